From an optimization exercise on the open Yosys and OpenROAD flow, aimed at small area; shortcuts taken in it are not production practice.
Where RTL was checked, it was by simulation tests only, not by an equivalence proof against the original.
The runs stand in the order in which they began. Some may have run side by side, so a run need not build on the results above it, and the first need not be the original design.
Not every run is shown, and edits may drop behaviour that the tests do not exercise.
Function not checked in runs 2, 11 and 12: the RTL went through the layout flow alone.
No activity file was given, so power comes from the tool's default toggle rates.

==> design.v <==
package csr_pkg;
    localparam int XLEN         = 64;
    localparam int CSR_IDX_W    = 12;
    localparam int OPCODE_W     = 7;
    localparam int TRAP_CAUSE_W = 6;
    localparam logic [XLEN-1:0] MISA_VALUE      = 64'h8000_0000_0000_1100;
    localparam logic [XLEN-1:0] MHARTID_VALUE   = '0;
    localparam logic [XLEN-1:0] MVENDORID_VALUE = '0;
    localparam logic [XLEN-1:0] MARCHID_VALUE   = '0;
    localparam logic [XLEN-1:0] MIMPID_VALUE    = '0;
    localparam int         MSTATUS_MIE_BIT  = 3;
    localparam int         MSTATUS_MPIE_BIT = 7;
    localparam int         MSTATUS_MPP_LSB  = 11;
    localparam logic [1:0] MSTATUS_MPP_M    = 2'b11;
    localparam logic [XLEN-1:0] MTVEC_WMASK         = ~64'h2;
    localparam logic [XLEN-1:0] MEPC_WMASK          = ~64'h3;
    localparam logic [XLEN-1:0] MCOUNTINHIBIT_WMASK = 64'h5;
    localparam int              INHIBIT_CY_BIT      = 0;
    localparam int              INHIBIT_IR_BIT      = 2;
    typedef enum logic [CSR_IDX_W-1:0] {
        CSR_MSTATUS       = 12'h300,
        CSR_MISA          = 12'h301,
        CSR_MTVEC         = 12'h305,
        CSR_MCOUNTINHIBIT = 12'h320,
        CSR_MSCRATCH      = 12'h340,
        CSR_MEPC          = 12'h341,
        CSR_MCAUSE        = 12'h342,
        CSR_MTVAL         = 12'h343,
        CSR_MCYCLE        = 12'hB00,
        CSR_MINSTRET      = 12'hB02,
        CSR_MVENDORID     = 12'hF11,
        CSR_MARCHID       = 12'hF12,
        CSR_MIMPID        = 12'hF13,
        CSR_MHARTID       = 12'hF14
    } csr_index_e;
    typedef enum logic [OPCODE_W-1:0] {
        OPC_MISCMEM = 7'b0001111,
        OPC_SYSTEM  = 7'b1110011,
        OPC_OTHER   = 7'b0110011
    } commit_opcode_e;
    typedef struct packed {
        logic            valid;
        logic            csren;
        csr_index_e      index;
        logic [XLEN-1:0] data;
        logic            mret;
    } csr_write_t;
    typedef struct packed {
        logic                    valid;
        commit_opcode_e          opcode;
        logic [XLEN-1:0]         pc;
        logic                    trap;
        logic                    trap_async;
        logic [TRAP_CAUSE_W-1:0] trap_cause;
        logic [XLEN-1:0]         trap_value;
    } instr_commit_t;
    typedef struct packed {
        logic mpie;
        logic mie;
    } mstatus_t;
    typedef struct packed {
        mstatus_t        mstatus;
        logic [XLEN-1:0] mtvec;
        logic [XLEN-1:0] mscratch;
        logic [XLEN-1:0] mepc;
        logic [XLEN-1:0] mcause;
        logic [XLEN-1:0] mtval;
    } trap_csrs_t;
    typedef struct packed {
        logic [XLEN-1:0] mcycle;
        logic [XLEN-1:0] minstret;
        logic [XLEN-1:0] mcountinhibit;
    } counter_csrs_t;
    typedef struct packed {
        logic            req;
        logic [XLEN-1:0] newpc;
    } flush_t;
endpackage
import csr_pkg::*;
module csr_trap_unit (
    input  logic                   clk_i,
    input  logic                   arst_n_i,
    input  csr_pkg::csr_write_t    csr_commit_i,
    input  csr_pkg::instr_commit_t instr_commit_i,
    output csr_pkg::trap_csrs_t    trap_csrs_o,
    output csr_pkg::flush_t        flush_o
);
    logic            mie_q;
    logic            mpie_q;
    logic [XLEN-1:0] mtvec_q;
    logic [XLEN-1:0] mscratch_q;
    logic [XLEN-1:0] mepc_q;
    logic [XLEN-1:0] mcause_q;
    logic [XLEN-1:0] mtval_q;
    logic            csr_wr;
    logic            trap_take;
    logic            mret_take;
    logic            fence_take;
    logic [XLEN-1:0] trap_base;
    logic [XLEN-1:0] trap_target;
    assign csr_wr    = csr_commit_i.valid && csr_commit_i.csren;
    assign trap_take = instr_commit_i.valid && instr_commit_i.trap;
    assign mret_take = csr_commit_i.valid && csr_commit_i.mret;
    assign fence_take = instr_commit_i.valid &&
                        ((instr_commit_i.opcode == OPC_MISCMEM) ||
                         (instr_commit_i.opcode == OPC_SYSTEM));
    always_ff @(posedge clk_i or negedge arst_n_i) begin
        if (!arst_n_i) begin
            mie_q      <= 1'b0;
            mpie_q     <= 1'b0;
            mtvec_q    <= '0;
            mscratch_q <= '0;
            mepc_q     <= '0;
            mcause_q   <= '0;
            mtval_q    <= '0;
        end else if (trap_take) begin
            mepc_q   <= instr_commit_i.pc;
            mcause_q <= {instr_commit_i.trap_async,
                         {(XLEN-TRAP_CAUSE_W-1){1'b0}},
                         instr_commit_i.trap_cause};
            mtval_q  <= instr_commit_i.trap_value;
            mpie_q   <= mie_q;
            mie_q    <= 1'b0;
        end else begin
            if (csr_wr) begin
                case (csr_commit_i.index)
                    CSR_MSTATUS: begin
                        mie_q  <= csr_commit_i.data[MSTATUS_MIE_BIT];
                        mpie_q <= csr_commit_i.data[MSTATUS_MPIE_BIT];
                    end
                    CSR_MTVEC: begin
                        mtvec_q <= csr_commit_i.data & MTVEC_WMASK;
                    end
                    CSR_MSCRATCH: begin
                        mscratch_q <= csr_commit_i.data;
                    end
                    CSR_MEPC: begin
                        mepc_q <= csr_commit_i.data & MEPC_WMASK;
                    end
                    CSR_MCAUSE: begin
                        mcause_q <= csr_commit_i.data;
                    end
                    CSR_MTVAL: begin
                        mtval_q <= csr_commit_i.data;
                    end
                    default: begin
                    end
                endcase
            end
            if (mret_take) begin
                mie_q  <= mpie_q;
                mpie_q <= 1'b1;
            end
        end
    end
    always_comb begin
        trap_csrs_o.mstatus.mie  = mie_q;
        trap_csrs_o.mstatus.mpie = mpie_q;
        trap_csrs_o.mtvec        = mtvec_q;
        trap_csrs_o.mscratch     = mscratch_q;
        trap_csrs_o.mepc         = mepc_q;
        trap_csrs_o.mcause       = mcause_q;
        trap_csrs_o.mtval        = mtval_q;
    end
    assign trap_base = {mtvec_q[XLEN-1:2], 2'b00};
    always_comb begin
        if (mtvec_q[0] && instr_commit_i.trap_async) begin
            trap_target = trap_base +
                          {{(XLEN-TRAP_CAUSE_W-2){1'b0}}, instr_commit_i.trap_cause, 2'b00};
        end else begin
            trap_target = trap_base;
        end
    end
    always_comb begin
        flush_o.req = trap_take || mret_take || fence_take;
        if (trap_take) begin
            flush_o.newpc = trap_target;
        end else if (mret_take) begin
            flush_o.newpc = mepc_q;
        end else begin
            flush_o.newpc = instr_commit_i.pc + XLEN'(4);
        end
    end
endmodule
import csr_pkg::*;
module csr_counters (
    input  logic                   clk_i,
    input  logic                   arst_n_i,
    input  csr_pkg::csr_write_t    csr_commit_i,
    input  csr_pkg::instr_commit_t instr_commit_i,
    output csr_pkg::counter_csrs_t counter_csrs_o
);
    logic [XLEN-1:0] mcycle_q;
    logic [XLEN-1:0] minstret_q;
    logic [XLEN-1:0] mcountinhibit_q;
    logic csr_wr;
    logic mcycle_wr;
    logic minstret_wr;
    logic inhibit_wr;
    logic minstret_inc;
    assign csr_wr      = csr_commit_i.valid && csr_commit_i.csren;
    assign mcycle_wr   = csr_wr && (csr_commit_i.index == CSR_MCYCLE);
    assign minstret_wr = csr_wr && (csr_commit_i.index == CSR_MINSTRET);
    assign inhibit_wr  = csr_wr && (csr_commit_i.index == CSR_MCOUNTINHIBIT);
    assign minstret_inc = instr_commit_i.valid && !instr_commit_i.trap &&
                          !mcountinhibit_q[INHIBIT_IR_BIT];
    always_ff @(posedge clk_i or negedge arst_n_i) begin
        if (!arst_n_i) begin
            mcycle_q        <= '0;
            minstret_q      <= '0;
            mcountinhibit_q <= '0;
        end else begin
            if (mcycle_wr) begin
                mcycle_q <= csr_commit_i.data;
            end else if (!mcountinhibit_q[INHIBIT_CY_BIT]) begin
                mcycle_q <= mcycle_q + XLEN'(1);
            end
            if (minstret_wr) begin
                minstret_q <= csr_commit_i.data;
            end else if (minstret_inc) begin
                minstret_q <= minstret_q + XLEN'(1);
            end
            if (inhibit_wr) begin
                mcountinhibit_q <= csr_commit_i.data & MCOUNTINHIBIT_WMASK;
            end
        end
    end
    assign counter_csrs_o.mcycle        = mcycle_q;
    assign counter_csrs_o.minstret      = minstret_q;
    assign counter_csrs_o.mcountinhibit = mcountinhibit_q;
endmodule
import csr_pkg::*;
module csr_read_mux (
    input  csr_pkg::csr_index_e     read_index_i,
    input  csr_pkg::trap_csrs_t     trap_csrs_i,
    input  csr_pkg::counter_csrs_t  counter_csrs_i,
    output logic [csr_pkg::XLEN-1:0] read_data_o,
    output logic                    read_illegal_o
);
    logic [XLEN-1:0] mstatus_view;
    always_comb begin
        mstatus_view                                      = '0;
        mstatus_view[MSTATUS_MIE_BIT]                     = trap_csrs_i.mstatus.mie;
        mstatus_view[MSTATUS_MPIE_BIT]                    = trap_csrs_i.mstatus.mpie;
        mstatus_view[MSTATUS_MPP_LSB+1:MSTATUS_MPP_LSB]   = MSTATUS_MPP_M;
    end
    always_comb begin
        read_illegal_o = 1'b0;
        case (read_index_i)
            CSR_MSTATUS:       read_data_o = mstatus_view;
            CSR_MISA:          read_data_o = MISA_VALUE;
            CSR_MTVEC:         read_data_o = trap_csrs_i.mtvec;
            CSR_MSCRATCH:      read_data_o = trap_csrs_i.mscratch;
            CSR_MEPC:          read_data_o = trap_csrs_i.mepc;
            CSR_MCAUSE:        read_data_o = trap_csrs_i.mcause;
            CSR_MTVAL:         read_data_o = trap_csrs_i.mtval;
            CSR_MCOUNTINHIBIT: read_data_o = counter_csrs_i.mcountinhibit;
            CSR_MCYCLE:        read_data_o = counter_csrs_i.mcycle;
            CSR_MINSTRET:      read_data_o = counter_csrs_i.minstret;
            CSR_MHARTID:       read_data_o = MHARTID_VALUE;
            CSR_MVENDORID:     read_data_o = MVENDORID_VALUE;
            CSR_MARCHID:       read_data_o = MARCHID_VALUE;
            CSR_MIMPID:        read_data_o = MIMPID_VALUE;
            default: begin
                read_data_o    = '0;
                read_illegal_o = 1'b1;
            end
        endcase
    end
endmodule
import csr_pkg::*;
module csr_top (
    input  logic                          clk_i,
    input  logic                          arst_n_i,
    input  logic                          csr_valid_i,
    input  logic                          csr_csren_i,
    input  logic [csr_pkg::CSR_IDX_W-1:0] csr_index_i,
    input  logic [csr_pkg::XLEN-1:0]      csr_data_i,
    input  logic                          csr_mret_i,
    input  logic                          commit_valid_i,
    input  logic [csr_pkg::OPCODE_W-1:0]  commit_opcode_i,
    input  logic [csr_pkg::XLEN-1:0]      commit_pc_i,
    input  logic                          commit_trap_i,
    input  logic                          commit_trap_async_i,
    input  logic [csr_pkg::TRAP_CAUSE_W-1:0] commit_trap_cause_i,
    input  logic [csr_pkg::XLEN-1:0]      commit_trap_value_i,
    input  logic [csr_pkg::CSR_IDX_W-1:0] read_index_i,
    output logic [csr_pkg::XLEN-1:0]      read_data_o,
    output logic                          read_illegal_o,
    output logic                          flush_req_o,
    output logic [csr_pkg::XLEN-1:0]      flush_newpc_o
);
    csr_pkg::csr_write_t    csr_commit_i;
    csr_pkg::instr_commit_t instr_commit_i;
    csr_pkg::csr_index_e    read_index;
    csr_pkg::flush_t        flush_o;
    csr_pkg::trap_csrs_t    trap_csrs;
    csr_pkg::counter_csrs_t counter_csrs;
    assign csr_commit_i.valid = csr_valid_i;
    assign csr_commit_i.csren = csr_csren_i;
    assign csr_commit_i.index = csr_pkg::csr_index_e'(csr_index_i);
    assign csr_commit_i.data  = csr_data_i;
    assign csr_commit_i.mret  = csr_mret_i;
    assign instr_commit_i.valid      = commit_valid_i;
    assign instr_commit_i.opcode     = csr_pkg::commit_opcode_e'(commit_opcode_i);
    assign instr_commit_i.pc         = commit_pc_i;
    assign instr_commit_i.trap       = commit_trap_i;
    assign instr_commit_i.trap_async = commit_trap_async_i;
    assign instr_commit_i.trap_cause = commit_trap_cause_i;
    assign instr_commit_i.trap_value = commit_trap_value_i;
    assign read_index = csr_pkg::csr_index_e'(read_index_i);
    assign flush_req_o   = flush_o.req;
    assign flush_newpc_o = flush_o.newpc;
    csr_trap_unit u_trap_unit (
        .clk_i          (clk_i),
        .arst_n_i       (arst_n_i),
        .csr_commit_i   (csr_commit_i),
        .instr_commit_i (instr_commit_i),
        .trap_csrs_o    (trap_csrs),
        .flush_o        (flush_o)
    );
    csr_counters u_counters (
        .clk_i          (clk_i),
        .arst_n_i       (arst_n_i),
        .csr_commit_i   (csr_commit_i),
        .instr_commit_i (instr_commit_i),
        .counter_csrs_o (counter_csrs)
    );
    csr_read_mux u_read_mux (
        .read_index_i   (read_index),
        .trap_csrs_i    (trap_csrs),
        .counter_csrs_i (counter_csrs),
        .read_data_o    (read_data_o),
        .read_illegal_o (read_illegal_o)
    );
endmodule
==> run.sh <==
#!/bin/bash
# synth_recipe.tcl (not shown) runs the flow's synth.tcl, then flattens the netlist and writes it again
# the make line also repeats each setting of config.mk as NAME=value (left out here)
make -C /OpenROAD-flow-scripts/flow DESIGN_CONFIG=/design/flow/config.mk WORK_HOME=/design/flow/orfs CLKGATE_MAP_FILE= SYNTH_SCRIPT=/design/flow/synth_recipe.tcl finish
==> config.mk <==
export PLATFORM = sky130hd
export DESIGN_NAME = csr_top
export DESIGN_NICKNAME = csr_top
export VERILOG_FILES = /design/flow/design.v
export SDC_FILE = /design/flow/constraint.sdc
export NUM_CORES = 4
export LEC_CHECK = 0
export CAP_MARGIN = 20
export CORE_MARGIN = 2
export CORE_UTILIZATION = 40
export SLEW_MARGIN = 20
==> constraint.sdc <==
create_clock -name core_clock -period 7.0 [get_ports {clk_i}]
set_input_delay 1.4000 -clock core_clock [delete_from_list [all_inputs] [get_ports {clk_i}]]
set_output_delay 1.4000 -clock core_clock [all_outputs]
set_load 0.01 [all_outputs]
==> results of run 1 <==
-- sequential cells by signal, indices dropped and copies added (netlist names) --
| name | cells |
|---|---|
| u_counters.mcountinhibit_q | 2 |
| u_counters.mcycle_q | 64 |
| u_trap_unit.mtvec_q | 63 |
| u_trap_unit.mcause_q | 64 |
| u_trap_unit.mscratch_q | 64 |
| u_trap_unit.mepc_q | 64 |
| u_trap_unit.mpie_q | 1 |
| u_trap_unit.mie_q | 1 |
| u_trap_unit.mtval_q | 64 |
| u_counters.minstret_q | 64 |
-- critical path, cell delays in order --
cell	delay (ps)
clkdlybuf4s50_1	530
ha_1	220
fa_1	210
a21o_1	170
a221oi_1	90
buf_4	170
nor2_1	820
and3_1	380
xnor2_1	230
o22ai_1	300
clkdlybuf4s50_1	580
-- power by group through the flow --
stage,registers [mW],clock network (mW),logic [mW]
finish,2.90,2.92,0.820
global route,2.91,3.07,0.889
CTS,2.89,2.96,0.817
detailed placement,2.94,0,0.812
global placement,2.93,0,0.801
floorplan,2.88,0,0.335
-- through the flow --
stage	instance area, sq um	setup WS [ps]	instances	utilization (%)	total power, mW
2_1_floorplan	26930	1956	3025	-	3.213
3_3_place_gp	31670	591.1	4127	47.32	3.733
3_5_place_dp	31670	616.1	4128	47.33	3.751
4_1_cts	33460	570.4	4222	50.00	6.669
5_1_grt	33520	393.2	4224	50.09	6.867
6_report	33520	496.0	4225	50.09	6.636
-- layout by cell type (no fill, tap or decap), types with 54 or more instances in the layout --
cell type / Yosys / layout
nor4_1: 64 / 61
nor2_1: 173 / 167
a21oi_1: 153 / 153
a22oi_1: 129 / 129
a222oi_1: 67 / 67
nand3_1: 166 / 165
mux2_2: 122 / 122
mux2i_1: 135 / 135
dfrtp_1: 451 / 451
nand4_1: 88 / 88
xor2_1: 104 / 104
xnor2_1: 107 / 107
clkdlybuf4s50_1: 0 / 365
buf_4: 0 / 66
clkbuf_16: 0 / 54
o21ai_0: 250 / 250
nand2_1: 453 / 449
-- cell type report --
| type | count | area, sq um | share of cell area, % |
|---|---|---|---|
| multi-input cells | 2326 | 14830 | 44.24 |
| flip-flops and latches | 451 | 11290 | 33.67 |
| repair buffers | 443 | 4384 | 13.08 |
| clock buffers | 74 | 1496 | 4.464 |
| well taps | 873 | 1092 | 3.258 |
| clock inverters | 20 | 294.0 | 0.8771 |
| inverters | 37 | 138.9 | 0.4143 |
| diodes | 1 | 2.502 | 0.007465 |
-- layer usage --
| metal | vias to the layer above | part of all wire [%] | wire [um] |
|---|---|---|---|
| met5 | - | 0.065 | 73 |
| met4 | 12 | 3.0 | 3342 |
| met3 | 205 | 9.1 | 10270 |
| met2 | 1321 | 45 | 50250 |
| met1 | 13130 | 43 | 48670 |
| li1 | 11670 | - | - |
-- worst max-delay path by stage --
stage | cells after the start | end | startpoint | slack, ps
detailed placement | 11 | flush_newpc_o[62] | commit_trap_cause_i[0] | 620
global route | 11 | flush_newpc_o[38] | commit_trap_cause_i[0] | 390
finish | 11 | flush_newpc_o[38] | commit_trap_cause_i[0] | 500
floorplan | 8 | flush_newpc_o[62] | commit_trap_cause_i[0] | 1960
global placement | 11 | flush_newpc_o[62] | commit_trap_cause_i[0] | 590
CTS | 11 | flush_newpc_o[62] | commit_trap_cause_i[0] | 570
-- cells by family (layout without fill, tap and decap cells) --
logic type               Yosys count  in the layout  synth area share [%]
multiplexers                     257            257                 10.12
AND/OR/NAND/NOR                 1133           1133                 20.22
adder cells (fa/ha/maj)           10             10                0.4924
other                              0              1                     0
XOR/XNOR                         211            211                 6.861
AO/OA/AOI/OAI                    715            715                 16.89
buffers and inverters            248            574                 3.521
flip-flops                       451            451                 41.90
==> flow_metrics.tcl, run 1 <==
set metrics [dict create \
    critical_path_arrival_ps 5100 \
    synthFlopType "dfrtp_1" \
    crit_path_start_kind "input port" \
    cts_buffers 52 \
    dieArea_sq_mm 0.06943 \
    r2r_slack_ps 3730 \
    power.leakage_nw 14.14 \
    pwr_density_cell_mw_per_mm2 198.0 \
    netlist_top_cells_count "nand2_1, dfrtp_1, o21ai_0" \
    postSynth.asyncResetShare_pct 100.0 \
    hold_class "reg2reg" \
    clock_latency_ps 620 \
    die_w_um 263.5 \
    start_util_pct 40.25 \
    hpwl_mm 80.27 \
    status "no timing/DRC/antenna violations" \
    overflow 0 \
    htree_levels 2 \
    synth_top_area_share_pct 41.90 \
    use_met2_pct 48.99 \
    synth_most_common_cell "nand2_1" \
    max_freq_ghz 0.1538 \
    ir_drop_v 0.0001903 \
    cts_tree "done" \
    busiest_layer "met2" \
    ant_nets 0 \
    drive_above_1_share_pct 9.669 \
    synth-edff-count 0 \
    grt_max_degree 150 \
    synthesis.area_sq_mm 0.02693 \
    std_cell_rows 95 \
    synth.area.top_cells "dfrtp_1, nand2_1, mux2_2" \
    dr.pass1.iters 10 \
    p_comb_share_pct 12.4 \
    post-cts-setup-buffer-count 0 \
    pwr-share-seq_pct 43.7 \
    cts_root_buffer "clkbuf_16" \
    syn_nets 3272 \
    pin_count 367 \
    skew_ps 30.45 \
    dr_total_vias 26350 \
    switching_share_pct 27.02 \
    antenna_found_initial 8 \
    drv_cap 0 \
    critical_path_class "in2out" \
    cts_num_sinks 451 \
    rr_startpoint "u_counters.mcycle_q[20]" \
    drv_slew 0 \
    port_buffers 366 \
    yosysTopAreaCell "dfrtp_1" \
    grt_pass1_wl_mm 168.3 \
    p_clk_share_pct 44.0 \
    post-route-period-util_pct 92.91 \
    area_growth_pct 24.46 \
    cts_max_path_buffers 3 \
    wl_per_cell_um 26.65 \
    holdPathStages 1 \
    vias_per_cell 6.236 \
    path_clk_slew_ps 60 \
    slew_headroom_pct 21.16 \
    final-hold-violation-count 0 \
    die_h_um 263.5 \
    routabilityCongestion 0.9581 \
    ys_ff_latch 451 \
    crit_fanout 9 \
    core-area_sq_mm 0.06692 \
    met3_usage_pct 6.622 \
    setup-violations-final 0 \
    r2r_end "u_counters.mcycle_q[63]" \
    final.min_clock_period_ps 6504 \
    ys_types 73 \
    syn_inst 3025 \
    ys_seq_area_share_pct 41.90 \
    end_kind "output port" \
    hold_slack_ps 505.9 \
    synth.avg_cell_area_sq_um 8.904 \
    hold_start "u_trap_unit.mscratch_q[14]" \
    wirelength_mm 112.6 \
    rsz0062_at_grt "false" \
    grt_pass1_vias 25630 \
    drt_iter0_markers 3343 \
    post-route-drc-count 0 \
    finalSetupTns_ps 0 \
    met1_usage_pct 44.77 \
    yosysWarnings 3 \
    r2r_cells 6 \
    cts_repair_resize_count 0 \
    grtUsageTotal_pct 31.73 \
    intPower_mw 4.843 \
    final_nets 3558 \
    crit_required_ps 5600 \
    power.switching_mw 1.793 \
    tightest_slew_ps 1183 \
    cts_hold_buf 0 \
    fill_cells 6242 \
    min_to "u_trap_unit.mscratch_q[14]" \
]
==> inputs of run 2 (changes only) <==
==> design.v (replaced) <==
package csr_pkg;
    localparam int XLEN         = 64;
    localparam int CSR_IDX_W    = 12;
    localparam int OPCODE_W     = 7;
    localparam int TRAP_CAUSE_W = 6;
    localparam logic [CSR_IDX_W-1:0] CSR_MSTATUS       = 12'h300;
    localparam logic [CSR_IDX_W-1:0] CSR_MISA          = 12'h301;
    localparam logic [CSR_IDX_W-1:0] CSR_MTVEC         = 12'h305;
    localparam logic [CSR_IDX_W-1:0] CSR_MCOUNTINHIBIT = 12'h320;
    localparam logic [CSR_IDX_W-1:0] CSR_MSCRATCH      = 12'h340;
    localparam logic [CSR_IDX_W-1:0] CSR_MEPC          = 12'h341;
    localparam logic [CSR_IDX_W-1:0] CSR_MCAUSE        = 12'h342;
    localparam logic [CSR_IDX_W-1:0] CSR_MTVAL         = 12'h343;
    localparam logic [CSR_IDX_W-1:0] CSR_MCYCLE        = 12'hB00;
    localparam logic [CSR_IDX_W-1:0] CSR_MINSTRET      = 12'hB02;
    localparam logic [OPCODE_W-1:0] OPC_MISCMEM = 7'b0001111;
    localparam logic [OPCODE_W-1:0] OPC_SYSTEM  = 7'b1110011;
endpackage
import csr_pkg::*;
module csr_trap_unit (
    input  logic            clk_i,
    input  logic            arst_n_i,
    input  logic            wr_i,
    input  logic [11:0]     index_i,
    input  logic [XLEN-1:0] data_i,
    input  logic            trap_i,
    input  logic            mret_i,
    input  logic [XLEN-1:0] pc_i,
    input  logic            trap_async_i,
    input  logic [5:0]      trap_cause_i,
    input  logic [XLEN-1:0] trap_value_i,
    output logic            mie_o,
    output logic            mpie_o,
    output logic [XLEN-1:0] mtvec_o,
    output logic [XLEN-1:0] mscratch_o,
    output logic [XLEN-1:0] mepc_o,
    output logic [XLEN-1:0] mcause_o,
    output logic [XLEN-1:0] mtval_o,
    output logic [XLEN-1:0] newpc_o
);
    logic            mie_q;
    logic            mpie_q;
    logic [XLEN-1:0] mtvec_q;    
    logic [XLEN-1:0] mscratch_q;
    logic [XLEN-1:0] mepc_q;
    logic [XLEN-1:0] mcause_q;
    logic [XLEN-1:0] mtval_q;
    wire wr        = wr_i && !trap_i;
    wire status_wr = wr && (index_i == CSR_MSTATUS);
    always_ff @(posedge clk_i or negedge arst_n_i) begin
        if (!arst_n_i) begin
            mie_q  <= 1'b0;
            mpie_q <= 1'b0;
        end else if (trap_i) begin
            mpie_q <= mie_q;
            mie_q  <= 1'b0;
        end else if (mret_i) begin
            mie_q  <= mpie_q;
            mpie_q <= 1'b1;
        end else if (status_wr) begin
            mie_q  <= data_i[3];
            mpie_q <= data_i[7];
        end
    end
    always_ff @(posedge clk_i) begin
        if (wr && index_i == CSR_MTVEC)    mtvec_q    <= {data_i[XLEN-1:2], 1'b0, data_i[0]};
        if (wr && index_i == CSR_MSCRATCH) mscratch_q <= data_i;
        if (trap_i)                        mepc_q     <= pc_i;
        else if (wr && index_i == CSR_MEPC) mepc_q    <= {data_i[XLEN-1:2], 2'b00};
        if (trap_i)                        mcause_q   <= {trap_async_i, 57'b0, trap_cause_i};
        else if (wr && index_i == CSR_MCAUSE) mcause_q <= data_i;
        if (trap_i)                        mtval_q    <= trap_value_i;
        else if (wr && index_i == CSR_MTVAL) mtval_q  <= data_i;
    end
    assign mie_o      = mie_q;
    assign mpie_o     = mpie_q;
    assign mtvec_o    = {mtvec_q[XLEN-1:2], 1'b0, mtvec_q[0]};
    assign mscratch_o = mscratch_q;
    assign mepc_o     = mepc_q;
    assign mcause_o   = mcause_q;
    assign mtval_o    = mtval_q;
    logic [XLEN-1:2] base;
    logic [5:0]      addend;
    logic            cin;
    always_comb begin
        if (trap_i)      base = mtvec_q[XLEN-1:2];
        else if (mret_i) base = mepc_q[XLEN-1:2];
        else             base = pc_i[XLEN-1:2];
    end
    assign addend = (trap_i && mtvec_q[0] && trap_async_i) ? trap_cause_i : 6'd0;
    assign cin    = !trap_i && !mret_i;
    assign newpc_o[XLEN-1:2] = base + {56'd0, addend} + {61'd0, cin};
    assign newpc_o[1:0]      = trap_i ? 2'b00 : mret_i ? mepc_q[1:0] : pc_i[1:0];
endmodule
import csr_pkg::*;
module csr_counters (
    input  logic            clk_i,
    input  logic            arst_n_i,
    input  logic            wr_i,
    input  logic [11:0]     index_i,
    input  logic [XLEN-1:0] data_i,
    input  logic            retire_i,
    output logic [XLEN-1:0] mcycle_o,
    output logic [XLEN-1:0] minstret_o,
    output logic            cy_inh_o,
    output logic            ir_inh_o
);
    logic [XLEN-1:0] mcycle_q;
    logic [XLEN-1:0] minstret_q;
    logic            cy_inh_q;
    logic            ir_inh_q;
    wire mcycle_wr   = wr_i && (index_i == CSR_MCYCLE);
    wire minstret_wr = wr_i && (index_i == CSR_MINSTRET);
    wire inhibit_wr  = wr_i && (index_i == CSR_MCOUNTINHIBIT);
    always_ff @(posedge clk_i or negedge arst_n_i) begin
        if (!arst_n_i) begin
            mcycle_q   <= '0;
            minstret_q <= '0;
            cy_inh_q   <= 1'b0;
            ir_inh_q   <= 1'b0;
        end else begin
            if (mcycle_wr)           mcycle_q <= data_i;
            else if (!cy_inh_q)      mcycle_q <= mcycle_q + XLEN'(1);
            if (minstret_wr)                minstret_q <= data_i;
            else if (retire_i && !ir_inh_q) minstret_q <= minstret_q + XLEN'(1);
            if (inhibit_wr) begin
                cy_inh_q <= data_i[0];
                ir_inh_q <= data_i[2];
            end
        end
    end
    assign mcycle_o   = mcycle_q;
    assign minstret_o = minstret_q;
    assign cy_inh_o   = cy_inh_q;
    assign ir_inh_o   = ir_inh_q;
endmodule
import csr_pkg::*;
module csr_read_mux (
    input  logic [11:0]     index_i,
    input  logic            mie_i,
    input  logic            mpie_i,
    input  logic [XLEN-1:0] mtvec_i,
    input  logic [XLEN-1:0] mscratch_i,
    input  logic [XLEN-1:0] mepc_i,
    input  logic [XLEN-1:0] mcause_i,
    input  logic [XLEN-1:0] mtval_i,
    input  logic [XLEN-1:0] mcycle_i,
    input  logic [XLEN-1:0] minstret_i,
    input  logic            cy_inh_i,
    input  logic            ir_inh_i,
    output logic [XLEN-1:0] data_o,
    output logic            illegal_o
);
    always_comb begin
        case (index_i)
            12'h300, 12'h301, 12'h305, 12'h320,
            12'h340, 12'h341, 12'h342, 12'h343,
            12'hB00, 12'hB02,
            12'hF11, 12'hF12, 12'hF13, 12'hF14: illegal_o = 1'b0;
            default:                            illegal_o = 1'b1;
        endcase
    end
    wire i3  = !index_i[11];
    wire ib  = index_i[11] && !index_i[10];
    wire i30 = i3 && !index_i[6] && !index_i[5];
    wire s_mstatus  = i30 && !index_i[2] && !index_i[0];
    wire s_misa     = i30 && !index_i[2] &&  index_i[0];
    wire s_mtvec    = i30 &&  index_i[2];
    wire s_inhibit  = i3  &&  index_i[5];
    wire s_mscratch = i3  &&  index_i[6] && !index_i[1] && !index_i[0];
    wire s_mepc     = i3  &&  index_i[6] && !index_i[1] &&  index_i[0];
    wire s_mcause   = i3  &&  index_i[6] &&  index_i[1] && !index_i[0];
    wire s_mtval    = i3  &&  index_i[6] &&  index_i[1] &&  index_i[0];
    wire s_mcycle   = ib  && !index_i[1];
    wire s_minstret = ib  &&  index_i[1];
    logic [XLEN-1:0] fixed;
    always_comb begin
        fixed     = '0;
        fixed[0]  = s_inhibit && cy_inh_i;
        fixed[2]  = s_inhibit && ir_inh_i;
        fixed[3]  = s_mstatus && mie_i;
        fixed[7]  = s_mstatus && mpie_i;
        fixed[8]  = s_misa;
        fixed[11] = s_mstatus;
        fixed[12] = s_mstatus || s_misa;
        fixed[63] = s_misa;
    end
    assign data_o = fixed
                  | ({XLEN{s_mtvec}}    & mtvec_i)
                  | ({XLEN{s_mscratch}} & mscratch_i)
                  | ({XLEN{s_mepc}}     & mepc_i)
                  | ({XLEN{s_mcause}}   & mcause_i)
                  | ({XLEN{s_mtval}}    & mtval_i)
                  | ({XLEN{s_mcycle}}   & mcycle_i)
                  | ({XLEN{s_minstret}} & minstret_i);
endmodule
import csr_pkg::*;
module csr_top (
    input  logic                          clk_i,
    input  logic                          arst_n_i,
    input  logic                          csr_valid_i,
    input  logic                          csr_csren_i,
    input  logic [csr_pkg::CSR_IDX_W-1:0] csr_index_i,
    input  logic [csr_pkg::XLEN-1:0]      csr_data_i,
    input  logic                          csr_mret_i,
    input  logic                          commit_valid_i,
    input  logic [csr_pkg::OPCODE_W-1:0]  commit_opcode_i,
    input  logic [csr_pkg::XLEN-1:0]      commit_pc_i,
    input  logic                          commit_trap_i,
    input  logic                          commit_trap_async_i,
    input  logic [csr_pkg::TRAP_CAUSE_W-1:0] commit_trap_cause_i,
    input  logic [csr_pkg::XLEN-1:0]      commit_trap_value_i,
    input  logic [csr_pkg::CSR_IDX_W-1:0] read_index_i,
    output logic [csr_pkg::XLEN-1:0]      read_data_o,
    output logic                          read_illegal_o,
    output logic                          flush_req_o,
    output logic [csr_pkg::XLEN-1:0]      flush_newpc_o
);
    wire wr   = csr_valid_i && csr_csren_i;
    wire trap = commit_valid_i && commit_trap_i;
    wire mret = csr_valid_i && csr_mret_i;
    logic            mie, mpie, cy_inh, ir_inh;
    logic [XLEN-1:0] mtvec, mscratch, mepc, mcause, mtval, mcycle, minstret;
    csr_trap_unit u_trap_unit (
        .clk_i        (clk_i),
        .arst_n_i     (arst_n_i),
        .wr_i         (wr),
        .index_i      (csr_index_i),
        .data_i       (csr_data_i),
        .trap_i       (trap),
        .mret_i       (mret),
        .pc_i         (commit_pc_i),
        .trap_async_i (commit_trap_async_i),
        .trap_cause_i (commit_trap_cause_i),
        .trap_value_i (commit_trap_value_i),
        .mie_o        (mie),
        .mpie_o       (mpie),
        .mtvec_o      (mtvec),
        .mscratch_o   (mscratch),
        .mepc_o       (mepc),
        .mcause_o     (mcause),
        .mtval_o      (mtval),
        .newpc_o      (flush_newpc_o)
    );
    csr_counters u_counters (
        .clk_i      (clk_i),
        .arst_n_i   (arst_n_i),
        .wr_i       (wr),
        .index_i    (csr_index_i),
        .data_i     (csr_data_i),
        .retire_i   (commit_valid_i && !commit_trap_i),
        .mcycle_o   (mcycle),
        .minstret_o (minstret),
        .cy_inh_o   (cy_inh),
        .ir_inh_o   (ir_inh)
    );
    csr_read_mux u_read_mux (
        .index_i    (read_index_i),
        .mie_i      (mie),
        .mpie_i     (mpie),
        .mtvec_i    (mtvec),
        .mscratch_i (mscratch),
        .mepc_i     (mepc),
        .mcause_i   (mcause),
        .mtval_i    (mtval),
        .mcycle_i   (mcycle),
        .minstret_i (minstret),
        .cy_inh_i   (cy_inh),
        .ir_inh_i   (ir_inh),
        .data_o     (read_data_o),
        .illegal_o  (read_illegal_o)
    );
    assign flush_req_o = trap || mret ||
                         (commit_valid_i && (commit_opcode_i == OPC_MISCMEM ||
                                             commit_opcode_i == OPC_SYSTEM));
endmodule
==> flow/run.sh (new file) <==
#!/bin/bash
# standard layout, with the smallest buffer on the ports
export BUFFER_PORTS_ARGS="-buffer_cell sky130_fd_sc_hd__buf_1"
cp standard.sh synth_recipe.tcl config.mk flow/ 2>/dev/null
bash standard.sh > standard.log 2>&1
==> flow/synth_recipe.tcl (new file) <==
proc synth {args} { yosys synth -nofsm -noshare {*}$args }
source $::env(SCRIPTS_DIR)/synth.tcl
# left out here: clear keep_hierarchy, flatten, clean up, hide names made inside functions, write 1_2_yosys.v
==> flow/config.mk (new file) <==
export PLATFORM = sky130hd
export DESIGN_NAME = csr_top
export DESIGN_NICKNAME = bench
export VERILOG_FILES = /design/flow/design.v
export SDC_FILE = /design/flow/constraint.sdc
export NUM_CORES = 4
export LEC_CHECK = 0
export CAP_MARGIN = 20
export CORE_MARGIN = 2
export CORE_UTILIZATION = 40
export SLEW_MARGIN = 20
==> flow/standard.sh (new file) <==
#!/bin/bash
# The standard flow's own layout of this design, on the ORFS make targets given (by default finish). After
# finish it leaves the final layout's DEF at /design/flow/out/final.def.
set -euo pipefail
make -C /OpenROAD-flow-scripts/flow DESIGN_CONFIG=/design/flow/config.mk WORK_HOME=/design/flow/orfs CLKGATE_MAP_FILE= SYNTH_SCRIPT=/design/flow/synth_recipe.tcl CAP_MARGIN=20 CORE_MARGIN=2 CORE_UTILIZATION=40 SLEW_MARGIN=20 "${@:-finish}"
if [[ -f /design/flow/orfs/results/sky130hd/csr_top/base/6_final.odb ]]; then
  : # left out here: write the final layout as DEF
fi
==> standard.sh (new file) <==
#!/bin/bash
# synth_recipe.tcl (not shown) runs the flow's synth.tcl, then flattens the netlist and writes it again
# the make line also repeats each setting of config.mk as NAME=value (left out here)
make -C /OpenROAD-flow-scripts/flow DESIGN_CONFIG=/design/flow/config.mk WORK_HOME=/design/flow/orfs CLKGATE_MAP_FILE= SYNTH_SCRIPT=/design/flow/synth_recipe.tcl "${@:-finish}"
removed: run.sh
==> flow_metrics.tcl, run 2 <==
set metrics [dict create \
    status "no timing/DRC/antenna violations" \
    synthesis.area_sq_mm 0.02461 \
    placedInstanceArea_sq_mm 0.02692 \
    fin_area_sq_mm 0.02857 \
    dr_total_vias 23350 \
    post-route-drc-count 0 \
    crit_fanout 8 \
    synth_top_area_share_pct 31.97 \
    antenna_found_initial 0 \
    cts_tree "done" \
    layout_common_cells "nand2_1, buf_1, edfxtp_1" \
    yosysTopAreaCell "edfxtp_1" \
    ys_ff_latch 451 \
    area_growth_pct 16.10 \
    rsz0062_at_grt "false" \
    tightest_slew_ps 1170 \
    synth.area.top_cells "edfxtp_1, dfrtp_1, nand2_1" \
    wl_per_cell_um 25.30 \
    diodes 0 \
    syn_inst 2679 \
    max_freq_ghz 0.1487 \
    grt_pass1_vias 23000 \
    syn_nets 2925 \
    grtUsageTotal_pct 29.71 \
    post-route-period-util_pct 96.05 \
    skew_ps 23.14 \
    port_buffers 366 \
    critical_path_arrival_ps 5320 \
    die_h_um 252.0 \
    pwr_density_cell_mw_per_mm2 225.8 \
    std_cell_rows 90 \
    grt_max_degree 106 \
    wirelength_mm 96.31 \
    start_util_pct 40.62 \
    drv_cap 0 \
    yosysWarnings 3 \
    crit_required_ps 5600 \
    synth.avg_cell_area_sq_um 9.185 \
    finalSetupTns_ps 0 \
    htree_levels 2 \
    routabilityCongestion 0.9545 \
    hold_class "reg2reg" \
    ant_nets 0 \
    final.min_clock_period_ps 6724 \
    cts_root_buffer "clkbuf_16" \
    drv_slew 0 \
    ys_types 75 \
    dieArea_sq_mm 0.06351 \
    cts_hold_buf 0 \
    end_kind "output port" \
    crit_path_start_kind "input port" \
    netlist_top_cells_count "nand2_1, edfxtp_1, a21oi_1" \
    synth_most_common_cell "nand2_1" \
    hpwl_mm 67.23 \
    slew_headroom_pct 21.71 \
    hold_slack_ps 450.0 \
    dr.pass1.iters 6 \
    cts_max_path_buffers 3 \
    crit_chain "clkbuf_2, and2_2, nand2_1, a21oi_1, a21oi_1, fa_1, nor2b_1, o31a_1, o311ai_2, buf_4, or3_1, nor4_4, buf_4, a311oi_1, nor4_2, buf_1" \
    cts_num_sinks 451 \
    critPathSlowestCell "or3_1" \
    ys_seq_area_share_pct 50.04 \
    critical_path_class "in2out" \
    fill_cells 5758 \
    ir_drop_v 0.0001635 \
    synth-edff-count 262 \
    grt_pass1_wl_mm 143.6 \
    cts_buffers 51 \
    overflow 0 \
    drive_above_1_share_pct 6.545 \
    postSynth.asyncResetShare_pct 29.27 \
    core-area_sq_mm 0.06058 \
    vias_per_cell 6.133 \
    clock_latency_ps 610 \
    synthFlopType "edfxtp_1" \
    power.leakage_nw 10.24 \
    die_w_um 252.0 \
    mostFrequentLayoutCell "nand2_1" \
    final_util_pct 47.16 \
    final_nets 3228 \
    path_clk_slew_ps 60 \
    critPathMaxStageDelay_ps 590 \
    pin_count 367 \
    drt_iter0_markers 2710 \
    setup-violations-final 0 \
    final-hold-violation-count 0 \
]
run 2: changes by cell type after synthesis, sizes merged, moves of 24 or more:
cell and change:
a21oi +87, clkbuf -45, dfrtp -319, dfxtp +57, edfxtp +262, mux2 -111, mux2i -120, nand2 +142
nand4 -30, nor2 +41, nor4 -35, o21ai -228, xnor2 -24
run 2: metal layers:
layer	track usage (%)	vias up	routed length [um]	share of wire (%)
met5	0	-	0	0
met4	12.65	0	4041	4.2
met3	4.271	229	8544	8.9
met2	48.40	1297	45180	47
met1	39.62	11390	38540	40
li1	-	10430	-	-
run 2: layout make-up:
type                    count  area (sq um)  area share [%]
clock buffers              68          1410           4.936
inverters                  23         86.33          0.3022
repair buffers            423          1891           6.618
flip-flops and latches    451         12310           43.10
multi-input cells        2032         11690           40.91
clock inverters            28         203.9          0.7139
well taps                 782         978.4           3.425
run 2: critical path: cells and delay by family:
family / cells / cell delay, ps
AOI/OAI and AO/OA: 5 / 700
adders and majority gates: 1 / 430
buffers and inverters: 4 / 880
and+or+nand+nor: 6 / 1890
run 2: report_power, final:
part | switching, mW | internal (mW)
Sequential | 0.0957 | 2.93
Combinational | 0.544 | 0.253
Clock | 1.14 | 1.49
run 2: kinds of logic (layout without fill, tap and decap cells):
| kind of cell | after synthesis | count (layout) | share of synthesized area [%] |
|---|---|---|---|
| adders and majority gates | 9 | 9 | 0.5187 |
| AOI/OAI and AO/OA | 570 | 570 | 15.73 |
| xor gates and xnor gates | 183 | 183 | 6.514 |
| buffers and inverters | 196 | 542 | 3.076 |
| and+or+nand+nor | 1244 | 1244 | 23.01 |
| DFF | 451 | 451 | 50.04 |
| muxes | 26 | 26 | 1.114 |
run 2: repair_timing:
item	CTS	global route
setup buffers	0	3
gates resized for setup	0	2
endpoints found under the setup margin	0	7
run 2: worst paths after layout:
check                                            endpoint  cells past startpoint  slack (ps)                      from
worst max-delay path                    flush_newpc_o[49]                     16         280                csr_mret_i
worst min-delay path             u_trap_unit.mcause_q[14]                      2         450  u_trap_unit.mcause_q[14]
worst max register to register    u_counters.mcycle_q[59]                      7        3470    u_counters.mcycle_q[5]
worst min register to register   u_trap_unit.mcause_q[14]                      2         450  u_trap_unit.mcause_q[14]
max in group asynchronous       u_counters.minstret_q[46]                      2        5160                  arst_n_i
min in group asynchronous       u_counters.minstret_q[23]                      1         650                  arst_n_i
run 2: through the flow:
step	total power [mW]	instances	setup slack, ps
after global routing	6.638	3807	98.95
final	6.450	3807	276.2
after global placement	3.848	3708	120.1
after CTS	6.460	3804	99.48
after detailed placement	3.861	3708	113.6
after floorplan	3.471	2679	40.65
==> inputs of run 3 (changes only) <==
--- a/design.v
+++ b/design.v
@@ -35,8 +35,7 @@
     output logic [XLEN-1:0] mscratch_o,
     output logic [XLEN-1:0] mepc_o,
     output logic [XLEN-1:0] mcause_o,
-    output logic [XLEN-1:0] mtval_o,
-    output logic [XLEN-1:0] newpc_o
+    output logic [XLEN-1:0] mtval_o
 );
     logic            mie_q;
     logic            mpie_q;
@@ -62,15 +61,21 @@
             mpie_q <= data_i[7];
         end
     end
+    wire epc_wr   = wr && index_i == CSR_MEPC;
+    wire cause_wr = wr && index_i == CSR_MCAUSE;
+    wire tval_wr  = wr && index_i == CSR_MTVAL;
     always_ff @(posedge clk_i) begin
         if (wr && index_i == CSR_MTVEC)    mtvec_q    <= {data_i[XLEN-1:2], 1'b0, data_i[0]};
         if (wr && index_i == CSR_MSCRATCH) mscratch_q <= data_i;
-        if (trap_i)                        mepc_q     <= pc_i;
-        else if (wr && index_i == CSR_MEPC) mepc_q    <= {data_i[XLEN-1:2], 2'b00};
-        if (trap_i)                        mcause_q   <= {trap_async_i, 57'b0, trap_cause_i};
-        else if (wr && index_i == CSR_MCAUSE) mcause_q <= data_i;
-        if (trap_i)                        mtval_q    <= trap_value_i;
-        else if (wr && index_i == CSR_MTVAL) mtval_q  <= data_i;
+        mepc_q   <= ({XLEN{trap_i}}   & pc_i)
+                  | ({XLEN{epc_wr}}   & {data_i[XLEN-1:2], 2'b00})
+                  | ({XLEN{!trap_i && !epc_wr}} & mepc_q);
+        mcause_q <= ({XLEN{trap_i}}   & {trap_async_i, 57'b0, trap_cause_i})
+                  | ({XLEN{cause_wr}} & data_i)
+                  | ({XLEN{!trap_i && !cause_wr}} & mcause_q);
+        mtval_q  <= ({XLEN{trap_i}}   & trap_value_i)
+                  | ({XLEN{tval_wr}}  & data_i)
+                  | ({XLEN{!trap_i && !tval_wr}} & mtval_q);
     end
     assign mie_o      = mie_q;
     assign mpie_o     = mpie_q;
@@ -79,18 +84,46 @@
     assign mepc_o     = mepc_q;
     assign mcause_o   = mcause_q;
     assign mtval_o    = mtval_q;
-    logic [XLEN-1:2] base;
-    logic [5:0]      addend;
-    logic            cin;
-    always_comb begin
-        if (trap_i)      base = mtvec_q[XLEN-1:2];
-        else if (mret_i) base = mepc_q[XLEN-1:2];
-        else             base = pc_i[XLEN-1:2];
-    end
-    assign addend = (trap_i && mtvec_q[0] && trap_async_i) ? trap_cause_i : 6'd0;
-    assign cin    = !trap_i && !mret_i;
-    assign newpc_o[XLEN-1:2] = base + {56'd0, addend} + {61'd0, cin};
-    assign newpc_o[1:0]      = trap_i ? 2'b00 : mret_i ? mepc_q[1:0] : pc_i[1:0];
+endmodule
+module csr_flush (
+    input  logic            trap_i,
+    input  logic            mret_i,
+    input  logic [XLEN-1:0] pc_i,
+    input  logic            trap_async_i,
+    input  logic [5:0]      trap_cause_i,
+    input  logic [XLEN-1:0] mtvec_i,
+    input  logic [XLEN-1:0] mepc_i,
+    output logic [XLEN-1:0] newpc_o
+);
+    wire sel_pc = !trap_i && !mret_i;
+    wire vec    = trap_i && mtvec_i[0] && trap_async_i;
+    wire [XLEN-1:2] base = ({(XLEN-2){trap_i}} & mtvec_i[XLEN-1:2])
+                         | ({(XLEN-2){mret_i}} & mepc_i[XLEN-1:2])
+                         | ({(XLEN-2){sel_pc}} & pc_i[XLEN-1:2]);
+    wire [5:0] addend = ({6{vec}} & trap_cause_i) | {5'd0, sel_pc};
+    wire [6:0] low    = {1'b0, base[7:2]} + {1'b0, addend};
+    wire c0 = low[6];
+    logic [XLEN-1:8] p;    
+    logic [6:0]      g;    
+    logic [6:0]      gg;   
+    for (genvar b = 0; b < 7; b++) begin : g_byte
+        assign p[8+8*b] = 1'b1;
+        for (genvar i = 1; i < 8; i++) begin : g_bit
+            assign p[8+8*b+i] = p[8+8*b+i-1] & base[8+8*b+i-1];
+        end
+        assign g[b] = &base[8+8*b +: 8];
+    end
+    assign gg[0] = 1'b1;
+    for (genvar b = 1; b < 7; b++) begin : g_gg
+        assign gg[b] = &g[b-1:0];
+    end
+    logic [XLEN-1:8] t;
+    for (genvar b = 0; b < 7; b++) begin : g_t
+        assign t[8+8*b +: 8] = {8{c0 & gg[b]}} & p[8+8*b +: 8];
+    end
+    assign newpc_o[XLEN-1:8] = base[XLEN-1:8] ^ t;
+    assign newpc_o[7:2]      = low[5:0];
+    assign newpc_o[1:0]      = ({2{mret_i}} & mepc_i[1:0]) | ({2{sel_pc}} & pc_i[1:0]);
 endmodule
 import csr_pkg::*;
 module csr_counters (
@@ -112,6 +145,22 @@
     wire mcycle_wr   = wr_i && (index_i == CSR_MCYCLE);
     wire minstret_wr = wr_i && (index_i == CSR_MINSTRET);
     wire inhibit_wr  = wr_i && (index_i == CSR_MCOUNTINHIBIT);
+    wire cy_en = !cy_inh_q;
+    wire ir_en = retire_i && !ir_inh_q;
+    logic [XLEN-1:0] cy_t, ir_t;
+    logic [XLEN/8:0] cy_c, ir_c;
+    assign cy_c[0] = cy_en;
+    assign ir_c[0] = ir_en;
+    for (genvar b = 0; b < XLEN / 8; b++) begin : g_byte
+        assign cy_c[b+1] = cy_c[b] & (&mcycle_q[8*b +: 8]);
+        assign ir_c[b+1] = ir_c[b] & (&minstret_q[8*b +: 8]);
+        assign cy_t[8*b] = cy_c[b];
+        assign ir_t[8*b] = ir_c[b];
+        for (genvar i = 1; i < 8; i++) begin : g_bit
+            assign cy_t[8*b+i] = cy_t[8*b+i-1] & mcycle_q[8*b+i-1];
+            assign ir_t[8*b+i] = ir_t[8*b+i-1] & minstret_q[8*b+i-1];
+        end
+    end
     always_ff @(posedge clk_i or negedge arst_n_i) begin
         if (!arst_n_i) begin
             mcycle_q   <= '0;
@@ -119,10 +168,8 @@
             cy_inh_q   <= 1'b0;
             ir_inh_q   <= 1'b0;
         end else begin
-            if (mcycle_wr)           mcycle_q <= data_i;
-            else if (!cy_inh_q)      mcycle_q <= mcycle_q + XLEN'(1);
-            if (minstret_wr)                minstret_q <= data_i;
-            else if (retire_i && !ir_inh_q) minstret_q <= minstret_q + XLEN'(1);
+            mcycle_q   <= mcycle_wr   ? data_i : (mcycle_q ^ cy_t);
+            minstret_q <= minstret_wr ? data_i : (minstret_q ^ ir_t);
             if (inhibit_wr) begin
                 cy_inh_q <= data_i[0];
                 ir_inh_q <= data_i[2];
@@ -239,7 +286,16 @@
         .mscratch_o   (mscratch),
         .mepc_o       (mepc),
         .mcause_o     (mcause),
-        .mtval_o      (mtval),
+        .mtval_o      (mtval)
+    );
+    csr_flush u_flush (
+        .trap_i       (trap),
+        .mret_i       (mret),
+        .pc_i         (commit_pc_i),
+        .trap_async_i (commit_trap_async_i),
+        .trap_cause_i (commit_trap_cause_i),
+        .mtvec_i      (mtvec),
+        .mepc_i       (mepc),
         .newpc_o      (flush_newpc_o)
     );
     csr_counters u_counters (
==> flow/run.sh (replaced) <==
#!/bin/bash
# Layout flow: the standard ORFS flow with three changes
#  - synthesis maps the logic with an area-oriented ABC script (flow/abc_area.script);
#    everything else in synthesis (synth_recipe.tcl, the register mapping) is unchanged
#  - port buffers use the smallest buffer, sky130_fd_sc_hd__buf_1
#  - CTS options from flow/cts_args.txt
set -euo pipefail
here=$(pwd)

# synthesis script: ORFS synth.tcl with the ABC script swapped, sourced by synth_recipe.tcl
sed "s|^\( *\)log_cmd abc {\*}\$abc_args|\1set abc_args [lreplace \$abc_args 1 1 $here/flow/abc_area.script]\n\1log_cmd abc {*}\$abc_args|" \
    "$FLOW_HOME/scripts/synth.tcl" > my_synth_core.tcl
grep -q "abc_area.script" my_synth_core.tcl
sed "s|source \$::env(SCRIPTS_DIR)/synth.tcl|source $here/my_synth_core.tcl|" synth_recipe.tcl > my_synth.tcl
grep -q "my_synth_core.tcl" my_synth.tcl
sed "s|SYNTH_SCRIPT=[^ ]*synth_recipe.tcl|SYNTH_SCRIPT=$here/my_synth.tcl|" standard.sh > my_standard.sh
grep -q "my_synth.tcl" my_standard.sh

export BUFFER_PORTS_ARGS="-buffer_cell sky130_fd_sc_hd__buf_1"
if [[ -f flow/cts_args.txt ]]; then
  export CTS_ARGS="$(cat flow/cts_args.txt)"
fi

bash my_standard.sh > flow.log 2>&1
==> flow/abc_area.script (new file) <==
&get -n
&st
&dch
&nf
&put
topo
stime -c
dnsize -c
==> flow/cts_args.txt (new file) <==
-sink_clustering_enable -repair_clock_nets -dont_use_dummy_load -buf_list sky130_fd_sc_hd__clkbuf_2
removed: flow/synth_recipe.tcl
removed: flow/config.mk
removed: flow/standard.sh
==> flow_metrics.tcl, run 3 <==
set metrics [dict create \
    die_w_um 234.6 \
    skew_ps 127.3 \
    drv_slew 0 \
    drt_iter0_markers 2278 \
    mostFrequentLayoutCell "nand2_1" \
    met3_usage_pct 7.352 \
    cts_repair_resize_count 0 \
    use_met2_pct 46.25 \
    layout_common_cells "nand2_1, buf_1, a22oi_1" \
    critical-path-top-delay-family "simple AND/OR/NAND/NOR gates" \
    overflow 0 \
    synth.avg_cell_area_sq_um 11.25 \
    syn_inst 1891 \
    synth.area.top_cells "dfxtp_1, edfxtp_1, dfrtp_1" \
    wirelength_mm 81.24 \
    vias_per_cell 6.269 \
    finalSetupTns_ps 0 \
    met1_usage_pct 37.57 \
    pin_count 367 \
    crit_path_start_kind "input port" \
    final.min_clock_period_ps 6737 \
    yosysTopAreaCell "dfxtp_1" \
    hpwl_mm 53.52 \
    crit_fanout 23 \
    end_kind "output port" \
    grtUsageTotal_pct 28.96 \
    ant_nets 0 \
    drive_above_1_share_pct 7.955 \
    slew_headroom_pct 24.90 \
    grt_pass1_vias 19680 \
    core-area_sq_mm 0.05255 \
    dr.pass1.iters 9 \
    pre_cts_ws_ps 391.9 \
    layout_setup_ws_ps 262.8 \
    critical_path_arrival_ps 5340 \
    synthFlopType "dfxtp_1" \
    critPathMaxStageDelay_ps 600 \
    ys_seq_area_share_pct 51.54 \
    status "no timing/DRC/antenna violations" \
    start_util_pct 40.47 \
    area_growth_pct 16.44 \
    ys_types 44 \
    cts_num_sinks 451 \
    pwr_density_cell_mw_per_mm2 204.9 \
    placed_cells 2995 \
    synth_most_common_cell "nand2_1" \
    fin_area_sq_mm 0.02476 \
    r2r_end "u_counters.mcycle_q[62]" \
    power.leakage_nw 10.91 \
    cts_tree "done" \
    final_nets 2791 \
    die_h_um 234.6 \
    cts_max_path_buffers 3 \
    post-cts-setup-buffer-count 0 \
    setup-violations-final 0 \
    hold_class "in2async" \
    fill_cells 4977 \
    synth_top_area_share_pct 18.07 \
    crit_chain "buf_1, and2_2, buf_12, a22oi_1, nand2_1, fa_1, nand3_1, nand2_1, a31o_1, nand3_1, nor4_4, buf_12, buf_4, nand3b_1, a21boi_0, buf_1" \
    clock_latency_ps 1150 \
    postSynth.asyncResetShare_pct 29.27 \
    antenna_found_initial 7 \
    critPathSlowestCell "nor4_4" \
    syn_nets 2254 \
    std_cell_rows 84 \
    critPathBufInv 5 \
    synthesis.area_sq_mm 0.02127 \
    htree_levels 3 \
    seqCellArea_sq_mm 0.01096 \
    max_freq_ghz 0.1484 \
    rsz0062_at_grt "false" \
    routabilityCongestion 0.9095 \
    crit_required_ps 5600 \
    post-route-period-util_pct 96.25 \
    ys_ff_latch 451 \
    r2r_cells 15 \
    rr_startpoint "u_counters.mcycle_q[5]" \
    port_buffers 366 \
    cts_buffers 119 \
    netlist_top_cells_count "nand2_1, a22oi_1, dfxtp_1" \
    power_mw 5.073 \
    tightest_slew_ps 1126 \
    grt_pass1_wl_mm 119.5 \
    wl_per_cell_um 26.04 \
    critical_path_class "in2out" \
    yosysWarnings 3 \
    r2r_slack_ps 2570 \
    dieArea_sq_mm 0.05503 \
    cts_hold_buf 0 \
    cts_root_buffer "clkbuf_2" \
    ir_drop_v 0.00009648 \
    multiInputGateArea_sq_mm 0.01043 \
    dr_total_vias 19560 \
    post-route-drc-count 0 \
    grt_max_degree 73 \
    finalNonFillerCells 3120 \
    synth-edff-count 127 \
    path_clk_slew_ps 100 \
    final-hold-violation-count 0 \
    busiest_layer "met2" \
    placedInstanceArea_sq_mm 0.02415 \
    drv_cap 0 \
]
run 3: cell types whose count changed after synthesis, sizes merged, moves of 44 or more:
| cell | change |
|---|---|
| nand2 | -215 |
| a22o | +78 |
| xnor2 | -51 |
| dfxtp | +135 |
| a22oi | +78 |
| a221oi | +44 |
| edfxtp | -135 |
| a21oi | -216 |
| ha | +118 |
| clkbuf | -140 |
| nand3 | -116 |
| nor2 | -177 |
| mux2 | +104 |
| xor2 | -90 |
run 3: routing by layer:
layer	vias to the layer above	routed length (um)
met4	4	2931
met5	-	27
li1	8630	-
met1	9613	32820
met3	194	8097
met2	1117	37360
run 3: worst max path at each step:
stage                     cells after the start  slack [ps]          start                end
after floorplan                              13         180  commit_trap_i  flush_newpc_o[49]
after global placement                       16         400     csr_mret_i  flush_newpc_o[57]
after detailed placement                     16         390     csr_mret_i  flush_newpc_o[57]
after CTS                                    16         360     csr_mret_i  flush_newpc_o[57]
after global routing                         16          80     csr_mret_i  flush_newpc_o[57]
final                                        16         260     csr_mret_i  flush_newpc_o[46]
run 3: cells by family (layout without fill, tap and decap cells):
kind of cell	Yosys count	count (layout)	synth area share [%]
AND/OR/NAND/NOR	618	618	13.12
adder cells (fa/ha/maj)	126	126	7.448
AO/OA/AOI/OAI	523	523	19.80
other	0	6	0
XOR/XNOR	42	42	1.730
multiplexers	115	115	6.089
buffers and inverters	16	551	0.2824
flip-flops	451	451	51.54
run 3: layout make-up:
class | count | area share (%)
flip-flops and latches | 451 | 44.26
multi-input cells | 1424 | 42.11
repair buffers | 416 | 7.442
well taps | 688 | 3.476
clock buffers | 119 | 2.405
inverters | 16 | 0.2425
diodes | 6 | 0.06063
run 3: power by group:
group | internal, mW | switching [mW] | total [mW]
registers | 2.83 | 0.110 | 2.94
logic | 0.250 | 0.471 | 0.722
clock network | 0.440 | 0.968 | 1.41
total | 3.52 | 1.55 | 5.07
run 3: worst reg2reg max path, delay by kind of cell (launching register included):
kind | cells | cell delay, ps
flip-flops | 1 | 400
adder cells (fa/ha/maj) | 7 | 1240
multiplexers | 1 | 270
AND/OR/NAND/NOR | 7 | 2430
run 3: stage by stage:
step	hold slack, ps	utilization (%)
3_3_place_gp	423.2	45.96
3_5_place_dp	430.6	45.96
4_1_cts	64.90	47.10
2_1_floorplan	410.5	-
6_report	186.3	47.12
5_1_grt	71.32	47.12
==> inputs of run 4 (changes only) <==
--- a/config.mk
+++ b/config.mk
@@ -7,5 +7,5 @@
 export LEC_CHECK = 0
 export CAP_MARGIN = 20
 export CORE_MARGIN = 2
-export CORE_UTILIZATION = 40
+export CORE_UTILIZATION = 60
 export SLEW_MARGIN = 20
==> flow_metrics.tcl, run 4 <==
set metrics [dict create \
    final_nets 2780 \
    post-route-period-util_pct 97.53 \
    cts_hold_buf 0 \
    skew_ps 81.31 \
    die_h_um 192.3 \
    power_mw 5.007 \
    ys_ff_latch 451 \
    grt_pass1_wl_mm 110.2 \
    ys_types 44 \
    layout_setup_ws_ps 172.8 \
    antenna_found_initial 6 \
    yosysTopAreaCell "dfxtp_1" \
    fill_cells 2772 \
    crit_required_ps 5600 \
    core-area_sq_mm 0.03471 \
    seqCellArea_sq_mm 0.01096 \
    yosysWarnings 3 \
    synth-edff-count 127 \
    dieArea_sq_mm 0.03697 \
    clock_latency_ps 1040 \
    std_cell_rows 68 \
    multiInputGateArea_sq_mm 0.01043 \
    layout_common_cells "nand2_1, buf_1, a22oi_1" \
    path_clk_slew_ps 100 \
    overflow 0 \
    r2r_end "u_counters.mcycle_q[62]" \
    drive_above_1_share_pct 7.578 \
    hpwl_mm 46.65 \
    wirelength_mm 73.55 \
    drv_slew 0 \
    final-hold-violation-count 0 \
    power.leakage_nw 10.85 \
    tightest_slew_ps 1157 \
    cts_root_buffer "clkbuf_2" \
    placed_cells 2758 \
    pwr_density_cell_mw_per_mm2 205.3 \
    r2r_slack_ps 2560 \
    synthesis.area_sq_mm 0.02127 \
    synthXorXnorAreaFrac_pct 1.730 \
    status "no timing/DRC/antenna violations" \
    synth-simple-area-share_pct 13.12 \
    hold_class "in2async" \
    synth_comb_area_leader "compound AO/OA/AOI/OAI gates" \
    synth_top_area_share_pct 18.07 \
    port_buffers 366 \
    rr_startpoint "u_counters.mcycle_q[4]" \
    routabilityCongestion 0.9281 \
    synth_most_common_cell "nand2_1" \
    postSynth.asyncResetShare_pct 29.27 \
    final_util_pct 70.26 \
    hold_slack_ps 354.1 \
    crit_fanout 45 \
    drv_cap 0 \
    muxShareOfSynthArea_pct 6.089 \
    start_util_pct 61.27 \
    crit_path_start_kind "input port" \
    grt_pass1_vias 19370 \
    synthFlopType "dfxtp_1" \
    pin_count 367 \
    cts_max_path_buffers 3 \
    vias_per_cell 6.846 \
    synth_adder_area_share_pct 7.448 \
    synth.area.top_cells "dfxtp_1, edfxtp_1, dfrtp_1" \
    cts_buffers 112 \
    wl_per_cell_um 25.56 \
    cts_tree "done" \
    synth_compound_area_share_pct 19.80 \
    setup-violations-final 0 \
    critical_path_arrival_ps 5430 \
    finalNonFillerCells 2878 \
    post-route-drc-count 0 \
    drt_iter0_markers 2341 \
    grt_max_degree 73 \
    crit_start "csr_mret_i" \
    dr.pass1.iters 7 \
    netlist_top_cells_count "nand2_1, a22oi_1, dfxtp_1" \
    final.min_clock_period_ps 6827 \
    ys_seq_area_share_pct 51.54 \
    slew_headroom_pct 22.87 \
    syn_nets 2254 \
    pre_cts_ws_ps -99.99 \
    max_freq_ghz 0.1465 \
    cts_num_sinks 451 \
    die_w_um 192.3 \
    crit_end "flush_newpc_o[35]" \
    grtUsageTotal_pct 39.57 \
    ant_nets 0 \
    rsz0062_at_grt "false" \
    htree_levels 3 \
    syn_inst 1891 \
    post-cts-setup-buffer-count 0 \
    ir_drop_v 0.0001635 \
    end_kind "output port" \
    critical_path_class "in2out" \
    dr_total_vias 19700 \
    synth.avg_cell_area_sq_um 11.25 \
    r2r_cells 15 \
    area_growth_pct 14.68 \
    mostFrequentLayoutCell "nand2_1" \
]
run 4: cell type report:
| cell class | instances | area share, % |
|---|---|---|
| clock buffers | 112 | 2.298 |
| inverters | 16 | 0.2462 |
| multi-input cells | 1424 | 42.76 |
| diodes | 8 | 0.08208 |
| flip-flops and latches | 451 | 44.94 |
| well taps | 455 | 2.334 |
| repair buffers | 412 | 7.336 |
run 4: timing repair:
action | 4_1_cts | 5_1_grt
cloned | 0 | 0
endpoints found under the setup margin | 8 | 9
resized for setup | 1 | 1
run 4: metrics by stage:
step	setup TNS, ps	area [sq um]
6_report	0	24390
5_1_grt	0	24380
4_1_cts	0	24370
3_5_place_dp	-289.9	23810
3_3_place_gp	0	23810
2_1_floorplan	0	21340
run 4: metal layers:
layer	wire, um	vias up	GRT usage, %
met1	28150	9497	52.36
met4	3047	4	19.55
met3	8740	205	9.038
met5	30	-	0
met2	33580	1378	61.54
li1	-	8620	-
run 4: cells by family (layout without fill, tap and decap cells):
family,Yosys count,count (layout)
buf+inv,16,540
mux,115,115
simple gates,618,618
xor+xnor,42,42
other cells,0,8
compound gates,523,523
fa+ha+maj,126,126
flops,451,451
run 4: worst min-delay path by stage:
| stage | start | end | slack, ps |
|---|---|---|---|
| after floorplan | u_trap_unit.mcause_q[4] | u_trap_unit.mcause_q[4] | 410 |
| after global routing | arst_n_i | u_counters.mcycle_q[24] | 290 |
| after global placement | u_trap_unit.mcause_q[4] | u_trap_unit.mcause_q[4] | 420 |
| final | arst_n_i | u_counters.mcycle_q[24] | 350 |
| after CTS | arst_n_i | u_counters.mcycle_q[24] | 290 |
| after detailed placement | u_trap_unit.mcause_q[2] | u_trap_unit.mcause_q[2] | 430 |
run 4: power breakdown:
group | internal [mW] | switching [mW] | leakage (nW)
clock network | 0.414 | 0.951 | 0.465
logic | 0.248 | 0.455 | 5.88
registers | 2.83 | 0.106 | 4.51
run 4: worst max-delay path, cell delays in order:
cell and delay [ps]:
clkbuf_2 270, a22oi_2 290, buf_12 300, nand2_1 100, nand2_1 70, ha_1 210, fa_1 250, nand3_1 80
nand2_1 120, a31o_1 350, nand3_1 310, buf_4 300, nor3_1 660, buf_4 270, nand3b_1 80, a32oi_1 170
buf_1 170
==> inputs of run 5 (changes only) <==
==> config.mk (replaced) <==
export PLATFORM = sky130hd
export DESIGN_NAME = csr_top
export DESIGN_NICKNAME = csr_top
export VERILOG_FILES = /design/flow/design.v
export SDC_FILE = /design/flow/constraint.sdc
export NUM_CORES = 4
export LEC_CHECK = 0
export CAP_MARGIN = 0
export CORE_MARGIN = 2
export CORE_UTILIZATION = 40
export SLEW_MARGIN = 0
==> flow_metrics.tcl, run 5 <==
set metrics [dict create \
    synth_top_area_share_pct 18.07 \
    cts_max_path_buffers 3 \
    skew_ps 127.3 \
    drive_above_1_share_pct 7.955 \
    post-route-period-util_pct 96.25 \
    fill_cells 4977 \
    synth.area.top_cells "dfxtp_1, edfxtp_1, dfrtp_1" \
    drv_cap 0 \
    path_clk_slew_ps 100 \
    synth-edff-count 127 \
    crit_path_start_kind "input port" \
    crit_chain "buf_1, and2_2, buf_12, a22oi_1, nand2_1, fa_1, nand3_1, nand2_1, a31o_1, nand3_1, nor4_4, buf_12, buf_4, nand3b_1, a21boi_0, buf_1" \
    setup-violations-final 0 \
    ys_ff_latch 451 \
    overflow 0 \
    tightest_slew_ps 1126 \
    antenna_found_initial 7 \
    crit_required_ps 5600 \
    routabilityCongestion 0.9095 \
    grt_max_degree 73 \
    start_util_pct 40.47 \
    cts_hold_buf 0 \
    p_comb_share_pct 14.2 \
    die_w_um 234.6 \
    pwr-share-seq_pct 58.0 \
    htree_levels 3 \
    cts_buffers 119 \
    post-route-drc-count 0 \
    hold_class "in2async" \
    r2r_cells 15 \
    critical_path_arrival_ps 5340 \
    grt_pass1_vias 19680 \
    synthFlopType "dfxtp_1" \
    cts_num_sinks 451 \
    rsz0062_at_grt "false" \
    finalNonFillerCells 3120 \
    final.min_clock_period_ps 6737 \
    cts_root_buffer "clkbuf_2" \
    pwr_density_cell_mw_per_mm2 204.9 \
    status "no timing/DRC/antenna violations" \
    critPathBufInv 5 \
    pin_count 367 \
    critPathMaxStageDelay_ps 600 \
    dr_total_vias 19560 \
    ys_types 44 \
    max_freq_ghz 0.1484 \
    wirelength_mm 81.24 \
    r2r_slack_ps 2570 \
    intPower_mw 3.524 \
    std_cell_rows 84 \
    layout_common_cells "nand2_1, buf_1, a22oi_1" \
    p_clk_share_pct 27.7 \
    yosysTopAreaCell "dfxtp_1" \
    vias_per_cell 6.269 \
    path_depth 16 \
    grt_pass1_wl_mm 119.5 \
    syn_nets 2254 \
    final_nets 2791 \
    grtUsageTotal_pct 28.96 \
    ys_seq_area_share_pct 51.54 \
    switching_share_pct 30.54 \
    crit_start "csr_mret_i" \
    synth.avg_cell_area_sq_um 11.25 \
    die_h_um 234.6 \
    power.switching_mw 1.549 \
    postSynth.asyncResetShare_pct 29.27 \
    syn_inst 1891 \
    core-area_sq_mm 0.05255 \
    dieArea_sq_mm 0.05503 \
    ant_nets 0 \
    netlist_top_cells_count "nand2_1, a22oi_1, dfxtp_1" \
    crit_fanout 23 \
    hold_slack_ps 186.3 \
    wl_per_cell_um 26.04 \
    clock_latency_ps 1150 \
    power_mw 5.073 \
    critical_path_class "in2out" \
    mostFrequentLayoutCell "nand2_1" \
    placed_cells 2995 \
    drv_slew 0 \
    hpwl_mm 53.52 \
    pre_cts_ws_ps 391.9 \
    end_kind "output port" \
    ir_drop_v 0.00009648 \
    layout_setup_ws_ps 262.8 \
    yosysWarnings 3 \
    cts_repair_resize_count 0 \
    critPathSlowestCell "nor4_4" \
    rr_startpoint "u_counters.mcycle_q[5]" \
    synthesis.area_sq_mm 0.02127 \
    finalSetupTns_ps 0 \
    cts_tree "done" \
    critical-path-top-delay-family "simple AND/OR/NAND/NOR gates" \
    final-hold-violation-count 0 \
    synth_most_common_cell "nand2_1" \
    dr.pass1.iters 9 \
    port_buffers 366 \
    area_growth_pct 16.44 \
    slew_headroom_pct 24.90 \
    drt_iter0_markers 2278 \
    power.leakage_nw 10.91 \
    post-cts-setup-buffer-count 0 \
]
## run 5: cell count changes in the layout (fill, tap and decap cells not counted)
cell      change
and2_4        -1
buf_12        +2
clkbuf_2      +6
buf_1         +1
diode_2       -2
and2_2        +1
buf_4         +2
## run 5: cells by family after synthesis
group,count (synthesis),share of synthesized area [%]
AND/OR/NAND/NOR,618,13.12
AO/OA/AOI/OAI,523,19.80
flip-flops,451,51.54
adder cells (fa/ha/maj),126,7.448
multiplexers,115,6.089
XOR/XNOR,42,1.730
buffers and inverters,16,0.2824
## run 5: worst paths after layout
kind / to
max: flush_newpc_o[46]
min: u_counters.mcycle_q[16]
max reg2reg: u_counters.mcycle_q[62]
min reg2reg: u_trap_unit.mcause_q[4]
max in group asynchronous: u_counters.mcycle_q[4]
min in group core_clock: u_trap_unit.mcause_q[4]
## run 5: area by class of cell
cell class	count	area [sq um]	area share, %
flip-flops and latches	451	10960	44.26
multi-input cells	1424	10430	42.11
repair buffers	416	1843	7.442
well taps	688	860.8	3.476
clock buffers	119	595.6	2.405
inverters	16	60.06	0.2425
diodes	6	15.01	0.06063
## run 5: through the flow
step	area [sq um]	util [%]
after floorplan	21340	-
after global placement	24150	45.96
after detailed placement	24150	45.96
after CTS	24750	47.10
after global routing	24760	47.12
final	24760	47.12
## run 5: layer usage
| metal | GRT usage [%] | up-vias | wire length, um | share of wire [%] |
|---|---|---|---|---|
| li1 | - | 8630 | - | - |
| met1 | 37.57 | 9613 | 32820 | 40 |
| met2 | 46.25 | 1117 | 37360 | 46 |
| met3 | 7.352 | 194 | 8097 | 10 |
| met4 | 11.58 | 4 | 2931 | 3.6 |
| met5 | 0 | - | 27 | 0.033 |
## run 5: power groups by stage
stage                     Combinational, mW  Clock, mW  Sequential, mW
after floorplan                       0.374          0            2.96
after global placement                0.700          0            2.99
after detailed placement              0.717          0            3.00
after CTS                             0.720       1.46            2.94
after global routing                  0.793       1.59            2.96
final                                 0.722       1.41            2.94
==> inputs of run 6 (changes only) <==
--- a/flow/run.sh
+++ b/flow/run.sh
@@ -4,6 +4,7 @@
 #    everything else in synthesis (synth_recipe.tcl, the register mapping) is unchanged
 #  - port buffers use the smallest buffer, sky130_fd_sc_hd__buf_1
 #  - CTS options from flow/cts_args.txt
+#  - power recovery (downsizing non-critical gates) after global routing
 set -euo pipefail
 here=$(pwd)
 
@@ -21,4 +22,7 @@
   export CTS_ARGS="$(cat flow/cts_args.txt)"
 fi
 
+# downsize gates on paths with positive slack after global routing
+export RECOVER_POWER=100
+
 bash my_standard.sh > flow.log 2>&1
==> flow/abc_area.script (replaced) <==
&get -n
&st
&dch
&nf -R 30
&put
topo
stime -c
dnsize -c
--- a/config.mk
+++ b/config.mk
@@ -5,7 +5,7 @@
 export SDC_FILE = /design/flow/constraint.sdc
 export NUM_CORES = 4
 export LEC_CHECK = 0
-export CAP_MARGIN = 0
+export CAP_MARGIN = 20
 export CORE_MARGIN = 2
 export CORE_UTILIZATION = 40
-export SLEW_MARGIN = 0
+export SLEW_MARGIN = 20
==> flow_metrics.tcl, run 6 <==
set metrics [dict create \
    antenna_found_initial 4 \
    critPathSlowestCell "clkbuf_1" \
    end_kind "output port" \
    drt_iter0_markers 2057 \
    synthXorXnorAreaFrac_pct 1.734 \
    finalSetupTns_ps 0 \
    cts_root_buffer "clkbuf_2" \
    synthFlopType "dfxtp_1" \
    cts_num_sinks 451 \
    crit_required_ps 5600 \
    skew_ps 122.9 \
    tightest_slew_ps 4660 \
    rsz0062_at_grt "false" \
    synth_adder_area_share_pct 7.467 \
    final.min_clock_period_ps 6665 \
    ys_types 44 \
    yosysWarnings 3 \
    pin_count 367 \
    intPower_mw 3.525 \
    crit_chain "clkbuf_1, and2_4, and3_1, a21o_1, ha_1, fa_1, nand3_1, nand2_1, a31o_1, nand3_1, nor2_2, clkbuf_1, and3_1, nand2b_1, a22oi_1, buf_1" \
    slew_headroom_pct -210.7 \
    dr_total_vias 19460 \
    synth-simple-area-share_pct 12.95 \
    ant_nets 0 \
    p_comb_share_pct 14.2 \
    std_cell_rows 84 \
    max_freq_ghz 0.1500 \
    port_buffers 366 \
    synthesis.area_sq_mm 0.02121 \
    final-hold-violation-count 0 \
    crit_path_start_kind "input port" \
    die_w_um 234.3 \
    final_nets 2806 \
    netlist_top_cells_count "nand2_1, a22oi_1, dfxtp_1" \
    setup-violations-final 0 \
    hpwl_mm 54.18 \
    ir_drop_v 0.00008910 \
    dieArea_sq_mm 0.05489 \
    synth_top_area_share_pct 18.12 \
    synth_compound_area_share_pct 19.74 \
    drv_slew 517 \
    overflow 0 \
    cts_max_path_buffers 3 \
    synth_most_common_cell "nand2_1" \
    die_h_um 234.3 \
    post-route-period-util_pct 95.22 \
    ys_seq_area_share_pct 51.67 \
    cts_hold_buf 0 \
    pwr_density_cell_mw_per_mm2 206.9 \
    grt_pass1_wl_mm 121.1 \
    muxShareOfSynthArea_pct 6.105 \
    mostFrequentLayoutCell "nand2_1" \
    vias_per_cell 6.211 \
    start_util_pct 40.45 \
    power.switching_mw 1.570 \
    drive_above_1_share_pct 7.620 \
    grtUsageTotal_pct 29.48 \
    synth_comb_area_leader "compound AO/OA/AOI/OAI gates" \
    core-area_sq_mm 0.05245 \
    dr.pass1.iters 6 \
    grt_pass1_vias 19800 \
    syn_nets 2258 \
    path_clk_slew_ps 80 \
    area_growth_pct 16.07 \
    clock_latency_ps 1120 \
    yosysTopAreaCell "dfxtp_1" \
    critical_path_class "in2out" \
    synth-edff-count 127 \
    power.leakage_nw 10.85 \
    hold_class "reg2reg" \
    critical_path_arrival_ps 5270 \
    routabilityCongestion 0.8630 \
    switching_share_pct 30.81 \
    post-route-drc-count 0 \
    drv_cap 11 \
    synth.area.top_cells "dfxtp_1, edfxtp_1, dfrtp_1" \
    cts_buffers 119 \
    wl_per_cell_um 26.02 \
    hold_slack_ps 441.2 \
    failed_checks "capacitance limit, slew limit" \
    htree_levels 3 \
    synth.avg_cell_area_sq_um 11.19 \
    wirelength_mm 81.51 \
    layout_common_cells "nand2_1, buf_1, a22oi_1" \
    critPathMaxStageDelay_ps 420 \
    pwr-share-seq_pct 57.8 \
    power_mw 5.094 \
    ys_ff_latch 451 \
    status "complete, but fails checks" \
    syn_inst 1895 \
    postSynth.asyncResetShare_pct 29.27 \
    grt_max_degree 76 \
    p_clk_share_pct 28.1 \
    crit_fanout 20 \
    cts_tree "done" \
]
[run 6: cells by family after synthesis]
| logic type | Yosys count |
|---|---|
| XOR/XNOR | 42 |
| flip-flops | 451 |
| buffers and inverters | 19 |
| multiplexers | 115 |
| AO/OA/AOI/OAI | 522 |
| adder cells (fa/ha/maj) | 126 |
| AND/OR/NAND/NOR | 620 |
[run 6: worst paths after layout]
path	from	slack [ps]	cells after the start	end
worst max-delay path	commit_trap_i	330	16	flush_newpc_o[30]
worst min-delay path	u_trap_unit.mcause_q[5]	440	2	u_trap_unit.mcause_q[5]
worst max register to register	u_counters.mcycle_q[5]	2260	18	u_counters.mcycle_q[63]
worst min register to register	u_trap_unit.mcause_q[5]	440	2	u_trap_unit.mcause_q[5]
max in group asynchronous	arst_n_i	1990	2	u_counters.minstret_q[0]
min in group asynchronous	arst_n_i	1400	1	u_counters.mcycle_q[38]
[run 6: worst max-delay path: cells and delay by family]
| family | cells | cell delay, ps |
|---|---|---|
| AO/OA/AOI/OAI | 3 | 750 |
| adder cells (fa/ha/maj) | 2 | 460 |
| buffers and inverters | 3 | 900 |
| AND/OR/NAND/NOR | 8 | 1740 |
[run 6: per-layer routing]
layer	global-route usage, %	wire length, um
met1	37.49	32490
met3	5.180	6879
met2	49.41	39430
met5	0	13
met4	12.40	2690
[run 6: layout make-up]
cell class              instances  area, sq um
diodes                          4        10.01
multi-input cells            1425        10290
fillers                      5016        27820
clock buffers                 119        595.6
flip-flops and latches        451        10960
repair buffers                427         1833
well taps                     688        860.8
inverters                      19        71.32
[run 6: through the flow]
| stage | util (%) | instance area [sq um] | setup WS (ps) | std cells |
|---|---|---|---|---|
| 5_1_grt | 46.94 | 24620 | 74.33 | 3132 |
| 3_5_place_dp | 46.04 | 24150 | 116.6 | 3010 |
| 3_3_place_gp | 46.02 | 24130 | 252.3 | 3009 |
| 2_1_floorplan | - | 21280 | 225.9 | 1895 |
| 6_report | 46.95 | 24620 | 334.9 | 3133 |
| 4_1_cts | 47.18 | 24740 | 64.82 | 3129 |
[run 6: timing repair]
item,in CTS,in global routing
resized for setup,0,2
setup endpoints to repair,0,8
setup buffers,0,0
[run 6: power by group through the flow]
stage	Sequential, mW	Clock (mW)	Combinational [mW]
finish	2.94	1.43	0.722
global route	2.96	1.59	0.798
CTS	2.94	1.47	0.723
detailed placement	3.00	0	0.720
global placement	2.99	0	0.702
floorplan	2.96	0	0.372
==> inputs of run 7 (changes only) <==
--- a/flow/run.sh
+++ b/flow/run.sh
@@ -4,7 +4,6 @@
 #    everything else in synthesis (synth_recipe.tcl, the register mapping) is unchanged
 #  - port buffers use the smallest buffer, sky130_fd_sc_hd__buf_1
 #  - CTS options from flow/cts_args.txt
-#  - power recovery (downsizing non-critical gates) after global routing
 set -euo pipefail
 here=$(pwd)
 
@@ -22,7 +21,4 @@
   export CTS_ARGS="$(cat flow/cts_args.txt)"
 fi
 
-# downsize gates on paths with positive slack after global routing
-export RECOVER_POWER=100
-
 bash my_standard.sh > flow.log 2>&1
==> flow_metrics.tcl, run 7 <==
set metrics [dict create \
    final_nets 2806 \
    finalSetupTns_ps 0 \
    drt_iter0_markers 2068 \
    r2r_end "u_counters.mcycle_q[62]" \
    mostFrequentLayoutCell "nand2_1" \
    synth.avg_cell_area_sq_um 11.19 \
    dr.pass1.iters 7 \
    pin_count 367 \
    post-route-drc-count 0 \
    hpwl_mm 54.18 \
    synthesis.area_sq_mm 0.02121 \
    wirelength_mm 81.20 \
    final_util_pct 47.20 \
    area_growth_pct 16.70 \
    setup-violations-final 0 \
    cts_num_sinks 451 \
    post-cts-setup-buffer-count 0 \
    synth-edff-count 127 \
    netlist_top_cells_count "nand2_1, a22oi_1, dfxtp_1" \
    drv_cap 0 \
    synth.area.top_cells "dfxtp_1, edfxtp_1, dfrtp_1" \
    yosysWarnings 3 \
    dieArea_sq_mm 0.05489 \
    grtUsageTotal_pct 29.48 \
    crit_fanout 20 \
    grt_pass1_wl_mm 121.1 \
    cts_max_path_buffers 3 \
    cts_tree "done" \
    wl_per_cell_um 25.93 \
    max_freq_ghz 0.1497 \
    rr_startpoint "u_counters.mcycle_q[5]" \
    std_cell_rows 84 \
    layout_common_cells "nand2_1, buf_1, a22oi_1" \
    routabilityCongestion 0.8630 \
    hold_class "in2async" \
    pwr_density_cell_mw_per_mm2 205.7 \
    rsz0062_at_grt "false" \
    synthFlopType "dfxtp_1" \
    crit_path_start_kind "input port" \
    start_util_pct 40.45 \
    final-hold-violation-count 0 \
    ys_types 44 \
    ir_drop_v 0.00008839 \
    die_h_um 234.3 \
    status "no timing/DRC/antenna violations" \
    syn_nets 2258 \
    post-route-period-util_pct 95.41 \
    syn_inst 1895 \
    cts_buffers 119 \
    clock_latency_ps 1120 \
    grt_pass1_vias 19800 \
    overflow 0 \
    synth_top_area_share_pct 18.12 \
    ys_seq_area_share_pct 51.67 \
    skew_ps 120.3 \
    path_clk_slew_ps 90 \
    tightest_slew_ps 1168 \
    grt_max_degree 76 \
    final.min_clock_period_ps 6678 \
    antenna_found_initial 4 \
    slew_headroom_pct 22.12 \
    htree_levels 3 \
    yosysTopAreaCell "dfxtp_1" \
    r2r_cells 17 \
    port_buffers 366 \
    synth_most_common_cell "nand2_1" \
    ys_ff_latch 451 \
    core-area_sq_mm 0.05245 \
    drive_above_1_share_pct 8.316 \
    end_kind "output port" \
    critical_path_class "in2out" \
    vias_per_cell 6.188 \
    cts_root_buffer "clkbuf_2" \
    drv_slew 0 \
    die_w_um 234.3 \
    power.leakage_nw 10.94 \
    crit_required_ps 5600 \
    postSynth.asyncResetShare_pct 29.27 \
    ant_nets 0 \
    r2r_slack_ps 2270 \
    dr_total_vias 19380 \
    critical_path_arrival_ps 5280 \
]
==> run 7: how the worst max path moves through the flow <==
| stage | slack, ps | from | depth (start not counted) | to |
|---|---|---|---|---|
| floorplan | 230 | read_index_i[1] | 3 | read_data_o[11] |
| global placement | 250 | commit_trap_i | 17 | flush_newpc_o[63] |
| detailed placement | 120 | commit_trap_i | 17 | flush_newpc_o[63] |
| CTS | 60 | commit_trap_i | 17 | flush_newpc_o[63] |
| global route | 60 | commit_valid_i | 17 | flush_newpc_o[63] |
| finish | 320 | commit_valid_i | 17 | flush_newpc_o[63] |
==> run 7: routing by layer <==
layer / global-route usage (%) / vias up / share of wire [%]
met4: 12.40 / 2 / 3.4
met1: 37.49 / 9592 / 40
met2: 49.41 / 988 / 48
li1: - / 8624 / -
met5: 0 / - / 0.016
met3: 5.180 / 176 / 7.9
==> run 7: report_power, final <==
part	internal [mW]	switching, mW
Sequential	2.83	0.109
Combinational	0.253	0.472
Clock	0.440	0.985
Total	3.53	1.57
==> run 7: logic make-up after synthesis <==
| family | count (synthesis) | synth area share [%] |
|---|---|---|
| xor gates and xnor gates | 42 | 1.734 |
| buffers and inverters | 19 | 0.3362 |
| AOI/OAI and AO/OA | 522 | 19.74 |
| DFF | 451 | 51.67 |
| and+or+nand+nor | 620 | 12.95 |
| muxes | 115 | 6.105 |
| adders and majority gates | 126 | 7.467 |
==> run 7: per-stage QoR <==
step           cell area, sq um  hold WS [ps]  worst slack (ps)  std cells  power, mW
6_report                  24760         392.7             321.5       3132      5.093
5_1_grt                   24760         384.9             56.04       3132      5.346
4_1_cts                   24740         314.8             64.82       3129      5.130
3_5_place_dp              24150         428.8             116.6       3010      3.717
3_3_place_gp              24130         421.5             252.3       3009      3.696
2_1_floorplan             21280         410.5             225.9       1895      3.334
==> run 7: area by class of cell <==
class | instances | area (sq um)
Multi-Input combinational cell | 1425 | 10350
Fill cell | 4989 | 27690
Timing Repair Buffer | 427 | 1906
Clock buffer | 119 | 595.6
Antenna cell | 3 | 7.507
Inverter | 19 | 71.32
Tap cell | 688 | 860.8
Sequential cell | 451 | 10960
==> run 7: repair_timing <==
item,4_1_cts,5_1_grt
hold buffers,0,0
setup endpoints to repair,0,8
gates resized for setup,0,2
==> run 7: worst max-delay path: stages <==
cell and delay (ps):
buf_1 290, and2_4 380, and3_1 300, a21o_1 160, ha_1 210, fa_1 240
nand3_1 80, nand2_1 100, a31o_1 290, nand3_1 200, nor2_2 270, nand2_1 270
clkinv_1 210, and3_2 340, and3_1 230, xnor2_1 120, buf_1 170
==> inputs of run 8 (changes only) <==
--- a/config.mk
+++ b/config.mk
@@ -7,5 +7,6 @@
 export LEC_CHECK = 0
 export CAP_MARGIN = 20
 export CORE_MARGIN = 2
-export CORE_UTILIZATION = 40
+export CORE_UTILIZATION = 50
+export PLACE_DENSITY = 0.75
 export SLEW_MARGIN = 20
==> flow_metrics.tcl, run 8 <==
set metrics [dict create \
    path_clk_slew_ps 90 \
    routabilityCongestion 0.8732 \
    cts_buffers 113 \
    final-hold-violation-count 0 \
    ys_types 44 \
    crit_required_ps 5600 \
    p_clk_share_pct 27.3 \
    post-route-period-util_pct 98.04 \
    drive_above_1_share_pct 7.527 \
    yosysWarnings 3 \
    layout_common_cells "nand2_1, buf_1, a22oi_1" \
    finalSetupTns_ps 0 \
    clock_latency_ps 1090 \
    busiest_layer "met2" \
    ys_ff_latch 451 \
    met3_usage_pct 7.151 \
    cts_max_path_buffers 3 \
    drt_iter0_markers 2319 \
    post-route-drc-count 0 \
    end_kind "output port" \
    r2r_end "u_counters.mcycle_q[62]" \
    mostFrequentLayoutCell "nand2_1" \
    netlist_top_cells_count "nand2_1, a22oi_1, dfxtp_1" \
    dr.pass1.iters 10 \
    dieArea_sq_mm 0.04409 \
    hold_class "reg2reg" \
    wirelength_mm 75.33 \
    cts_root_buffer "clkbuf_2" \
    crit_end "flush_newpc_o[63]" \
    final.min_clock_period_ps 6863 \
    r2r_cells 17 \
    drv_cap 0 \
    ir_drop_v 0.0001226 \
    ant_nets 0 \
    grt_pass1_vias 19860 \
    synth_top_area_share_pct 18.12 \
    synthesis.area_sq_mm 0.02121 \
    use_met2_pct 54.61 \
    area_growth_pct 15.22 \
    htree_levels 3 \
    p_comb_share_pct 14.2 \
    power.switching_mw 1.525 \
    die_h_um 210.0 \
    hpwl_mm 48.39 \
    pwr-share-seq_pct 58.5 \
    status "no timing/DRC/antenna violations" \
    intPower_mw 3.502 \
    grt_pass1_wl_mm 113.6 \
    pwr_density_cell_mw_per_mm2 205.7 \
    synth.area.top_cells "dfxtp_1, edfxtp_1, dfrtp_1" \
    syn_nets 2258 \
    placedInstanceArea_sq_mm 0.02385 \
    synthFlopType "dfxtp_1" \
    crit_fanout 9 \
    syn_inst 1895 \
    slew_headroom_pct 26.60 \
    critical_path_class "in2out" \
    rsz0062_at_grt "false" \
    yosysTopAreaCell "dfxtp_1" \
    critical_path_arrival_ps 5460 \
    vias_per_cell 6.607 \
    synth_most_common_cell "nand2_1" \
    synth-edff-count 127 \
    core-area_sq_mm 0.04195 \
    cts_tree "done" \
    skew_ps 137.7 \
    rr_startpoint "u_counters.mcycle_q[7]" \
    cts_num_sinks 451 \
    max_freq_ghz 0.1457 \
    tightest_slew_ps 1098 \
    grtUsageTotal_pct 33.49 \
    hold_start "u_trap_unit.mtval_q[9]" \
    switching_share_pct 30.34 \
    met1_usage_pct 42.66 \
    power.leakage_nw 10.85 \
    dr_total_vias 19560 \
    fin_area_sq_mm 0.02444 \
    post-cts-setup-buffer-count 0 \
    crit_start "csr_mret_i" \
    setup-violations-final 0 \
    ys_seq_area_share_pct 51.67 \
    start_util_pct 50.57 \
    crit_path_start_kind "input port" \
    cts_hold_buf 0 \
    die_w_um 210.0 \
    wl_per_cell_um 25.44 \
    antenna_found_initial 4 \
    postSynth.asyncResetShare_pct 29.27 \
    pin_count 367 \
    final_nets 2783 \
    r2r_slack_ps 2530 \
    std_cell_rows 75 \
    overflow 0 \
    drv_slew 0 \
    synth.avg_cell_area_sq_um 11.19 \
    port_buffers 366 \
    grt_max_degree 73 \
]
[run 8: worst max-delay path: stages]
cell and delay [ps]:
buf_1 440, and2_2 440, a22oi_1 130, nand2_1 100
ha_1 200, fa_1 220, nand3_1 80, nand2_1 110
a31o_1 310, nand3_1 200, nor2_1 380, nand2_1 320
clkinv_1 240, and3_2 350, and3_1 240, xnor2_1 130
buf_1 170
[run 8: power by group through the flow]
stage | registers (mW) | logic (mW) | clock network (mW)
global route | 2.96 | 0.780 | 1.51
CTS | 2.94 | 0.706 | 1.39
detailed placement | 3.00 | 0.701 | 0
floorplan | 2.96 | 0.372 | 0
global placement | 2.99 | 0.675 | 0
finish | 2.94 | 0.715 | 1.37
[run 8: area by class of cell]
type / instances / area (sq um)
Timing Repair Buffer: 409 / 1798
Antenna cell: 4 / 10.01
Multi-Input combinational cell: 1426 / 10360
Inverter: 19 / 71.32
Sequential cell: 451 / 10960
Tap cell: 539 / 674.4
Fill cell: 3662 / 17500
Clock buffer: 113 / 565.5
[run 8: per-layer routing]
metal	wire, um	vias up
li1	-	8575
met1	29440	9531
met2	35360	1217
met3	7322	238
met4	3189	2
met5	8	-
[run 8: worst min-delay path by stage]
stage                                   end  slack [ps]  cells past startpoint
finish               u_trap_unit.mtval_q[9]         440                      2
global placement    u_trap_unit.mcause_q[4]         420                      2
global route        u_trap_unit.mtval_q[16]         460                      2
detailed placement   u_trap_unit.mtval_q[9]         430                      2
CTS                 u_counters.mcycle_q[36]         440                      1
floorplan           u_trap_unit.mcause_q[4]         410                      2
[run 8: through the flow]
step                      hold WS, ps  utilization [%]  total power, mW  cells  worst slack, ps
final                           438.8            58.27            5.028   2961            137.2
after global routing            455.6            58.26            5.249   2959            31.22
after CTS                       439.6            58.23            5.037   2957            60.22
after detailed placement        429.0            56.86            3.697   2843            2.955
after global placement          422.1            56.79            3.664   2842            136.1
after floorplan                 410.5                -            3.334   1895            225.9
[run 8: logic make-up after synthesis]
logic type,after synthesis,synth area share [%]
AOI/OAI and AO/OA,522,19.74
xor gates and xnor gates,42,1.734
adders and majority gates,126,7.467
buffers and inverters,19,0.3362
DFF,451,51.67
muxes,115,6.105
and+or+nand+nor,620,12.95
[run 8: timing repair]
action,4_1_cts,5_1_grt
setup endpoints to repair,1,8
gates resized for setup,1,3
pin swaps,1,0
gates cloned,1,0
hold endpoints to repair,0,0
==> inputs of run 9 (changes only) <==
--- a/config.mk
+++ b/config.mk
@@ -7,6 +7,6 @@
 export LEC_CHECK = 0
 export CAP_MARGIN = 20
 export CORE_MARGIN = 2
-export CORE_UTILIZATION = 50
-export PLACE_DENSITY = 0.75
+export CORE_UTILIZATION = 40
+export PLACE_DENSITY = 0.85
 export SLEW_MARGIN = 20
==> flow_metrics.tcl, run 9 <==
set metrics [dict create \
    status "no timing/DRC/antenna violations" \
    hpwl_mm 49.94 \
    skew_ps 141.9 \
    crit_fanout 8 \
    placedInstanceArea_sq_mm 0.02406 \
    synthFlopType "dfxtp_1" \
    crit_chain "buf_1, buf_4, a22oi_2, buf_4, nand2_1, nand2_1, fa_1, nand3_1, nand2_1, a31o_1, nand3_1, buf_4, nor3_1, and2_0, nand2b_1, a21boi_0, buf_1" \
    synth.avg_cell_area_sq_um 11.19 \
    p_comb_share_pct 14.0 \
    overflow 0 \
    synth_top_area_share_pct 18.12 \
    cts_root_buffer "clkbuf_2" \
    switching_share_pct 30.43 \
    fin_area_sq_mm 0.02463 \
    core-area_sq_mm 0.05245 \
    critical-path-top-delay-family "simple AND/OR/NAND/NOR gates" \
    htree_levels 3 \
    routabilityCongestion 0.9086 \
    cts_tree "done" \
    finalNonFillerCells 3113 \
    dr.pass1.iters 8 \
    netlist_top_cells_count "nand2_1, a22oi_1, dfxtp_1" \
    postSynth.asyncResetShare_pct 29.27 \
    critical_path_class "in2out" \
    setup-violations-final 0 \
    yosysTopAreaCell "dfxtp_1" \
    ir_drop_v 0.00008899 \
    p_clk_share_pct 27.4 \
    cts_num_sinks 451 \
    ys_seq_area_share_pct 51.67 \
    drt_iter0_markers 2608 \
    post-route-drc-count 0 \
    cts_max_path_buffers 3 \
    wirelength_mm 74.19 \
    area_growth_pct 16.11 \
    final-hold-violation-count 0 \
    end_kind "output port" \
    intPower_mw 3.502 \
    layout_common_cells "nand2_1, buf_1, a22oi_1" \
    final_nets 2788 \
    placed_cells 2998 \
    grt_pass1_wl_mm 111.2 \
    ys_ff_latch 451 \
    grt_pass1_vias 19510 \
    pwr_density_cell_mw_per_mm2 204.4 \
    grt_max_degree 73 \
    critPathSlowestCell "nor3_1" \
    clock_latency_ps 1130 \
    ys_types 44 \
    dieArea_sq_mm 0.05489 \
    rsz0062_at_grt "false" \
    ant_nets 0 \
    cts_buffers 113 \
    die_h_um 234.3 \
    die_w_um 234.3 \
    wl_per_cell_um 23.83 \
    syn_nets 2258 \
    syn_inst 1895 \
    synth_compound_area_share_pct 19.74 \
    crit_path_start_kind "input port" \
    drive_above_1_share_pct 7.676 \
    synthesis.area_sq_mm 0.02121 \
    pin_count 367 \
    power.switching_mw 1.532 \
    final.min_clock_period_ps 6662 \
    dr_total_vias 19550 \
    tightest_slew_ps 1113 \
    critical_path_arrival_ps 5260 \
    start_util_pct 40.45 \
    synth-simple-area-share_pct 12.95 \
    drv_cap 0 \
    hold_class "in2async" \
    path_depth 17 \
    std_cell_rows 84 \
    synth_comb_area_leader "compound AO/OA/AOI/OAI gates" \
    r2r_cells 16 \
    pwr-share-seq_pct 58.6 \
    grtUsageTotal_pct 26.50 \
    synth-edff-count 127 \
    cts_hold_buf 0 \
    slew_headroom_pct 25.62 \
    vias_per_cell 6.281 \
    port_buffers 366 \
    final_util_pct 46.97 \
    finalSetupTns_ps 0 \
    power.leakage_nw 10.86 \
    mostFrequentLayoutCell "nand2_1" \
    synth_most_common_cell "nand2_1" \
    yosysWarnings 3 \
    drv_slew 0 \
    synthXorXnorAreaFrac_pct 1.734 \
    synth.area.top_cells "dfxtp_1, edfxtp_1, dfrtp_1" \
    muxShareOfSynthArea_pct 6.105 \
    antenna_found_initial 3 \
    synth_adder_area_share_pct 7.467 \
    hold_slack_ps 423.8 \
    post-route-period-util_pct 95.17 \
    critPathBufInv 5 \
    path_clk_slew_ps 90 \
    max_freq_ghz 0.1501 \
    critPathMaxStageDelay_ps 530 \
    crit_required_ps 5600 \
]
run 9: power by group through the flow:
| stage | sequential (mW) | combinational, mW | clock [mW] |
|---|---|---|---|
| after floorplan | 2.96 | 0.372 | 0 |
| after global placement | 3.00 | 0.677 | 0 |
| after detailed placement | 3.00 | 0.697 | 0 |
| after CTS | 2.94 | 0.699 | 1.42 |
| after global routing | 2.96 | 0.774 | 1.53 |
| final | 2.95 | 0.706 | 1.38 |
run 9: cells by family (layout without fill, tap and decap cells):
kind of cell | count (synthesis) | after routing
XOR/XNOR | 42 | 42
AO/OA/AOI/OAI | 522 | 522
adder cells (fa/ha/maj) | 126 | 126
flip-flops | 451 | 451
buffers and inverters | 19 | 547
other | 0 | 2
multiplexers | 115 | 115
AND/OR/NAND/NOR | 620 | 620
run 9: path summary, 6_finish.rpt:
path / start / endpoint / slack [ps]
max: commit_trap_i / flush_newpc_o[35] / 340
min: arst_n_i / u_counters.mcycle_q[52] / 420
max reg2reg: u_counters.ir_inh_q / u_counters.minstret_q[62] / 2020
min reg2reg: u_trap_unit.mcause_q[63] / u_trap_unit.mcause_q[63] / 440
max in group asynchronous: arst_n_i / u_counters.minstret_q[27] / 5120
min in group core_clock: u_trap_unit.mcause_q[63] / u_trap_unit.mcause_q[63] / 440
run 9: final cells by class:
| type | count | area (sq um) |
|---|---|---|
| clock buffer | 113 | 565.5 |
| fill | 4855 | 27810 |
| sequential | 451 | 10960 |
| tap | 688 | 860.8 |
| inverter | 19 | 71.32 |
| multi-input combinational | 1425 | 10350 |
| antenna | 2 | 5.005 |
| timing repair buffer | 415 | 1813 |
run 9: stage by stage:
step	power [mW]	worst slack, ps
4_1_cts	5.058	246.8
3_5_place_dp	3.698	265.1
6_report	5.034	337.8
3_3_place_gp	3.674	341.4
2_1_floorplan	3.334	225.9
5_1_grt	5.271	59.49
run 9: timing repair:
item | in CTS | in global routing
setup buffers | 0 | 0
endpoints found under the setup margin | 0 | 2
gates resized for setup | 0 | 1
run 9: routing by layer:
metal | up-vias | part of all wire (%) | track usage, %
met5 | - | 0.022 | 0
met4 | 2 | 4.3 | 13.29
met3 | 228 | 11 | 5.618
met2 | 1364 | 47 | 42.90
met1 | 9371 | 38 | 33.52
li1 | 8587 | - | -
==> inputs of run 10 (changes only) <==
--- a/config.mk
+++ b/config.mk
@@ -8,5 +8,5 @@
 export CAP_MARGIN = 20
 export CORE_MARGIN = 2
 export CORE_UTILIZATION = 40
-export PLACE_DENSITY = 0.85
+export PLACE_DENSITY = 0.95
 export SLEW_MARGIN = 20
==> flow_metrics.tcl, run 10 <==
set metrics [dict create \
    power.switching_mw 1.560 \
    overflow 0 \
    switching_share_pct 30.75 \
    fin_area_sq_mm 0.02483 \
    hold_slack_ps 255.6 \
    end_kind "output port" \
    power.leakage_nw 10.95 \
    die_h_um 234.3 \
    syn_inst 1895 \
    layout_setup_ws_ps 167.9 \
    pwr_density_cell_mw_per_mm2 204.3 \
    yosysWarnings 3 \
    pwr-share-seq_pct 58.0 \
    wirelength_mm 79.99 \
    cts_buffers 115 \
    ys_ff_latch 451 \
    dieArea_sq_mm 0.05489 \
    placed_cells 3010 \
    crit_chain "buf_1, buf_4, a22oi_2, buf_12, a221oi_1, nor4_1, nand3_1, nor2_1, nand2_1, clkinv_1, and3_1, buf_12, buf_4, nand2_1, a21boi_0, buf_1" \
    max_freq_ghz 0.1464 \
    final_util_pct 47.35 \
    wl_per_cell_um 25.51 \
    cts_root_buffer "clkbuf_2" \
    synth.avg_cell_area_sq_um 11.19 \
    skew_ps 83.33 \
    final.min_clock_period_ps 6832 \
    hold_class "in2async" \
    antenna_found_initial 10 \
    drt_iter0_markers 2729 \
    post-route-drc-count 0 \
    std_cell_rows 84 \
    vias_per_cell 6.365 \
    dr.pass1.iters 7 \
    synthFlopType "dfxtp_1" \
    grt_pass1_vias 19870 \
    critPathBufInv 7 \
    p_clk_share_pct 27.6 \
    start_util_pct 40.45 \
    ir_drop_v 0.0001178 \
    finalNonFillerCells 3136 \
    synth_top_area_share_pct 18.12 \
    drv_cap 0 \
    cts_tree "done" \
    cts_hold_buf 0 \
    routabilityCongestion 0.9162 \
    htree_levels 3 \
    synthesis.area_sq_mm 0.02121 \
    netlist_top_cells_count "nand2_1, a22oi_1, dfxtp_1" \
    power_mw 5.073 \
    clock_latency_ps 1100 \
    cts_repair_resize_count 0 \
    placedInstanceArea_sq_mm 0.02421 \
    slew_headroom_pct 21.99 \
    critical_path_class "in2out" \
    critical-path-top-delay-family "simple AND/OR/NAND/NOR gates" \
    synth.area.top_cells "dfxtp_1, edfxtp_1, dfrtp_1" \
    dr_total_vias 19960 \
    grt_pass1_wl_mm 118.4 \
    ant_nets 0 \
    mostFrequentLayoutCell "nand2_1" \
    synth-edff-count 127 \
    pre_cts_ws_ps 271.7 \
    critPathSlowestCell "nor4_1" \
    rsz0062_at_grt "false" \
    drive_above_1_share_pct 8.203 \
    p_comb_share_pct 14.4 \
    fill_cells 4732 \
    critical_path_arrival_ps 5430 \
    port_buffers 366 \
    synth_most_common_cell "nand2_1" \
    crit_required_ps 5600 \
    status "no timing/DRC/antenna violations" \
    tightest_slew_ps 1170 \
    path_clk_slew_ps 100 \
    post-route-period-util_pct 97.60 \
    hpwl_mm 52.70 \
    grt_max_degree 73 \
    syn_nets 2258 \
    intPower_mw 3.513 \
    pin_count 367 \
    grtUsageTotal_pct 28.64 \
    postSynth.asyncResetShare_pct 29.27 \
    layout_common_cells "nand2_1, buf_1, a22oi_1" \
    drv_slew 0 \
    ys_seq_area_share_pct 51.67 \
    yosysTopAreaCell "dfxtp_1" \
    ys_types 44 \
    crit_fanout 40 \
    crit_path_start_kind "input port" \
    core-area_sq_mm 0.05245 \
    finalSetupTns_ps 0 \
    setup-violations-final 0 \
    final-hold-violation-count 0 \
    critPathMaxStageDelay_ps 550 \
    die_w_um 234.3 \
    cts_num_sinks 451 \
    post-cts-setup-buffer-count 0 \
    final_nets 2803 \
    cts_max_path_buffers 3 \
    area_growth_pct 17.06 \
]
run 10: cell counts after synthesis:
No cell type changed its count.
run 10: power groups by stage:
stage / logic [mW] / clock network [mW] / registers [mW]
after floorplan: 0.372 / 0 / 2.96
after global placement: 0.693 / 0 / 2.99
after detailed placement: 0.716 / 0 / 2.99
after CTS: 0.720 / 1.42 / 2.94
after global routing: 0.797 / 1.55 / 2.96
final: 0.731 / 1.40 / 2.94
run 10: worst reg2reg max path: stages (launching register included):
cell and delay [ps]:
dfrtp_1 410, nand4_1 120, nor3_1 400, nand2_1 220
nor3_1 400, nand2_1 210, nor3_1 590, clkinv_1 170
nor3_1 460, and2_0 290, ha_1 200, ha_1 150
ha_1 170, ha_1 150, ha_1 160, ha_1 160
ha_1 220, mux2_1 280
run 10: routing by layer:
metal | GRT usage (%) | vias to the layer above | part of all wire (%)
met2 | 45.44 | 1567 | 46
met1 | 35.36 | 9447 | 36
li1 | - | 8610 | -
met4 | 16.00 | 0 | 5.9
met3 | 7.624 | 337 | 12
met5 | 0 | - | 0
run 10: logic make-up after synthesis:
family          share of synthesized area, %
flops                                  51.67
buf+inv                               0.3362
simple gates                           12.95
xor+xnor                               1.734
fa+ha+maj                              7.467
mux                                    6.105
compound gates                         19.74
run 10: area by class of cell:
| cell class | count | area, sq um | area share, % |
|---|---|---|---|
| clock buffer | 115 | 575.6 | 2.318 |
| sequential | 451 | 10960 | 44.14 |
| timing repair buffer | 428 | 1986 | 7.996 |
| multi-input combinational | 1425 | 10350 | 41.69 |
| antenna | 10 | 25.02 | 0.1008 |
| tap | 688 | 860.8 | 3.467 |
| inverter | 19 | 71.32 | 0.2872 |
run 10: worst paths after layout:
kind,cells after the start,slack (ps),startpoint,to
setup / recovery,16,170,commit_trap_i,flush_newpc_o[60]
hold / removal,1,260,arst_n_i,u_counters.mcycle_q[63]
setup reg to reg,17,2120,u_counters.mcycle_q[7],u_counters.mcycle_q[62]
hold reg to reg,2,440,u_trap_unit.mtval_q[29],u_trap_unit.mtval_q[29]
max in group asynchronous,2,5490,arst_n_i,u_counters.mcycle_q[38]
min in group core_clock,2,440,u_trap_unit.mtval_q[29],u_trap_unit.mtval_q[29]
==> inputs of run 11 (changes only) <==
--- a/design.v
+++ b/design.v
@@ -103,23 +103,21 @@
     wire [5:0] addend = ({6{vec}} & trap_cause_i) | {5'd0, sel_pc};
     wire [6:0] low    = {1'b0, base[7:2]} + {1'b0, addend};
     wire c0 = low[6];
-    logic [XLEN-1:8] p;    
-    logic [6:0]      g;    
-    logic [6:0]      gg;   
-    for (genvar b = 0; b < 7; b++) begin : g_byte
-        assign p[8+8*b] = 1'b1;
-        for (genvar i = 1; i < 8; i++) begin : g_bit
-            assign p[8+8*b+i] = p[8+8*b+i-1] & base[8+8*b+i-1];
+    localparam int NG = (XLEN - 8) / 4;
+    logic [NG-1:0]   g;     
+    logic [NG-1:0]   gg;    
+    logic [XLEN-1:8] t;     
+    for (genvar k = 0; k < NG; k++) begin : g_grp
+        assign g[k] = &base[8+4*k +: 4];
+        if (k == 0) begin : g_first
+            assign gg[k] = 1'b1;
+        end else begin : g_rest
+            assign gg[k] = &g[k-1:0];
+        end
+        assign t[8+4*k] = c0 & gg[k];
+        for (genvar i = 1; i < 4; i++) begin : g_bit
+            assign t[8+4*k+i] = t[8+4*k+i-1] & base[8+4*k+i-1];
         end
-        assign g[b] = &base[8+8*b +: 8];
-    end
-    assign gg[0] = 1'b1;
-    for (genvar b = 1; b < 7; b++) begin : g_gg
-        assign gg[b] = &g[b-1:0];
-    end
-    logic [XLEN-1:8] t;
-    for (genvar b = 0; b < 7; b++) begin : g_t
-        assign t[8+8*b +: 8] = {8{c0 & gg[b]}} & p[8+8*b +: 8];
     end
     assign newpc_o[XLEN-1:8] = base[XLEN-1:8] ^ t;
     assign newpc_o[7:2]      = low[5:0];
--- a/config.mk
+++ b/config.mk
@@ -8,5 +8,5 @@
 export CAP_MARGIN = 20
 export CORE_MARGIN = 2
 export CORE_UTILIZATION = 40
-export PLACE_DENSITY = 0.95
+export PLACE_DENSITY = 0.85
 export SLEW_MARGIN = 20
==> flow_metrics.tcl, run 11 <==
set metrics [dict create \
    placedInstanceArea_sq_mm 0.02416 \
    hold_class "in2async" \
    drt_iter0_markers 2219 \
    netlist_top_cells_count "nand2_1, a22oi_1, dfxtp_1" \
    muxShareOfSynthArea_pct 6.092 \
    pwr_density_cell_mw_per_mm2 202.7 \
    critical_path_class "in2out" \
    power.leakage_nw 11.09 \
    pre_cts_ws_ps -30.45 \
    synth.area.top_cells "dfxtp_1, edfxtp_1, dfrtp_1" \
    crit_required_ps 5600 \
    rsz0062_at_grt "false" \
    r2r_cells 15 \
    post-route-drc-count 0 \
    wirelength_mm 76.51 \
    synth_most_common_cell "nand2_1" \
    critPathMaxStageDelay_ps 650 \
    syn_inst 1874 \
    r2r_slack_ps 2550 \
    cpMostUsedCell "ha_1" \
    layout_common_cells "nand2_1, buf_1, a22oi_1" \
    synthesis.area_sq_mm 0.02126 \
    status "no timing/DRC/antenna violations" \
    fin_area_sq_mm 0.02477 \
    post-route-period-util_pct 97.72 \
    finalNonFillerCells 3104 \
    grtUsageTotal_pct 27.45 \
    ys_seq_area_share_pct 51.56 \
    max_freq_ghz 0.1462 \
    antenna_found_initial 5 \
    wl_per_cell_um 24.65 \
    critical_path_arrival_ps 5440 \
    setup-violations-final 0 \
    postSynth.asyncResetShare_pct 29.27 \
    skew_ps 129.7 \
    cts_num_sinks 451 \
    routabilityCongestion 0.9182 \
    seqCellArea_sq_mm 0.01096 \
    critPathBufInv 4 \
    synth_compound_area_share_pct 18.58 \
    cts_buffers 111 \
    crit_chain "buf_1, and2_4, and3_1, and2_0, ha_1, a21oi_1, o21ai_0, a21oi_1, nand4b_1, or4_4, nor3_1, buf_4, buf_4, and2_0, ha_1, ha_1, ha_1, xnor2_1, buf_1" \
    yosysTopAreaCell "dfxtp_1" \
    synth_top_area_share_pct 18.08 \
    grt_max_degree 96 \
    htree_levels 3 \
    synth-simple-area-share_pct 12.50 \
    cts_max_path_buffers 3 \
    tightest_slew_ps 1106 \
    critical-path-top-delay-family "simple AND/OR/NAND/NOR gates" \
    final_nets 2811 \
    dr_total_vias 19330 \
    drive_above_1_share_pct 8.171 \
    grt_pass1_wl_mm 113.8 \
    area_growth_pct 16.51 \
    final-hold-violation-count 0 \
    path_clk_slew_ps 100 \
    overflow 0 \
    grt_pass1_vias 19220 \
    slew_headroom_pct 26.28 \
    multiInputGateArea_sq_mm 0.01041 \
    die_h_um 234.5 \
    std_cell_rows 84 \
    ant_nets 0 \
    ys_types 37 \
    power_mw 5.021 \
    hpwl_mm 50.80 \
    rr_startpoint "u_counters.cy_inh_q" \
    crit_fanout 9 \
    drv_slew 0 \
    vias_per_cell 6.228 \
    dr.pass1.iters 11 \
    crit_start "commit_valid_i" \
    yosysWarnings 3 \
    synthXorXnorAreaFrac_pct 1.401 \
    core-area_sq_mm 0.05255 \
    mostFrequentLayoutCell "nand2_1" \
    start_util_pct 40.45 \
    finalSetupTns_ps 0 \
    pin_count 367 \
    synth.avg_cell_area_sq_um 11.34 \
    cts_root_buffer "clkbuf_2" \
    fill_cells 4943 \
    cts_tree "done" \
    critPathSlowestCell "or4_4" \
    syn_nets 2272 \
    ir_drop_v 0.0001134 \
    ys_ff_latch 451 \
    clock_latency_ps 1150 \
    placed_cells 2987 \
    die_w_um 234.5 \
    end_kind "output port" \
    port_buffers 366 \
    final.min_clock_period_ps 6840 \
    cts_hold_buf 0 \
    crit_path_start_kind "input port" \
    drv_cap 0 \
    synth_comb_area_leader "compound AO/OA/AOI/OAI gates" \
    synth_adder_area_share_pct 9.512 \
    dieArea_sq_mm 0.05500 \
    layout_setup_ws_ps 159.7 \
    synthFlopType "dfxtp_1" \
    synth-edff-count 127 \
    final_util_pct 47.13 \
    r2r_end "u_counters.mcycle_q[62]" \
    hold_slack_ps 217.2 \
]
run 11: cell types whose count changed after synthesis, sizes merged, moves of 17 or more:
cell	previous run	this run
a22oi	197	217
nor2	43	26
a21boi	25	0
and3	41	23
ha	125	160
run 11: logic make-up after synthesis:
| family | Yosys count |
|---|---|
| and+or+nand+nor | 602 |
| AOI/OAI and AO/OA | 491 |
| DFF | 451 |
| adders and majority gates | 161 |
| muxes | 115 |
| xor gates and xnor gates | 34 |
| buffers and inverters | 20 |
run 11: cell type report:
| class | instances | share of cell area [%] |
|---|---|---|
| Sequential cell | 451 | 44.26 |
| Multi-Input combinational cell | 1403 | 42.04 |
| Timing Repair Buffer | 426 | 7.634 |
| Tap cell | 688 | 3.476 |
| Clock buffer | 111 | 2.243 |
| Inverter | 20 | 0.3031 |
| Antenna cell | 5 | 0.05052 |
run 11: per-layer routing:
layer | global-route usage (%) | up-vias | share of wire [%]
li1 | - | 8489 | -
met3 | 5.862 | 199 | 10
met1 | 34.88 | 9412 | 39
met2 | 44.68 | 1229 | 47
met5 | 0 | - | 0.017
met4 | 12.89 | 2 | 3.7
run 11: worst max path at each step:
stage          slack (ps)                end  depth (start not counted)
2_1_floorplan          90    read_data_o[15]                          4
3_3_place_gp           30  flush_newpc_o[55]                         15
3_5_place_dp          -30  flush_newpc_o[55]                         15
4_1_cts                30  flush_newpc_o[55]                         17
5_1_grt                40  flush_newpc_o[59]                         18
6_report              160  flush_newpc_o[59]                         19
run 11: power breakdown:
part / total, mW / internal (mW) / switching [mW]
combinational: 0.708 / 0.253 / 0.455
clock: 1.37 / 0.410 / 0.957
sequential: 2.94 / 2.83 / 0.111
total: 5.02 / 3.50 / 1.52
run 11: timing repair:
action                     4_1_cts  5_1_grt
setup buffers                    1        0
pin swaps                        1        0
setup endpoints to repair        2        5
gates resized for setup          0        5
==> inputs of run 12 (changes only) <==
==> flow/abc_area.script (replaced) <==
&get -n
&st
&dch
&nf
&put
topo
stime -c
dnsize -c
==> flow_metrics.tcl, run 12 <==
set metrics [dict create \
    status "no timing/DRC/antenna violations" \
    critical_path_class "in2out" \
    crit_fanout 18 \
    ys_ff_latch 451 \
    yosysTopAreaCell "dfxtp_1" \
    grtUsageTotal_pct 27.81 \
    synthFlopType "dfxtp_1" \
    drv_cap 0 \
    hpwl_mm 53.95 \
    post-cts-setup-buffer-count 0 \
    cts_max_path_buffers 3 \
    drv_slew 0 \
    crit_path_start_kind "input port" \
    pin_count 367 \
    power.leakage_nw 11.09 \
    synth_top_area_share_pct 18.02 \
    r2r_slack_ps 2550 \
    skew_ps 130.0 \
    crit_end "flush_newpc_o[63]" \
    final.min_clock_period_ps 6689 \
    rsz0062_at_grt "false" \
    slew_headroom_pct 21.93 \
    cts_root_buffer "clkbuf_2" \
    crit_start "csr_valid_i" \
    busiest_layer "met2" \
    tightest_slew_ps 1160 \
    vias_per_cell 6.332 \
    post-route-period-util_pct 95.56 \
    std_cell_rows 84 \
    dieArea_sq_mm 0.05518 \
    overflow 0 \
    rr_startpoint "u_counters.cy_inh_q" \
    critical_path_arrival_ps 5290 \
    crit_chain "buf_1, buf_4, and2_2, buf_4, a221oi_1, buf_4, nor4_1, buf_4, nand2_1, nor4_1, buf_4, and4_1, ha_1, ha_1, ha_1, xnor2_1, buf_1" \
    ant_nets 0 \
    setup-violations-final 0 \
    use_met2_pct 45.61 \
    r2r_end "u_counters.mcycle_q[62]" \
    clock_latency_ps 1100 \
    synth.avg_cell_area_sq_um 11.37 \
    max_freq_ghz 0.1495 \
    cts_tree "done" \
    drive_above_1_share_pct 7.957 \
    r2r_cells 14 \
    cpMostUsedCell "buf_4" \
    drt_iter0_markers 2731 \
    synth_most_common_cell "nand2_1" \
    hold_slack_ps 441.4 \
    hold_class "reg2reg" \
    netlist_top_cells_count "nand2_1, a22oi_1, dfxtp_1" \
    grt_pass1_wl_mm 117.9 \
    final-hold-violation-count 0 \
    critical-path-top-delay-family "simple AND/OR/NAND/NOR gates" \
    yosysWarnings 3 \
    synth-edff-count 127 \
    end_kind "output port" \
    pwr_density_cell_mw_per_mm2 203.5 \
    holdPathStages 2 \
    ys_seq_area_share_pct 51.39 \
    ys_types 39 \
    syn_nets 2274 \
    cts_hold_buf 0 \
    die_h_um 234.9 \
    routabilityCongestion 0.8842 \
    layout_common_cells "nand2_1, buf_1, a22oi_1" \
    area_growth_pct 16.47 \
    post-route-drc-count 0 \
    start_util_pct 40.50 \
    syn_inst 1876 \
    path_clk_slew_ps 90 \
    cts_num_sinks 451 \
    antenna_found_initial 4 \
    critPathBufInv 7 \
    dr_total_vias 19690 \
    cts_buffers 113 \
    wl_per_cell_um 25.48 \
    ir_drop_v 0.0001184 \
    grt_pass1_vias 19530 \
    power_mw 5.054 \
    cts_repair_resize_count 0 \
    path_depth 17 \
    final_nets 2813 \
    met3_usage_pct 6.861 \
    wirelength_mm 79.21 \
    critPathMaxStageDelay_ps 470 \
    met1_usage_pct 34.42 \
    critPathSlowestCell "and2_2" \
    crit_required_ps 5600 \
    synthesis.area_sq_mm 0.02133 \
    core-area_sq_mm 0.05266 \
    htree_levels 3 \
    port_buffers 366 \
    mostFrequentLayoutCell "nand2_1" \
    dr.pass1.iters 9 \
    die_w_um 234.9 \
    postSynth.asyncResetShare_pct 29.27 \
    synth.area.top_cells "dfxtp_1, edfxtp_1, dfrtp_1" \
    grt_max_degree 86 \
]
==> run 12: cell count changes in the layout (fill, tap and decap cells not counted), sizes merged, moves of 7 or more <==
cell | before | now
clkinv | 20 | 41
nand2 | 409 | 378
and2 | 20 | 10
a21oi | 24 | 17
nor4 | 6 | 13
a221oi | 37 | 63
a22oi | 217 | 198
and3 | 23 | 48
==> run 12: final cells by class <==
class | instances | area, sq um
sequential | 451 | 10960
tap | 688 | 860.8
inverter | 41 | 153.9
timing repair buffer | 424 | 1891
fill | 4888 | 27820
clock buffer | 113 | 565.5
antenna | 8 | 20.02
multi-input combinational | 1384 | 10390
==> run 12: metal layers <==
| metal | share of wire [%] | wire (um) |
|---|---|---|
| met1 | 38 | 30240 |
| met2 | 47 | 37040 |
| met3 | 11 | 8508 |
| met4 | 4.3 | 3422 |
| met5 | 0 | 0 |
==> run 12: kinds of logic after synthesis <==
| group | synth area share [%] |
|---|---|
| and+or+nand+nor | 12.54 |
| AOI/OAI and AO/OA | 18.45 |
| DFF | 51.39 |
| adders and majority gates | 9.481 |
| muxes | 6.019 |
| buffers and inverters | 0.7216 |
| xor gates and xnor gates | 1.396 |
==> run 12: worst register-to-register path: stages (launching register included) <==
cell and delay (ps):
dfrtp_1 410, nand4b_1 210, nor3_1 570, nand4_1 410, nor3_1 420, nand2_1 190, nor3_1 510, ha_1 260
ha_1 160, ha_1 170, ha_1 160, ha_1 170, ha_1 180, ha_1 230, mux2_1 270
==> run 12: worst min-delay path by stage <==
stage                             from                        end  slack, ps
6_report       u_trap_unit.mtval_q[15]    u_trap_unit.mtval_q[15]        440
5_1_grt                       arst_n_i    u_counters.mcycle_q[63]        420
4_1_cts                       arst_n_i  u_counters.minstret_q[58]        360
3_5_place_dp   u_trap_unit.mtval_q[54]    u_trap_unit.mtval_q[54]        430
3_3_place_gp   u_trap_unit.mtval_q[45]    u_trap_unit.mtval_q[45]        430
2_1_floorplan  u_trap_unit.mcause_q[1]    u_trap_unit.mcause_q[1]        410
==> run 12: power breakdown <==
| part | leakage, nW | internal, mW | switching [mW] |
|---|---|---|---|
| registers | 4.51 | 2.83 | 0.111 |
| clock network | 0.469 | 0.418 | 0.978 |
| logic | 6.11 | 0.249 | 0.465 |
==> run 12: through the flow <==
stage / cell area (sq um) / utilization, % / cells / setup slack, ps / TNS, ps
floorplan: 21410 / - / 1876 / -1475 / -93400
global placement: 24220 / 46.00 / 2986 / 436.6 / 0
detailed placement: 24240 / 46.03 / 2987 / 406.7 / 0
CTS: 24800 / 47.11 / 3100 / 390.2 / 0
global route: 24830 / 47.16 / 3107 / 169.0 / 0
finish: 24840 / 47.17 / 3109 / 310.5 / 0

[separate check: timing with driven ports]
No port has a modelled driver above. Below, the same layouts with a new extraction and two added sets of constraints. Step 1 (the two cells are an assumption about what drives the block):
set clk [get_ports {clk_i}]
set_driving_cell -lib_cell sky130_fd_sc_hd__clkbuf_16 $clk
set_driving_cell -lib_cell sky130_fd_sc_hd__buf_2 [delete_from_list [all_inputs] $clk]
Step 2 times the ports against the registers' clock, not the clock port: input delays grow and output delays shrink by t, the midpoint of the rising clock arrivals with the driver on. a / b / c = no drivers / after step 1 / after step 2; a / b = the first two.
run	t, ns	setup slack, ns	slew at the worst register clock pin (ns)
run 1	0.671	0.496 / 0.466 / 0.466	0.07 / 0.07
run 2	0.661	0.276 / 0.244 / 0.244	0.06 / 0.06
run 3	1.144	0.263 / 0.230 / 0.230	0.11 / 0.11
run 4	1.050	0.173 / 0.132 / 0.132	0.12 / 0.12
run 5	1.144	0.263 / 0.230 / 0.230	0.11 / 0.11
run 6	1.122	0.335 / 0.312 / -0.738	0.11 / 0.11
run 7	1.117	0.322 / 0.299 / 0.299	0.10 / 0.10
run 8	1.068	0.137 / 0.112 / 0.112	0.11 / 0.11
run 9	1.105	0.338 / 0.314 / 0.314	0.11 / 0.11
run 10	1.104	0.168 / 0.144 / 0.144	0.11 / 0.11
run 11	1.129	0.160 / 0.138 / 0.138	0.12 / 0.12
run 12	1.085	0.311 / 0.279 / 0.279	0.12 / 0.12
The setup slack of run 6, which loses most, moves by -0.023 ns with the drivers and by -1.073 ns with both steps.
